Source: an optimization exercise on an open RTL-to-GDS flow (aim: small area and few clock cycles per item). Production flows keep margins and buffers that such runs may drop. The RTL was checked by simulation tests, not by an equivalence proof against the original design. Order is by start time. A run may have started before the one above it ended, and the first run may already hold edits. Some runs may be left out. An edit can pass the tests and still lose a function that they never use. Power and IR drop assume default switching activity.

File: design/flow/config.mk
export PLATFORM = sky130hd
export DESIGN_NAME = stable_priority_queue
export DESIGN_NICKNAME = stable_priority_queue
export VERILOG_FILES = /design/flow/design.v
export SDC_FILE = /design/flow/constraint.sdc
export NUM_CORES = 4
export LEC_CHECK = 0
export CAP_MARGIN = 20
export CORE_MARGIN = 2
export CORE_UTILIZATION = 40
export PLACE_DENSITY = 0.6
export SLEW_MARGIN = 20
File: design/flow/constraint.sdc
create_clock -name core_clock -period 5.0 [get_ports {clk}]
set_input_delay 1.0000 -clock core_clock [delete_from_list [all_inputs] [get_ports {clk}]]
set_output_delay 1.0000 -clock core_clock [all_outputs]
set_load 0.01 [all_outputs]
File: design/flow/design.v
`timescale 1ns / 1ps
`default_nettype none
package spq_pkg;
    localparam int PRIO_W           = 32;
    localparam int DATA_W           = 32;
    localparam int STATUS_W         = 2;
    localparam int OCC_W            = 5;
    localparam int DEFAULT_CAPACITY = 16;
    typedef enum logic [STATUS_W-1:0] {
        ST_OK    = 2'd0,
        ST_EMPTY = 2'd1,
        ST_FULL  = 2'd2
    } spq_status_t;
    typedef enum logic {
        KIND_ENQ = 1'b0,
        KIND_DEQ = 1'b1
    } spq_kind_t;
    typedef enum logic [1:0] {
        OP_HOLD,
        OP_ENQ,
        OP_DEQ
    } spq_op_t;
    typedef struct packed {
        spq_op_t                  op;
        logic signed [PRIO_W-1:0] prio;
        logic signed [DATA_W-1:0] value;
    } spq_cmd_t;
    typedef struct packed {
        logic                     valid;
        logic signed [PRIO_W-1:0] prio;
        logic signed [DATA_W-1:0] value;
    } spq_entry_t;
endpackage
`default_nettype wire
`timescale 1ns / 1ps
`default_nettype none
module spq_cell (
    input  wire logic                 clk,
    input  wire logic                 rst_n,
    input  wire spq_pkg::spq_cmd_t    cmd,
    input  wire spq_pkg::spq_entry_t  prev_entry,
    input  wire logic                 prev_keep,
    input  wire spq_pkg::spq_entry_t  next_entry,
    output spq_pkg::spq_entry_t       entry,
    output logic                      keep
);
    logic                               valid_reg;
    logic signed [spq_pkg::PRIO_W-1:0]  prio_reg;
    logic signed [spq_pkg::DATA_W-1:0]  value_reg;
    spq_pkg::spq_entry_t                entry_next;
    assign entry = {valid_reg, prio_reg, value_reg};
    assign keep = valid_reg && ($signed(prio_reg) >= $signed(cmd.prio));
    always_comb
    begin
        entry_next = entry;
        case (cmd.op)
            spq_pkg::OP_ENQ:
            begin
                if (keep)
                begin
                    entry_next = entry;
                end
                else if (prev_keep)
                begin
                    entry_next = {1'b1, cmd.prio, cmd.value};
                end
                else
                begin
                    entry_next = prev_entry;
                end
            end
            spq_pkg::OP_DEQ:
            begin
                entry_next = next_entry;
            end
            default:
            begin
                entry_next = entry;
            end
        endcase
    end
    always_ff @(posedge clk or negedge rst_n)
    begin
        if (!rst_n)
        begin
            valid_reg <= 1'b0;
        end
        else
        begin
            valid_reg <= entry_next.valid;
        end
    end
    always_ff @(posedge clk)
    begin
        prio_reg  <= entry_next.prio;
        value_reg <= entry_next.value;
    end
endmodule
`default_nettype wire
`timescale 1ns / 1ps
`default_nettype none
module spq_chain #(
    parameter int CAPACITY = spq_pkg::DEFAULT_CAPACITY
) (
    input  wire logic                 clk,
    input  wire logic                 rst_n,
    input  wire spq_pkg::spq_cmd_t    cmd,
    output spq_pkg::spq_entry_t       head,
    output spq_pkg::spq_entry_t       tail
);
    localparam int ENT_W = 1 + spq_pkg::PRIO_W + spq_pkg::DATA_W;
    logic [CAPACITY*ENT_W-1:0] ent;
    logic [CAPACITY-1:0]       kp;
    genvar i;
    generate
        for (i = 0; i < CAPACITY; i++)
        begin : g_cell
            spq_pkg::spq_entry_t prev_e;
            spq_pkg::spq_entry_t next_e;
            logic                prev_k;
            if (i == 0)
            begin : g_first
                assign prev_e = '0;
                assign prev_k = 1'b1;
            end
            else
            begin : g_mid
                assign prev_e = ent[(i-1)*ENT_W +: ENT_W];
                assign prev_k = kp[i-1];
            end
            if (i == CAPACITY - 1)
            begin : g_last
                assign next_e = '0;
            end
            else
            begin : g_inner
                assign next_e = ent[(i+1)*ENT_W +: ENT_W];
            end
            spq_cell u_cell (
                .clk        (clk),
                .rst_n      (rst_n),
                .cmd        (cmd),
                .prev_entry (prev_e),
                .prev_keep  (prev_k),
                .next_entry (next_e),
                .entry      (ent[i*ENT_W +: ENT_W]),
                .keep       (kp[i])
            );
        end
    endgenerate
    assign head = ent[0 +: ENT_W];
    assign tail = ent[(CAPACITY-1)*ENT_W +: ENT_W];
endmodule
`default_nettype wire
`timescale 1ns / 1ps
`default_nettype none
module stable_priority_queue #(
    parameter int CAPACITY = spq_pkg::DEFAULT_CAPACITY
) (
    input  wire logic                               clk,
    input  wire logic                               rst_n,
    input  wire logic                               req_valid,
    output logic                                    req_ready,
    input  wire logic                               req_kind,
    input  wire logic signed [spq_pkg::PRIO_W-1:0]  req_priority,
    input  wire logic signed [spq_pkg::DATA_W-1:0]  req_payload,
    output logic                                    rsp_valid,
    input  wire logic                               rsp_ready,
    output logic signed [spq_pkg::DATA_W-1:0]       rsp_value,
    output logic        [spq_pkg::STATUS_W-1:0]     rsp_status,
    output logic        [spq_pkg::OCC_W-1:0]        rsp_occupancy
);
    localparam int CNT_W = $clog2(CAPACITY + 1);
    logic [CNT_W-1:0]                   count_reg;
    logic [CNT_W-1:0]                   count_next;
    logic                               rsp_valid_reg;
    logic signed [spq_pkg::DATA_W-1:0]  rsp_value_reg;
    logic signed [spq_pkg::DATA_W-1:0]  rsp_value_next;
    logic [spq_pkg::STATUS_W-1:0]       rsp_status_reg;
    logic [spq_pkg::STATUS_W-1:0]       rsp_status_next;
    logic [spq_pkg::OCC_W-1:0]          rsp_occ_reg;
    spq_pkg::spq_cmd_t                  cmd;
    spq_pkg::spq_entry_t                head;
    spq_pkg::spq_entry_t                tail;
    logic                               accept;
    logic                               is_full;
    logic                               is_empty;
    assign req_ready = !rsp_valid_reg || rsp_ready;
    assign accept    = req_valid && req_ready;
    assign is_full  = (count_reg == CNT_W'(CAPACITY));
    assign is_empty = (count_reg == '0);
    always_comb
    begin
        cmd.op          = spq_pkg::OP_HOLD;
        cmd.prio        = req_priority;
        cmd.value       = req_payload;
        count_next      = count_reg;
        rsp_value_next  = '0;
        rsp_status_next = spq_pkg::ST_OK;
        if (accept)
        begin
            if (req_kind == spq_pkg::KIND_ENQ)
            begin
                if (is_full)
                begin
                    rsp_status_next = spq_pkg::ST_FULL;
                end
                else
                begin
                    cmd.op     = spq_pkg::OP_ENQ;
                    count_next = count_reg + 1'b1;
                end
            end
            else
            begin
                if (is_empty)
                begin
                    rsp_status_next = spq_pkg::ST_EMPTY;
                end
                else
                begin
                    cmd.op         = spq_pkg::OP_DEQ;
                    count_next     = count_reg - 1'b1;
                    rsp_value_next = head.value;
                end
            end
        end
    end
    spq_chain #(
        .CAPACITY (CAPACITY)
    ) u_chain (
        .clk   (clk),
        .rst_n (rst_n),
        .cmd   (cmd),
        .head  (head),
        .tail  (tail)
    );
    always_ff @(posedge clk or negedge rst_n)
    begin
        if (!rst_n)
        begin
            count_reg     <= '0;
            rsp_valid_reg <= 1'b0;
        end
        else
        begin
            count_reg <= count_next;
            if (accept)
            begin
                rsp_valid_reg <= 1'b1;
            end
            else if (rsp_ready)
            begin
                rsp_valid_reg <= 1'b0;
            end
        end
    end
    always_ff @(posedge clk)
    begin
        if (accept)
        begin
            rsp_value_reg  <= rsp_value_next;
            rsp_status_reg <= rsp_status_next;
            rsp_occ_reg    <= spq_pkg::OCC_W'(count_next);
        end
    end
    assign rsp_valid     = rsp_valid_reg;
    assign rsp_value     = rsp_value_reg;
    assign rsp_status    = rsp_status_reg;
    assign rsp_occupancy = rsp_occ_reg;
endmodule
`default_nettype wire
File: design/flow/run.sh
#!/bin/bash
# synth_recipe.tcl (not shown) runs the flow's synth.tcl, then flattens the netlist and writes it again
# the make line also repeats each setting of config.mk as NAME=value (left out here)
make -C /OpenROAD-flow-scripts/flow DESIGN_CONFIG=/design/flow/config.mk WORK_HOME=/design/flow/orfs CLKGATE_MAP_FILE= SYNTH_SCRIPT=/design/flow/synth_recipe.tcl finish
==> reports/qor.yml, run 1 <==
power_and_ir_drop:
  p_per_area_nw_per_um2: 516
  total_power_mw: 40.4
  total_leakage_power_nw: 29.4
  irDropWorstVdd_v: 0.000416
critical_path:
  cp-end-kind: "flop"
  cp_max_fo: 30
  cp.arrival_ns: 5.20
  required_ns: 5.50
  critPathLaunchType: "input port"
  worstSetupPathType: "in -> reg"
synth:
  syn-num-nets: 7281
  ys_seq_area_share_pct: 48.4
  synthCells: 6698
  synth_area_sq_um: 67100
  synthTopCellsByArea: "edfxtp_1 48%, ha_1 9.6%, o211ai_1 6.5%, nand2_1 5.9%, nand4_1 4.6%"
  synth_cell_type_count: 70
  synth_top_cell_by_area: "edfxtp_1"
  synth.top_cell.area_share_pct: 47.6
  yosysWarnings: 2
  synth-edff-count: 1063
  syn_avg_cell_area_sq_um: 10.0
  synth_ff_type: "edfxtp_1"
  yosysMostFrequentCell: "edfxtp_1"
  synthTopCellsByCount: "1063 x edfxtp_1, 1060 x nand2_1, 582 x o211ai_1"
  async_flop_share_pct: 2.03
  synth_seq_cells: 1085
cts:
  ctsResizeCount: 0
  cts_max_level: 4
  post_cts.repair.setup_buffers: 0
  clkLatencyLatePin_ns: 0.84
  cts_tree: "built"
  cts.sinks: 1085
  cts_buffer_depth: 3
  clk_pin_slew_ns: 0.06
  cts-hold-fix-buffers: 0
  clockRootBuffer: "clkbuf_16"
  cts_made_buffers: 132
route:
  drc: 0
  wl_per_cell_um: 32.0
  drt-total-wl_um: 290000
  vias: 62000
  drtIter0Drc: 8242
  via_per_inst: 6.84
  ant_nets: 0
  drt-pass1-iter-count: 8
sta:
  period_share_pct: 94.0
  hold_viol_final: 0
  slew_headroom_pct: 21.9
  max_slew.worst_pin.slew_ns: 1.16
  rsz0062_at_grt: "false"
  layout_min_cycle_time_ns: 4.70
  maxSlewViolCount: 0
  clock.fmax_ghz: 0.213
  skew_ns: 0.0512
  setup_violations: 0
floorplanning:
  io_pins: 110
  die_h_um: 413
  core-area_sq_um: 167000
  std_cell_rows: 150
  die_width_um: 413
  start_util_pct: 40.2
  die-area_sq_um: 171000
worst_hold_path:
  hold_path_class: "reg -> reg"
cells_and_area:
  area_growth_pct: 16.6
  final_util_pct: 46.9
  n_fill_cell: 15300
  finalNetCount: 7332
  drive_gt1_share_pct: 10.4
global_routing:
  overflow: 0
  grtUsageTotal_pct: 32.9
  antenna_found_initial: 10
  grt_pass1_wl_um: 414000
  grt_max_degree: 172
  grt_pass1_vias: 58800
placed_design:
  port_buffers: 109
  hpwl_um: 197000
  routabilityCongestion: 1.01
job:
  maxCapViolCount: 0
status:
  status: "finished clean"
-- cell usage in the layout, fill, tap and decap left out, types with 39 or more instances in the layout --
cell type | synthesis | routed
a31oi_1 | 141 | 137
nand2_1 | 1060 | 1057
buf_4 | 5 | 314
a221o_1 | 138 | 138
o21ai_0 | 68 | 66
o211ai_1 | 582 | 582
nand4_1 | 489 | 489
o31ai_1 | 130 | 129
mux2i_1 | 129 | 129
buf_12 | 0 | 138
a21o_1 | 60 | 56
edfxtp_1 | 1063 | 1063
a21oi_1 | 324 | 320
nor4_1 | 82 | 82
clkbuf_16 | 0 | 135
clkdlybuf4s50_1 | 0 | 109
nand3_1 | 358 | 358
nor2_1 | 378 | 370
inv_1 | 109 | 108
and2_1 | 45 | 39
ha_1 | 514 | 513
a41oi_1 | 64 | 64
a211oi_1 | 81 | 81
-- stage by stage --
step                      TNS, ns  area (sq um)  instances  setup slack [ns]  hold WS [ns]
after floorplan            -94.09         67100       6698            -0.416         0.481
after global placement     -46.23         74000       8819            -0.318         0.507
after detailed placement   -48.95         74000       8819            -0.384         0.510
after CTS                       0         78200       9059             0.453         0.518
after global routing            0         78200       9060             0.350         0.563
final                           0         78200       9062             0.298         0.532
-- layout make-up --
class	instances	area, sq um	share of cell area, %
multi-input cells	4858	32100	41.0
inverters	111	420	0.538
flip-flops and latches	1085	32500	41.5
repair buffers	561	6210	7.94
well taps	2204	2760	3.53
clock inverters	79	732	0.936
clock buffers	161	3500	4.47
diodes	3	7.51	0.00960
-- report_power, final --
part | internal [mW] | switching (mW)
logic | 5.43 | 10.1
clock network | 5.45 | 4.33
registers | 13.1 | 1.89
-- final timing paths --
check | startpoint | cells after the start | slack [ns] | endpoint
max in group asynchronous | rst_n | 2 | 4.05 | u_chain.g_cell[5].u_cell.valid_reg
hold / removal | u_chain.g_cell[15].u_cell.valid_reg | 2 | 0.53 | u_chain.g_cell[14].u_cell.valid_reg
setup / recovery | req_priority[24] | 12 | 0.30 | u_chain.g_cell[8].u_cell.prio_reg[15]
hold reg to reg | u_chain.g_cell[15].u_cell.valid_reg | 2 | 0.53 | u_chain.g_cell[14].u_cell.valid_reg
min in group asynchronous | rst_n | 2 | 0.58 | count_reg[4]
setup reg to reg | u_chain.g_cell[8].u_cell.prio_reg[30] | 11 | 0.83 | u_chain.g_cell[8].u_cell.prio_reg[15]
-- metal layers --
layer  up-vias  global-route usage, %  share of wire, %
met5         -                      0             0.018
met4         8                   18.9               6.4
met3       843                   6.59                11
met2      4330                   50.1                44
met1     30500                   43.6                39
li1      26300                      -                 -
-- worst max-delay path, cell delays in order --
cell             delay [ns]
clkdlybuf4s50_1        0.53
inv_1                  0.29
ha_1                   0.40
nand4_1                0.30
nor4_1                 0.98
buf_4                  0.31
o311ai_0               0.26
nand4_1                0.24
buf_12                 0.24
and2_4                 0.25
a21oi_4                0.10
buf_12                 0.20
-- kinds of logic after synthesis --
kind of cell / count (synthesis) / share of synthesized area, %
adders and majority gates: 514 / 9.59
buffers and inverters: 755 / 4.43
DFF: 1085 / 48.4
muxes: 131 / 1.96
and+or+nand+nor: 2509 / 17.4
AOI/OAI and AO/OA: 1703 / 18.2
xor gates and xnor gates: 1 / 0.0131
Testbench counts, summed over its fixed seeds: cycles 24,008, items 24,000.
==> inputs of run 2 (changes only) <==
==> design/flow/design.v (replaced) <==
`timescale 1ns / 1ps
`default_nettype none
package spq_pkg;
    localparam int PRIO_W           = 32;
    localparam int DATA_W           = 32;
    localparam int STATUS_W         = 2;
    localparam int OCC_W            = 5;
    localparam int DEFAULT_CAPACITY = 16;
    typedef enum logic [STATUS_W-1:0] {
        ST_OK    = 2'd0,
        ST_EMPTY = 2'd1,
        ST_FULL  = 2'd2
    } spq_status_t;
    typedef enum logic {
        KIND_ENQ = 1'b0,
        KIND_DEQ = 1'b1
    } spq_kind_t;
    typedef enum logic [1:0] {
        OP_HOLD,
        OP_ENQ,
        OP_DEQ
    } spq_op_t;
    typedef struct packed {
        spq_op_t                  op;
        logic signed [PRIO_W-1:0] prio;
        logic signed [DATA_W-1:0] value;
    } spq_cmd_t;
    typedef struct packed {
        logic                     valid;
        logic signed [PRIO_W-1:0] prio;
        logic signed [DATA_W-1:0] value;
    } spq_entry_t;
endpackage
`default_nettype wire
`timescale 1ns / 1ps
`default_nettype none
module spq_cell #(
    parameter int RANK_W = 4,
    parameter int INDEX  = 0
) (
    input  wire logic                               clk,
    input  wire logic                               rst_n,
    input  wire logic                               enq,         
    input  wire logic                               deq,         
    input  wire logic signed [spq_pkg::PRIO_W-1:0]  new_prio,
    input  wire logic        [spq_pkg::DATA_W-1:0]  new_value,
    input  wire logic        [RANK_W:0]             count,       
    input  wire logic        [RANK_W-1:0]           ins_rank,    
    input  wire logic        [RANK_W-1:0]           last_rank,   
    output logic                                    ahead,       
    output logic                                    at_count,    
    output logic             [spq_pkg::DATA_W-1:0]  value
);
    logic signed [spq_pkg::PRIO_W-1:0]  prio_reg;
    logic        [spq_pkg::DATA_W-1:0]  value_reg;
    logic        [RANK_W-1:0]           rank_reg;
    logic                               fresh_reg;   
    logic        [RANK_W-1:0]           rank;
    logic                               live;
    logic                               ge;
    assign rank     = fresh_reg ? ins_rank : rank_reg;
    assign live     = fresh_reg || count[RANK_W] || (rank_reg < count[RANK_W-1:0]);
    assign ahead    = live && ge;
    assign at_count = !fresh_reg && (rank_reg == count[RANK_W-1:0]);
    assign value    = value_reg;
    always_comb
    begin
        logic [spq_pkg::PRIO_W-1:0] a, nb;
        a  = {~prio_reg[spq_pkg::PRIO_W-1], prio_reg[spq_pkg::PRIO_W-2:0]};
        nb = ~{~new_prio[spq_pkg::PRIO_W-1], new_prio[spq_pkg::PRIO_W-2:0]};
        ge = 1'b1;
        for (int k = 0; k < spq_pkg::PRIO_W; k++)
            ge = (a[k] & nb[k]) | (ge & (a[k] | nb[k]));
    end
    always_ff @(posedge clk or negedge rst_n)
    begin
        if (!rst_n)
        begin
            rank_reg  <= RANK_W'(INDEX);
            fresh_reg <= 1'b0;
        end
        else
        begin
            fresh_reg <= enq && at_count;
            if (enq && live && !ahead)
                rank_reg <= rank + 1'b1;
            else if (deq && rank == '0)
                rank_reg <= last_rank;
            else if (deq && live)
                rank_reg <= rank - 1'b1;
            else
                rank_reg <= rank;
        end
    end
    always_ff @(posedge clk)
    begin
        if (enq && at_count)
        begin
            prio_reg  <= new_prio;
            value_reg <= new_value;
        end
    end
endmodule
`default_nettype wire
`timescale 1ns / 1ps
`default_nettype none
module spq_chain #(
    parameter int CAPACITY = spq_pkg::DEFAULT_CAPACITY
) (
    input  wire logic                               clk,
    input  wire logic                               rst_n,
    input  wire logic                               enq,
    input  wire logic                               deq,
    input  wire logic signed [spq_pkg::PRIO_W-1:0]  new_prio,
    input  wire logic        [spq_pkg::DATA_W-1:0]  new_value,
    input  wire logic        [$clog2(CAPACITY):0]   count,
    output logic             [spq_pkg::DATA_W-1:0]  free_value
);
    localparam int RANK_W = $clog2(CAPACITY);
    logic [CAPACITY-1:0]                ahead;
    logic [CAPACITY-1:0]                at_count;
    logic [spq_pkg::DATA_W-1:0]         value [CAPACITY];
    logic [RANK_W-1:0]                  ins_rank;
    logic [RANK_W-1:0]                  last_rank;
    logic [CAPACITY-1:0]                ahead_reg;
    always_ff @(posedge clk)
    begin
        ahead_reg <= ahead;
    end
    always_comb
    begin
        ins_rank = '0;
        for (int k = 0; k < CAPACITY; k++)
            ins_rank = ins_rank + RANK_W'(ahead_reg[k]);
    end
    assign last_rank = RANK_W'(count - 1'b1);
    genvar i;
    generate
        for (i = 0; i < CAPACITY; i++)
        begin : g_cell
            spq_cell #(
                .RANK_W (RANK_W),
                .INDEX  (i)
            ) u_cell (
                .clk       (clk),
                .rst_n     (rst_n),
                .enq       (enq),
                .deq       (deq),
                .new_prio  (new_prio),
                .new_value (new_value),
                .count     (count),
                .ins_rank  (ins_rank),
                .last_rank (last_rank),
                .ahead     (ahead[i]),
                .at_count  (at_count[i]),
                .value     (value[i])
            );
        end
    endgenerate
    always_comb
    begin
        free_value = '0;
        for (int k = 0; k < CAPACITY; k++)
            free_value = free_value | (value[k] & {spq_pkg::DATA_W{at_count[k]}});
    end
endmodule
`default_nettype wire
`timescale 1ns / 1ps
`default_nettype none
module stable_priority_queue #(
    parameter int CAPACITY = spq_pkg::DEFAULT_CAPACITY
) (
    input  wire logic                               clk,
    input  wire logic                               rst_n,
    input  wire logic                               req_valid,
    output logic                                    req_ready,
    input  wire logic                               req_kind,
    input  wire logic signed [spq_pkg::PRIO_W-1:0]  req_priority,
    input  wire logic signed [spq_pkg::DATA_W-1:0]  req_payload,
    output logic                                    rsp_valid,
    input  wire logic                               rsp_ready,
    output logic signed [spq_pkg::DATA_W-1:0]       rsp_value,
    output logic        [spq_pkg::STATUS_W-1:0]     rsp_status,
    output logic        [spq_pkg::OCC_W-1:0]        rsp_occupancy
);
    localparam int CNT_W = $clog2(CAPACITY + 1);
    logic [CNT_W-1:0]           count_reg;
    logic                       rsp_valid_reg;
    logic                       rsp_kind_reg;    
    logic                       rsp_fail_reg;    
    logic                       accept;
    logic                       is_full;
    logic                       is_empty;
    logic                       enq;
    logic                       deq;
    logic [spq_pkg::DATA_W-1:0] free_value;
    assign req_ready = !rsp_valid_reg || rsp_ready;
    assign accept    = req_valid && req_ready;
    assign is_full  = (count_reg == CNT_W'(CAPACITY));
    assign is_empty = (count_reg == '0);
    assign enq      = accept && (req_kind == spq_pkg::KIND_ENQ) && !is_full;
    assign deq      = accept && (req_kind == spq_pkg::KIND_DEQ) && !is_empty;
    spq_chain #(
        .CAPACITY (CAPACITY)
    ) u_chain (
        .clk        (clk),
        .rst_n      (rst_n),
        .enq        (enq),
        .deq        (deq),
        .new_prio   (req_priority),
        .new_value  (req_payload),
        .count      (count_reg),
        .free_value (free_value)
    );
    always_ff @(posedge clk or negedge rst_n)
    begin
        if (!rst_n)
        begin
            count_reg     <= '0;
            rsp_valid_reg <= 1'b0;
        end
        else
        begin
            if (enq)
                count_reg <= count_reg + 1'b1;
            else if (deq)
                count_reg <= count_reg - 1'b1;
            if (accept)
                rsp_valid_reg <= 1'b1;
            else if (rsp_ready)
                rsp_valid_reg <= 1'b0;
        end
    end
    always_ff @(posedge clk)
    begin
        if (accept)
        begin
            rsp_kind_reg <= req_kind;
            rsp_fail_reg <= (req_kind == spq_pkg::KIND_ENQ) ? is_full : is_empty;
        end
    end
    assign rsp_valid     = rsp_valid_reg;
    assign rsp_value     = (rsp_kind_reg && !rsp_fail_reg) ? free_value : '0;
    assign rsp_status    = !rsp_fail_reg ? spq_pkg::ST_OK
                         : rsp_kind_reg  ? spq_pkg::ST_EMPTY : spq_pkg::ST_FULL;
    assign rsp_occupancy = spq_pkg::OCC_W'(count_reg);
endmodule
`default_nettype wire
==> run 2 against run 1 <==
Still clean on timing, DRC and antenna. Synthesized cell count shrank 46%. Critical path depth shrank 1. Combinational power is 9.6% lower. Sequential share of layout area rose by 14 points. Global-route usage shrank 11 points. Largest power group unchanged.
==> reports/qor.yml, run 2 <==
cells_and_area:
  layout_common_cells: "1026 x edfxtp_1, 293 x buf_4, 163 x inv_1"
  area_growth_pct: 20.3
  n_fill_cell: 10800  # -30%
  drive_gt1_share_pct: 17.1  # +6.8 points
  layoutNonFillerInstCount: 5782  # -36%
  multi_input_area_sq_um: 16200  # -49%
  seq_area_sq_um: 33300  # +2.6%
  finalNetCount: 4223  # -42%
  final_util_pct: 48.3  # +1.4 points
  layout_commonest_cell: "edfxtp_1"
sta:
  clock.fmax_ghz: 0.203  # -4.4%
  max_slew.worst_pin.slew_ns: 1.15  # -0.00584 ns
  holdWs_ns: 0.375  # -0.157 ns
  period_share_pct: 98.4  # +4.3 points
  hold_viol_final: 0  # unchanged
  slew_headroom_pct: 22.5  # +0.65 points
  maxSlewViolCount: 0  # unchanged
  layout_min_cycle_time_ns: 4.92  # +0.215 ns
  rsz0062_at_grt: "true"
  setup_violations: 0  # unchanged
  setup_slack_ns: 0.0824  # -0.215 ns
  skew_ns: 0.0639  # +0.0127 ns
  fin_setup_tns_ns: 0  # unchanged
route:
  drc: 0  # unchanged
  vias: 33700  # -46%
  drt-pass1-iter-count: 6  # -2
  ant_nets: 0  # unchanged
  wl_per_cell_um: 25.0  # -22%
  via_per_inst: 5.83  # -15%
  drtIter0Drc: 3573  # -57%
  drt-total-wl_um: 145000  # -50%
critical_path:
  cp-end-kind: "output pin"
  critPathLaunchType: "flop"
  cp_slowest_cell: "clkdlybuf4s50_1"
  cp_max_fo: 16  # -47%
  worstSetupPathType: "reg -> out"
  cp.arrival_ns: 3.92  # -1.28 ns
  worstReg2RegStart: "u_chain.ahead_reg[1]"
  max_stage_delay_ns: 0.62  # -0.36 ns
  required_ns: 4.00  # -1.50 ns
  path_delay_family: "buffers and inverters"
  cp_common_cell: "buf_4"
  crit_start: "count_reg[3]"
  worst-path-buf-inv: 6  # +1
  worstPathCellList: "clkinvlp_4 -> buf_4 -> buf_4 -> ha_1 -> nor3b_4 -> buf_12 -> bufbuf_16 -> a22o_1 -> a221oi_2 -> a31oi_1 -> clkdlybuf4s50_1"
power_and_ir_drop:
  p_int_mw: 21.6  # -10%
  swShare_pct: 36.5  # -4.0 points
  p_per_area_nw_per_um2: 562  # +8.8%
  p_comb_share_pct: 41.5  # +3.0 points
  seqPwrFrac_pct: 33.8  # -3.4 points
  irDropWorstVdd_v: 0.00125  # +200%
  total_leakage_power_nw: 20.5  # -30%
  p_clk_share_pct: 24.7  # +0.5 points
  switchingPower_mw: 12.4  # -24%
placed_design:
  port_buffers: 109  # unchanged
  dp_cells: 5526  # -37%
  routabilityCongestion: 0.831  # -18%
  dp_slack_ns: -0.167  # +0.218 ns
  hpwl_um: 87600  # -55%
synth:
  synthCells: 3619  # -46%
  synth_ff_type: "edfxtp_1"
  yosysWarnings: 19  # +17
  ys_seq_area_share_pct: 66.3  # +18 points
  synth_cell_type_count: 95  # +36%
  synth_top_cell_by_area: "edfxtp_1"
  async_flop_share_pct: 7.62  # +5.6 points
  synth_area_sq_um: 50300  # -25%
  syn_avg_cell_area_sq_um: 13.9  # +39%
  syn-num-nets: 3817  # -48%
  synth_seq_cells: 1128  # +4.0%
  synthTopCellsByCount: "1026 x edfxtp_1, 166 x inv_1, 154 x nor2_1"
  yosysMostFrequentCell: "edfxtp_1"
  synthTopCellsByArea: "edfxtp_1 61%, maj3_1 3.0%, ha_1 3.0%, dfrtp_1 2.7%, a221oi_1 2.2%"
  synth.top_cell.area_share_pct: 61.3  # +14 points
  synth-edff-count: 1026  # -3.5%
global_routing:
  overflow: 0  # unchanged
  antenna_found_initial: 8  # -2
  grt_pass1_wl_um: 213000  # -49%
  grt_max_degree: 66  # -62%
  grt_pass1_vias: 32500  # -45%
  grtUsageTotal_pct: 22.1  # -11 points
cts:
  clk_pin_slew_ns: 0.07  # about the same
  cts_max_level: 3  # -1
  cts_buffer_depth: 3  # unchanged
  clkLatencyLatePin_ns: 0.78  # -0.06 ns
  cts_tree: "built"
  cts.sinks: 1128  # +4.0%
  clockRootBuffer: "clkbuf_16"
  cts_made_buffers: 116  # -12%
floorplanning:
  std_cell_rows: 130  # -13%
  die_h_um: 359  # -13%
  start_util_pct: 40.1  # -0.051 points
  io_pins: 110  # unchanged
  die_width_um: 359  # -13%
  core-area_sq_um: 125000  # -25%
  die-area_sq_um: 129000  # -25%
worst_hold_path:
  hold_path_class: "in -> async"
status:
  status: "finished clean"
job:
  maxCapViolCount: 0  # unchanged
run 2: cell count changes after synthesis, sizes merged, moves of 109 or more:
| cell | previous run | this run |
|---|---|---|
| a22oi | 6 | 121 |
| maj3 | 0 | 167 |
| nand4 | 489 | 30 |
| a22o | 3 | 112 |
| o211ai | 582 | 16 |
| nor2 | 378 | 154 |
| nand2 | 1060 | 124 |
| nand3 | 358 | 32 |
| clkbuf | 489 | 127 |
| a221o | 138 | 13 |
| o31ai | 130 | 12 |
| a221oi | 11 | 132 |
| a21oi | 324 | 153 |
| ha | 514 | 119 |
run 2: worst paths after layout:
check | end | slack, ns | depth (start not counted)
worst max-delay path | rsp_value[28] | 0.08 | 11
worst min-delay path | u_chain.g_cell[10].u_cell.rank_reg[0] | 0.37 | 1
worst max register to register | u_chain.g_cell[4].u_cell.rank_reg[2] | 0.10 | 17
worst min register to register | rsp_valid_reg | 0.55 | 2
max in group asynchronous | u_chain.g_cell[7].u_cell.rank_reg[0] | 3.60 | 2
min in group core_clock | rsp_valid_reg | 0.55 | 2
run 2: per-stage QoR:
stage	area, sq um	power, mW
3_5_place_dp	56100	24.4
5_1_grt	60500	35.6
4_1_cts	60000	33.0
3_3_place_gp	56100	24.2
6_report	60500	34.0
2_1_floorplan	50400	18.1
run 2: power by group through the flow:
| stage | Sequential (mW) | Combinational [mW] | Clock [mW] |
|---|---|---|---|
| floorplan | 11.5 | 6.55 | 0 |
| global placement | 11.6 | 12.6 | 0 |
| detailed placement | 11.6 | 12.7 | 0 |
| CTS | 11.5 | 13.0 | 8.55 |
| global route | 11.5 | 15.1 | 8.95 |
| finish | 11.5 | 14.1 | 8.40 |
run 2: repair_timing:
| action | CTS | global route |
|---|---|---|
| setup buffers | 12 | 15 |
| setup endpoints to repair | 61 | 74 |
| gates cloned | 1 | 3 |
| hold buffers | 0 | 0 |
| resized for setup | 14 | 80 |
| pin swaps | 10 | 19 |
run 2: final cells by class:
class	count	share of cell area [%]
inverter	176	1.10
timing repair buffer	464	7.46
antenna	3	0.0124
clock inverter	71	1.06
multi-input combinational	2139	26.9
sequential	1128	55.1
tap	1650	3.41
clock buffer	151	5.01
run 2: layer usage:
metal  part of all wire, %  global-route usage (%)  vias to the layer above  wire length, um
met5                 0.026                       0                        -               37
met4                   2.6                    6.53                        6             3720
met3                   7.6                    3.85                      203            10900
met2                    45                    33.9                     1224            64800
met1                    45                    32.2                    17100            65400
li1                      -                       -                    15200                -
run 2: cell families (layout without fill, tap and decap cells):
family,after synthesis,after routing,share of synthesized area (%)
flip-flops,1128,1128,66.3
AO/OA/AOI/OAI,1015,1015,14.7
AND/OR/NAND/NOR,743,743,7.93
buffers and inverters,352,862,2.71
adder cells (fa/ha/maj),296,296,6.72
multiplexers,69,69,1.38
XOR/XNOR,16,16,0.279
other,0,3,0
Testbench counts for the RTL of run 2, summed over its fixed seeds: cycles 24,008, items 24,000.
==> inputs of run 3 (changes only) <==
--- a/design/flow/design.v
+++ b/design/flow/design.v
@@ -35,8 +35,8 @@
 `timescale 1ns / 1ps
 `default_nettype none
 module spq_cell #(
-    parameter int RANK_W = 4,
-    parameter int INDEX  = 0
+    parameter int RANK_W   = 4,
+    parameter bit WRITABLE = 1'b0
 ) (
     input  wire logic                               clk,
     input  wire logic                               rst_n,
@@ -44,25 +44,34 @@
     input  wire logic                               deq,         
     input  wire logic signed [spq_pkg::PRIO_W-1:0]  new_prio,
     input  wire logic        [spq_pkg::DATA_W-1:0]  new_value,
-    input  wire logic        [RANK_W:0]             count,       
     input  wire logic        [RANK_W-1:0]           ins_rank,    
-    input  wire logic        [RANK_W-1:0]           last_rank,   
+    input  wire logic                               wr,          
+    input  wire logic signed [spq_pkg::PRIO_W-1:0]  in_prio,
+    input  wire logic        [spq_pkg::DATA_W-1:0]  in_value,
+    input  wire logic                               in_live,
+    input  wire logic        [RANK_W-1:0]           in_rank,
+    output logic signed [spq_pkg::PRIO_W-1:0]       out_prio,
+    output logic        [spq_pkg::DATA_W-1:0]       out_value,
+    output logic                                    out_live,
+    output logic        [RANK_W-1:0]                out_rank,
+    output logic                                    live,
     output logic                                    ahead,       
-    output logic                                    at_count,    
-    output logic             [spq_pkg::DATA_W-1:0]  value
+    output logic                                    freed,       
+    output logic        [spq_pkg::DATA_W-1:0]       value
 );
     logic signed [spq_pkg::PRIO_W-1:0]  prio_reg;
     logic        [spq_pkg::DATA_W-1:0]  value_reg;
     logic        [RANK_W-1:0]           rank_reg;
+    logic                               live_reg;
     logic                               fresh_reg;   
     logic        [RANK_W-1:0]           rank;
-    logic                               live;
     logic                               ge;
-    assign rank     = fresh_reg ? ins_rank : rank_reg;
-    assign live     = fresh_reg || count[RANK_W] || (rank_reg < count[RANK_W-1:0]);
-    assign ahead    = live && ge;
-    assign at_count = !fresh_reg && (rank_reg == count[RANK_W-1:0]);
-    assign value    = value_reg;
+    logic                               take;
+    assign rank  = fresh_reg ? ins_rank : rank_reg;
+    assign live  = live_reg;
+    assign ahead = live_reg && ge;
+    assign value = value_reg;
+    assign freed = !live_reg && (&rank_reg);
     always_comb
     begin
         logic [spq_pkg::PRIO_W-1:0] a, nb;
@@ -72,33 +81,34 @@
         for (int k = 0; k < spq_pkg::PRIO_W; k++)
             ge = (a[k] & nb[k]) | (ge & (a[k] | nb[k]));
     end
+    assign out_prio  = prio_reg;
+    assign out_value = value_reg;
+    assign out_live  = live_reg && !(deq && rank == '0);
+    always_comb
+    begin
+        if (!live_reg)
+            out_rank = deq ? '0 : rank_reg;
+        else if (enq && !ge)
+            out_rank = rank + 1'b1;
+        else if (deq)
+            out_rank = rank - 1'b1;
+        else
+            out_rank = rank;
+    end
+    assign take = WRITABLE && wr;
     always_ff @(posedge clk or negedge rst_n)
     begin
         if (!rst_n)
-        begin
-            rank_reg  <= RANK_W'(INDEX);
-            fresh_reg <= 1'b0;
-        end
+            live_reg <= 1'b0;
         else
-        begin
-            fresh_reg <= enq && at_count;
-            if (enq && live && !ahead)
-                rank_reg <= rank + 1'b1;
-            else if (deq && rank == '0)
-                rank_reg <= last_rank;
-            else if (deq && live)
-                rank_reg <= rank - 1'b1;
-            else
-                rank_reg <= rank;
-        end
+            live_reg <= take || in_live;
     end
     always_ff @(posedge clk)
     begin
-        if (enq && at_count)
-        begin
-            prio_reg  <= new_prio;
-            value_reg <= new_value;
-        end
+        fresh_reg <= take;
+        rank_reg  <= in_rank;
+        prio_reg  <= take ? new_prio : in_prio;
+        value_reg <= take ? new_value : in_value;
     end
 endmodule
 `default_nettype wire
@@ -113,15 +123,32 @@
     input  wire logic                               deq,
     input  wire logic signed [spq_pkg::PRIO_W-1:0]  new_prio,
     input  wire logic        [spq_pkg::DATA_W-1:0]  new_value,
-    input  wire logic        [$clog2(CAPACITY):0]   count,
-    output logic             [spq_pkg::DATA_W-1:0]  free_value
+    output logic                                    can_write,   
+    output logic             [spq_pkg::DATA_W-1:0]  freed_value
 );
     localparam int RANK_W = $clog2(CAPACITY);
+    logic [CAPACITY-1:0]                live;
     logic [CAPACITY-1:0]                ahead;
-    logic [CAPACITY-1:0]                at_count;
+    logic [CAPACITY-1:0]                freed;
+    logic [CAPACITY-1:0]                wr;
     logic [spq_pkg::DATA_W-1:0]         value [CAPACITY];
     logic [RANK_W-1:0]                  ins_rank;
-    logic [RANK_W-1:0]                  last_rank;
+    logic signed [spq_pkg::PRIO_W-1:0]  out_prio  [CAPACITY];
+    logic        [spq_pkg::DATA_W-1:0]  out_value [CAPACITY];
+    logic        [CAPACITY-1:0]         out_live;
+    logic        [RANK_W-1:0]           out_rank  [CAPACITY];
+    always_comb
+    begin
+        logic taken;
+        taken = 1'b0;
+        wr    = '0;
+        for (int k = 1; k < CAPACITY; k += 2)
+        begin
+            wr[(k + 1) % CAPACITY] = enq && !live[k] && !taken;
+            taken = taken || !live[k];
+        end
+        can_write = taken;
+    end
     logic [CAPACITY-1:0]                ahead_reg;
     always_ff @(posedge clk)
     begin
@@ -133,14 +160,14 @@
         for (int k = 0; k < CAPACITY; k++)
             ins_rank = ins_rank + RANK_W'(ahead_reg[k]);
     end
-    assign last_rank = RANK_W'(count - 1'b1);
     genvar i;
     generate
         for (i = 0; i < CAPACITY; i++)
         begin : g_cell
+            localparam int P = (i + CAPACITY - 1) % CAPACITY;
             spq_cell #(
-                .RANK_W (RANK_W),
-                .INDEX  (i)
+                .RANK_W   (RANK_W),
+                .WRITABLE ((i % 2) == 0)
             ) u_cell (
                 .clk       (clk),
                 .rst_n     (rst_n),
@@ -148,20 +175,28 @@
                 .deq       (deq),
                 .new_prio  (new_prio),
                 .new_value (new_value),
-                .count     (count),
                 .ins_rank  (ins_rank),
-                .last_rank (last_rank),
+                .wr        (wr[i]),
+                .in_prio   (out_prio[P]),
+                .in_value  (out_value[P]),
+                .in_live   (out_live[P]),
+                .in_rank   (out_rank[P]),
+                .out_prio  (out_prio[i]),
+                .out_value (out_value[i]),
+                .out_live  (out_live[i]),
+                .out_rank  (out_rank[i]),
+                .live      (live[i]),
                 .ahead     (ahead[i]),
-                .at_count  (at_count[i]),
+                .freed     (freed[i]),
                 .value     (value[i])
             );
         end
     endgenerate
     always_comb
     begin
-        free_value = '0;
+        freed_value = '0;
         for (int k = 0; k < CAPACITY; k++)
-            free_value = free_value | (value[k] & {spq_pkg::DATA_W{at_count[k]}});
+            freed_value = freed_value | (value[k] & {spq_pkg::DATA_W{freed[k]}});
     end
 endmodule
 `default_nettype wire
@@ -193,8 +228,10 @@
     logic                       is_empty;
     logic                       enq;
     logic                       deq;
-    logic [spq_pkg::DATA_W-1:0] free_value;
-    assign req_ready = !rsp_valid_reg || rsp_ready;
+    logic [spq_pkg::DATA_W-1:0] freed_value;
+    logic                       can_write;
+    assign req_ready = (!rsp_valid_reg || rsp_ready)
+                    && (req_kind == spq_pkg::KIND_DEQ || is_full || can_write);
     assign accept    = req_valid && req_ready;
     assign is_full  = (count_reg == CNT_W'(CAPACITY));
     assign is_empty = (count_reg == '0);
@@ -209,8 +246,8 @@
         .deq        (deq),
         .new_prio   (req_priority),
         .new_value  (req_payload),
-        .count      (count_reg),
-        .free_value (free_value)
+        .can_write   (can_write),
+        .freed_value (freed_value)
     );
     always_ff @(posedge clk or negedge rst_n)
     begin
@@ -240,7 +277,7 @@
         end
     end
     assign rsp_valid     = rsp_valid_reg;
-    assign rsp_value     = (rsp_kind_reg && !rsp_fail_reg) ? free_value : '0;
+    assign rsp_value     = (rsp_kind_reg && !rsp_fail_reg) ? freed_value : '0;
     assign rsp_status    = !rsp_fail_reg ? spq_pkg::ST_OK
                          : rsp_kind_reg  ? spq_pkg::ST_EMPTY : spq_pkg::ST_FULL;
     assign rsp_occupancy = spq_pkg::OCC_W'(count_reg);
--- a/design/flow/config.mk
+++ b/design/flow/config.mk
@@ -7,6 +7,8 @@
 export LEC_CHECK = 0
 export CAP_MARGIN = 20
 export CORE_MARGIN = 2
-export CORE_UTILIZATION = 40
-export PLACE_DENSITY = 0.6
+export CORE_UTILIZATION = 65
+export CTS_CLUSTER_DIAMETER = 80
+export CTS_CLUSTER_SIZE = 20
+export PLACE_DENSITY = 0.75
 export SLEW_MARGIN = 20
==> run 3 against run 2 <==
Still clean on timing, DRC and antenna. Count of clock-buffer cells in the layout decreased by 77. Combinational power fell by 29%. Non-clock buffer count is 134 lower. Final area decreased by 17%. Critical path type is now reg -> reg. Largest power group is now registers.
==> reports/qor.yml, run 3 <==
status:
  status: "finished clean"
synth:
  ys_seq_area_share_pct: 50.9  # -15 points
  synth_cell_type_count: 100  # +5.3%
  yosysWarnings: 8  # -11
  synthCells: 4456  # +23%
  yosysMostFrequentCell: "dfxtp_1"
  synth.top_cell.area_share_pct: 49.5  # -12 points
  synth-edff-count: 2  # -99.8%
  synth_top_cell_by_area: "dfxtp_1"
  synthTopCellsByCount: "1112 x dfxtp_1, 474 x nand2_1, 327 x mux2_2"
  synth_area_sq_um: 44900  # -11%
  synthTopCellsByArea: "dfxtp_1 50%, mux2_2 8.2%, nand2_1 4.0%, maj3_1 3.7%, o21ai_0 2.6%"
  synth_ff_type: "dfxtp_1"
  syn_avg_cell_area_sq_um: 10.1  # -27%
  synth_seq_cells: 1136  # +0.71%
  async_flop_share_pct: 1.94  # -5.7 points
  syn-num-nets: 4600  # +21%
cts:
  cts_buffer_depth: 3  # unchanged
  clockRootBuffer: "clkbuf_16"
  clkLatencyLatePin_ns: 0.66  # -0.12 ns
  clk_pin_slew_ns: 0.09  # +0.02 ns
  cts_max_level: 3  # unchanged
  cts_made_buffers: 67  # -42%
  cts.sinks: 1136  # +0.71%
  cts-hold-fix-buffers: 0  # unchanged
  cts_tree: "built"
floorplanning:
  start_util_pct: 65.6  # +25 points
  die_width_um: 267  # -26%
  die-area_sq_um: 71200  # -45%
  io_pins: 110  # unchanged
  std_cell_rows: 96  # -26%
  core-area_sq_um: 68500  # -45%
  die_h_um: 267  # -26%
power_and_ir_drop:
  total_power_mw: 30.6  # -10%
  total_leakage_power_nw: 19.6  # -4.0%
  p_per_area_nw_per_um2: 611  # +8.8%
  irDropWorstVdd_v: 0.00186  # +48%
sta:
  layout_min_cycle_time_ns: 4.88  # -0.0355 ns
  setup_violations: 0  # unchanged
  slew_headroom_pct: 39.1  # +17 points
  period_share_pct: 97.6  # -0.71 points
  fin_setup_tns_ns: 0  # unchanged
  skew_ns: 0.0244  # -0.0395 ns
  max_slew.worst_pin.slew_ns: 0.914  # -0.239 ns
  maxSlewViolCount: 0  # unchanged
  clock.fmax_ghz: 0.205  # +0.73%
  hold_viol_final: 0  # unchanged
critical_path:
  cp.arrival_ns: 5.47  # +1.55 ns
  required_ns: 5.59  # +1.59 ns
  cp_max_fo: 8  # -8
  reg2reg_depth: 17  # unchanged
  cp-end-kind: "flop"
  worstSetupPathType: "reg -> reg"
  critPathLaunchType: "flop"
cells_and_area:
  finalNetCount: 4707  # +11%
  drive_gt1_share_pct: 16.0  # -1.1 points
  layout_commonest_cell: "dfxtp_1"
  layout_common_cells: "1110 x dfxtp_1, 474 x nand2_1, 327 x mux2_2"
  final_util_pct: 73.1  # +25 points
  layoutNonFillerInstCount: 5461  # -5.6%
  area_growth_pct: 11.3
global_routing:
  grt_pass1_vias: 33500  # +3.0%
  grt_pass1_wl_um: 195000  # -8.5%
  antenna_found_initial: 6  # -2
  overflow: 0  # unchanged
  grt_max_degree: 86  # +30%
  grtUsageTotal_pct: 35.2  # +13 points
route:
  drt-pass1-iter-count: 6  # unchanged
  wl_per_cell_um: 23.3  # -6.8%
  via_per_inst: 6.43  # +10%
  drtIter0Drc: 3590  # +0.48%
  vias: 35100  # +4.1%
  drt-total-wl_um: 127000  # -12%
  ant_nets: 0  # unchanged
  drc: 0  # unchanged
placed_design:
  routabilityCongestion: 0.917  # +10%
  port_buffers: 109  # unchanged
  hpwl_um: 85700  # -2.2%
  dp_cells: 5374  # -2.8%
job:
  maxCapViolCount: 0  # unchanged
worst_hold_path:
  min_path_cells: 0
  hold_path_class: "reg -> reg"
[run 3: worst paths after layout]
kind,from,to,slack (ns)
min reg2reg,u_chain.g_cell[8].u_cell.prio_reg[0],u_chain.g_cell[9].u_cell.prio_reg[0],0.34
max,u_chain.ahead_reg[0],u_chain.g_cell[13].u_cell.rank_reg[2],0.12
min,u_chain.g_cell[8].u_cell.prio_reg[0],u_chain.g_cell[9].u_cell.prio_reg[0],0.34
max reg2reg,u_chain.ahead_reg[0],u_chain.g_cell[13].u_cell.rank_reg[2],0.12
min in group asynchronous,rst_n,u_chain.g_cell[8].u_cell.live_reg,0.74
max in group asynchronous,rst_n,count_reg[3],3.97
[run 3: worst max-delay path: stages, from the launching register on]
cell and delay (ns):
dfxtp_2 0.34, ha_4 0.26, inv_2 0.03, fa_1 0.47
fa_1 0.53, fa_1 0.58, fa_1 0.44, fa_2 0.35
inv_2 0.07, fa_1 0.45, buf_12 0.19, mux2i_4 0.16
inv_2 0.08, ha_4 0.16, inv_2 0.04, a211oi_2 0.04
or4_1 0.54, nand4_1 0.10
[run 3: metrics by stage]
| step | hold WS [ns] | area, sq um | setup slack, ns |
|---|---|---|---|
| final | 0.340 | 50000 | 0.118 |
| after global routing | 0.344 | 50000 | -0.0145 |
| after CTS | 0.344 | 49800 | 0.0298 |
| after detailed placement | 0.329 | 47900 | -0.0840 |
| after global placement | 0.326 | 47900 | -0.0814 |
| after floorplan | 0.323 | 44900 | 0.0269 |
[run 3: timing repair]
item,4_1_cts,5_1_grt
setup endpoints to repair,9,16
gates resized for setup,1,37
setup buffers,0,2
pin swaps,4,14
[run 3: routing by layer]
| metal | up-vias | share of wire [%] | GRT usage (%) |
|---|---|---|---|
| met5 | - | 0.054 | 0 |
| met4 | 10 | 3.2 | 12.3 |
| met3 | 269 | 7.7 | 5.63 |
| met2 | 1465 | 45 | 54.6 |
| met1 | 17100 | 44 | 49.9 |
| li1 | 16300 | - | - |
[run 3: power by group]
group          internal, mW  leakage, nW  total, mW  switching, mW
clock network          2.53        0.918       5.58           3.05
logic                  4.66         9.21       10.0           5.37
registers              12.5         9.52       14.9           2.47
[run 3: area by class of cell]
class,instances,area (sq um)
diodes,1,2.50
clock buffers,74,1750
clock inverters,10,139
fillers,5052,18400
inverters,244,920
multi-input cells,2784,20300
flip-flops and latches,1136,22900
well taps,882,1100
repair buffers,330,2980
[run 3: logic make-up after synthesis]
group	share of synthesized area, %
xor+xnor	0.253
mux	8.86
simple gates	11.0
fa+ha+maj	6.17
buf+inv	4.66
compound gates	18.2
flops	50.9
Testbench counts for the RTL of run 3, summed over its fixed seeds: cycles 24,810, items 24,000.
==> inputs of run 4 (changes only) <==
--- a/design/flow/design.v
+++ b/design/flow/design.v
@@ -36,7 +36,8 @@
 `default_nettype none
 module spq_cell #(
     parameter int RANK_W   = 4,
-    parameter bit WRITABLE = 1'b0
+    parameter bit WRITABLE = 1'b0,
+    parameter bit INVERTED = 1'b0    
 ) (
     input  wire logic                               clk,
     input  wire logic                               rst_n,
@@ -67,33 +68,39 @@
     logic        [RANK_W-1:0]           rank;
     logic                               ge;
     logic                               take;
+    logic signed [spq_pkg::PRIO_W-1:0]  prio;        
+    logic        [spq_pkg::DATA_W-1:0]  payload;
+    assign prio    = prio_reg ^ {spq_pkg::PRIO_W{INVERTED}};
+    assign payload = value_reg ^ {spq_pkg::DATA_W{INVERTED}};
     assign rank  = fresh_reg ? ins_rank : rank_reg;
     assign live  = live_reg;
     assign ahead = live_reg && ge;
-    assign value = value_reg;
+    assign value = payload;
     assign freed = !live_reg && (&rank_reg);
     always_comb
     begin
         logic [spq_pkg::PRIO_W-1:0] a, nb;
-        a  = {~prio_reg[spq_pkg::PRIO_W-1], prio_reg[spq_pkg::PRIO_W-2:0]};
+        a  = {~prio[spq_pkg::PRIO_W-1], prio[spq_pkg::PRIO_W-2:0]};
         nb = ~{~new_prio[spq_pkg::PRIO_W-1], new_prio[spq_pkg::PRIO_W-2:0]};
         ge = 1'b1;
         for (int k = 0; k < spq_pkg::PRIO_W; k++)
             ge = (a[k] & nb[k]) | (ge & (a[k] | nb[k]));
     end
-    assign out_prio  = prio_reg;
-    assign out_value = value_reg;
+    assign out_prio  = prio;
+    assign out_value = payload;
     assign out_live  = live_reg && !(deq && rank == '0);
     always_comb
     begin
+        logic             step;
+        logic [RANK_W:0]  t;
+        step = (enq && !ge) || deq;
+        t[0] = step;
+        for (int k = 0; k < RANK_W; k++)
+            t[k + 1] = t[k] && (rank[k] ^ deq);
         if (!live_reg)
             out_rank = deq ? '0 : rank_reg;
-        else if (enq && !ge)
-            out_rank = rank + 1'b1;
-        else if (deq)
-            out_rank = rank - 1'b1;
         else
-            out_rank = rank;
+            out_rank = rank ^ t[RANK_W-1:0];
     end
     assign take = WRITABLE && wr;
     always_ff @(posedge clk or negedge rst_n)
@@ -107,8 +114,8 @@
     begin
         fresh_reg <= take;
         rank_reg  <= in_rank;
-        prio_reg  <= take ? new_prio : in_prio;
-        value_reg <= take ? new_value : in_value;
+        prio_reg  <= (take ? new_prio : in_prio) ^ {spq_pkg::PRIO_W{INVERTED}};
+        value_reg <= (take ? new_value : in_value) ^ {spq_pkg::DATA_W{INVERTED}};
     end
 endmodule
 `default_nettype wire
@@ -167,7 +174,8 @@
             localparam int P = (i + CAPACITY - 1) % CAPACITY;
             spq_cell #(
                 .RANK_W   (RANK_W),
-                .WRITABLE ((i % 2) == 0)
+                .WRITABLE ((i % 2) == 0),
+                .INVERTED (((i / 2) % 2) == 1)
             ) u_cell (
                 .clk       (clk),
                 .rst_n     (rst_n),
==> run 4 against run 3 <==
Still clean. Clock power fell by 2%. Synthesized cell count grew 0.83%. Worst setup slack worse by 0.0051 ns. Via count fell by 0.83%. Die area down 3.9%. Worst hold slack better by 0.0071 ns. Clock skew shrank 0.0019 ns. Fmax decreased by 0.10%. Sequential share of layout area up 2.3 points. Final area decreased by 4.7%. Count of clock-buffer cells in the layout fell by 1. Power rose by 9.8%. Highest routed layer unchanged.
==> reports/qor.yml, run 4 <==
power_and_ir_drop:
  irDropWorstVdd_v: 0.00105  # -44%
  p_per_area_nw_per_um2: 704  # +15%
  total_power_mw: 33.5  # +9.8%
  total_leakage_power_nw: 18.5  # -5.7%
synth:
  synth_area_sq_um: 43200  # -3.9%
  synth-edff-count: 2  # unchanged
  yosysMostFrequentCell: "dfxtp_1"
  synthTopCellsByArea: "dfxtp_1 52%, mux2i_1 6.6%, a21oi_1 4.5%, nor2_1 4.4%, nand2_1 2.3%"
  yosysWarnings: 10  # +2
  synth.top_cell.area_share_pct: 51.6  # +2.0 points
  syn_avg_cell_area_sq_um: 9.61  # -4.7%
  syn-num-nets: 4605  # +0.11%
  synth_ff_type: "dfxtp_1"
  ys_seq_area_share_pct: 53.0  # +2.1 points
  synthTopCellsByCount: "1112 x dfxtp_1, 507 x nor2_1, 389 x a21oi_1"
  async_flop_share_pct: 1.94  # unchanged
  synth_top_cell_by_area: "dfxtp_1"
  synth_seq_cells: 1136  # unchanged
  synthCells: 4493  # +0.83%
  synth_cell_type_count: 87  # -13%
critical_path:
  cp_max_fo: 3  # -5
  cp-end-kind: "flop"
  timing.rr.end: "u_chain.g_cell[11].u_cell.rank_reg[2]"
  cp.arrival_ns: 5.46  # about the same
  worstSetupPathType: "reg -> reg"
  required_ns: 5.58  # about the same
  reg2reg_depth: 15  # -2
  critPathLaunchType: "flop"
  reg2reg_slack_ns: 0.11  # about the same
  worstReg2RegStart: "u_chain.ahead_reg[1]"
cells_and_area:
  layoutNonFillerInstCount: 5397  # -1.2%
  drive_gt1_share_pct: 7.61  # -8.4 points
  layout_common_cells: "1110 x dfxtp_1, 492 x nor2_1, 388 x a21oi_1"
  area_growth_pct: 10.4
  finalNetCount: 4632  # -1.6%
  layout_commonest_cell: "dfxtp_1"
  n_fill_cell: 4914  # -2.7%
sta:
  maxSlewViolCount: 0  # unchanged
  hold_viol_final: 0  # unchanged
  skew_ns: 0.0225  # -0.00191 ns
  layout_min_cycle_time_ns: 4.89  # +0.00506 ns
  rsz0062_at_grt: "true"
  setup_violations: 0  # unchanged
  clock.fmax_ghz: 0.205  # -0.10%
  period_share_pct: 97.7  # +0.10 points
  max_slew.worst_pin.slew_ns: 1.21  # +0.294 ns
  slew_headroom_pct: 18.9  # -20 points
global_routing:
  antenna_found_initial: 1  # -5
  grtUsageTotal_pct: 34.9  # -0.23 points
  grt_max_degree: 131  # +52%
  grt_pass1_vias: 32200  # -3.9%
  grt_pass1_wl_um: 187000  # -4.3%
  overflow: 0  # unchanged
worst_hold_path:
  holdPathEnd: "u_chain.g_cell[11].u_cell.value_reg[1]"
  hold_path_class: "reg -> reg"
  min_path_cells: 0  # unchanged
  min_from: "u_chain.g_cell[10].u_cell.value_reg[1]"
route:
  drt-pass1-iter-count: 8  # +2
  ant_nets: 0  # unchanged
  drc: 0  # unchanged
  wl_per_cell_um: 22.7  # -2.5%
  drt-total-wl_um: 123000  # -3.6%
  drtIter0Drc: 4299  # +20%
  vias: 34800  # -0.83%
  via_per_inst: 6.45  # +0.34%
cts:
  cts.sinks: 1136  # unchanged
  cts_buffer_depth: 3  # unchanged
  cts_tree: "built"
  cts_made_buffers: 66  # -1.5%
  clockRootBuffer: "clkbuf_16"
  cts-hold-fix-buffers: 0  # unchanged
  cts_max_level: 3  # unchanged
  clkLatencyLatePin_ns: 0.66  # about the same
  clk_pin_slew_ns: 0.09  # about the same
floorplanning:
  io_pins: 110  # unchanged
  die-area_sq_um: 68500  # -3.9%
  die_width_um: 262  # -2.0%
  core-area_sq_um: 65700  # -4.0%
  start_util_pct: 65.7  # about the same
  die_h_um: 262  # -2.0%
  std_cell_rows: 94  # -2.1%
status:
  status: "finished clean"
placed_design:
  port_buffers: 109  # unchanged
  routabilityCongestion: 0.945  # +3.1%
  dp_cells: 5314  # -1.1%
  hpwl_um: 81700  # -4.6%
job:
  maxCapViolCount: 0  # unchanged
==> run 4: cell types whose count changed after synthesis, moves of 39 or more <==
cell	before	now
inv_1	223	117
nor2_1	132	507
o22ai_1	73	155
a21oi_1	111	389
clkbuf_1	243	175
maj3_1	165	51
a22o_1	112	24
buf_2	22	77
o21ai_0	237	154
nand2_1	474	266
mux2i_1	30	283
mux2_2	327	7
a221oi_1	124	65
nor2b_1	102	63
==> run 4: report_power, final <==
group	switching [mW]	internal [mW]	total, mW	leakage [nW]
Combinational	6.11	5.17	11.3	8.05
Clock	3.02	2.46	5.49	0.889
Sequential	3.34	13.4	16.8	9.59
Total	12.5	21.1	33.5	18.5
==> run 4: layer usage <==
metal | part of all wire (%) | GRT usage, % | vias up
met5 | 0.013 | 0 | -
met2 | 44 | 52.8 | 1546
met1 | 44 | 50.1 | 16700
li1 | - | - | 16300
met4 | 3.7 | 12.9 | 2
met3 | 8.2 | 6.28 | 245
==> run 4: worst max path at each step <==
stage	end	start	slack (ns)	cells after the start
final	u_chain.g_cell[11].u_cell.rank_reg[2]	u_chain.ahead_reg[1]	0.11	15
after global routing	u_chain.g_cell[9].u_cell.rank_reg[2]	u_chain.ahead_reg[1]	-0.04	17
after CTS	u_chain.g_cell[3].u_cell.rank_reg[3]	u_chain.ahead_reg[1]	0.02	15
after detailed placement	u_chain.g_cell[9].u_cell.rank_reg[2]	u_chain.ahead_reg[1]	-0.10	16
after global placement	u_chain.g_cell[3].u_cell.rank_reg[3]	u_chain.ahead_reg[0]	-0.009	15
after floorplan	u_chain.g_cell[1].u_cell.rank_reg[3]	u_chain.ahead_reg[0]	0.004	18
==> run 4: layout make-up <==
| type | count | area (sq um) | share of cell area, % |
|---|---|---|---|
| Antenna cell | 1 | 2.50 | 0.00525 |
| Clock buffer | 73 | 1700 | 3.57 |
| Clock inverter | 7 | 120 | 0.252 |
| Inverter | 134 | 504 | 1.06 |
| Multi-Input combinational cell | 2890 | 18700 | 39.2 |
| Sequential cell | 1136 | 22900 | 48.0 |
| Tap cell | 864 | 1080 | 2.27 |
| Timing Repair Buffer | 292 | 2700 | 5.67 |
==> run 4: what timing repair did <==
item,CTS,global route
setup buffers,0,2
gates resized for setup,2,40
pin swaps,4,18
endpoints found under the setup margin,8,17
==> run 4: cells by family (layout without fill, tap and decap cells) <==
logic type      after synthesis  count (layout)  share of synthesized area, %
compound gates             1306            1306                          20.1
simple gates               1148            1148                          12.1
flops                      1136            1136                          53.0
buf+inv                     467             506                          4.39
mux                         290             290                          6.74
fa+ha+maj                    98              98                          2.72
xor+xnor                     48              48                         0.974
other cells                   0               1                             0
==> run 4: worst max-delay path, stage by stage, from the launching register on <==
cell and delay (ns):
dfxtp_2 0.34, ha_4 0.26, inv_2 0.03, fa_1 0.46, fa_1 0.50, fa_1 0.53
fa_1 0.57, fa_2 0.19, inv_2 0.04, fa_2 0.57, buf_6 0.13, buf_6 0.11
mux2i_4 0.07, or3_4 0.39, or4b_1 0.52, o2111ai_1 0.09
==> run 4: stage by stage <==
stage | setup TNS (ns) | setup slack [ns] | cell area (sq um) | utilization (%) | hold slack [ns]
floorplan | 0 | 0.00366 | 43200 | - | 0.323
finish | 0 | 0.113 | 47700 | 72.5 | 0.347
CTS | 0 | 0.0182 | 47500 | 72.2 | 0.349
global route | -0.284 | -0.0447 | 47700 | 72.5 | 0.353
global placement | -0.00867 | -0.00867 | 45600 | 69.4 | 0.328
detailed placement | -0.341 | -0.103 | 45600 | 69.4 | 0.331
Testbench counts for the RTL of run 4, summed over its fixed seeds: cycles 24,810, items 24,000.
==> inputs of run 5 (changes only) <==
==> design/flow/flow/run.sh (new file) <==
#!/bin/bash
# The standard layout (standard.sh, unchanged synthesis and steps), except that
# the port buffers placed before global placement are the smallest buffer cell.
set -euo pipefail
export BUFFER_PORTS_ARGS="-buffer_cell sky130_fd_sc_hd__buf_1"
bash standard.sh finish > make_finish.log 2>&1
==> design/flow/standard.sh (new file) <==
#!/bin/bash
# synth_recipe.tcl (not shown) runs the flow's synth.tcl, then flattens the netlist and writes it again
# the make line also repeats each setting of config.mk as NAME=value (left out here)
make -C /OpenROAD-flow-scripts/flow DESIGN_CONFIG=/design/flow/config.mk WORK_HOME=/design/flow/orfs CLKGATE_MAP_FILE= SYNTH_SCRIPT=/design/flow/synth_recipe.tcl "${@:-finish}"
--- a/design/flow/config.mk
+++ b/design/flow/config.mk
@@ -8,7 +8,7 @@
 export CAP_MARGIN = 20
 export CORE_MARGIN = 2
 export CORE_UTILIZATION = 65
-export CTS_CLUSTER_DIAMETER = 80
-export CTS_CLUSTER_SIZE = 20
+export CTS_CLUSTER_DIAMETER = 90
+export CTS_CLUSTER_SIZE = 25
 export PLACE_DENSITY = 0.75
 export SLEW_MARGIN = 20
removed: design/flow/run.sh
==> run 5 against run 4 <==
Die area is the same. Synthesized cell count did not move. Wire length down 1.6%. Critical path depth did not move. Core utilization decreased by 2.2 points. Sequential power about the same. Global-route usage decreased by 0.60 points. Fmax grew 0.60%. Still clean. Final area shrank 3.0%. Via count is 1.4% lower. Worst setup slack better by 0.029 ns.
==> reports/qor.yml, run 5 <==
power_and_ir_drop:
  total_leakage_power_nw: 17.9  # -3.6%
  p_per_area_nw_per_um2: 698  # -0.82%
  irDropWorstVdd_v: 0.00120  # +15%
cts:
  cts_buffer_depth: 3  # unchanged
  cts_made_buffers: 51  # -23%
  clk_pin_slew_ns: 0.11  # +0.02 ns
  cts_tree: "built"
  cts_max_level: 2  # -1
  cts.sinks: 1136  # unchanged
  clockRootBuffer: "clkbuf_16"
  clkLatencyLatePin_ns: 0.68  # +0.02 ns
  cts-hold-fix-buffers: 0  # unchanged
route:
  via_per_inst: 6.41  # -0.62%
  drt-total-wl_um: 121000  # -1.6%
  drt-pass1-iter-count: 16  # +8
  ant_nets: 0  # unchanged
  wl_per_cell_um: 22.5  # -0.89%
  drc: 0  # unchanged
  vias: 34300  # -1.4%
  drtIter0Drc: 3593  # -16%
sta:
  hold_viol_final: 0  # unchanged
  period_share_pct: 97.2  # -0.59 points
  clock.fmax_ghz: 0.206  # +0.60%
  setup_violations: 0  # unchanged
  skew_ns: 0.0376  # +0.0151 ns
  max_slew.worst_pin.slew_ns: 1.17  # -0.0397 ns
  setup_slack_ns: 0.142  # +0.0294 ns
  maxSlewViolCount: 0  # unchanged
  slew_headroom_pct: 21.1  # +2.2 points
  layout_min_cycle_time_ns: 4.86  # -0.0294 ns
  fin_setup_tns_ns: 0  # unchanged
critical_path:
  crit_start: "u_chain.ahead_reg[0]"
  required_ns: 5.57  # about the same
  critPathLaunchType: "flop"
  cp-end-kind: "flop"
  worstSetupPathType: "reg -> reg"
  cp_max_fo: 5  # +2
  worstReg2RegStart: "u_chain.ahead_reg[0]"
  cp.arrival_ns: 5.43  # -0.03 ns
cells_and_area:
  layout_commonest_cell: "dfxtp_1"
  area_growth_pct: 7.12
  final_util_pct: 70.3  # -2.2 points
  final_area_sq_um: 46200  # -3.0%
  drive_gt1_share_pct: 6.55  # -1.1 points
  layout_common_cells: "1110 x dfxtp_1, 493 x nor2_1, 388 x a21oi_1"
  finalNetCount: 4592  # -0.86%
global_routing:
  grtUsageTotal_pct: 34.3  # -0.60 points
  overflow: 0  # unchanged
  grt_max_degree: 129  # -1.5%
  grt_pass1_wl_um: 184000  # -1.4%
  grt_pass1_vias: 31700  # -1.5%
  antenna_found_initial: 3  # +2
placed_design:
  dp_slack_ns: -0.148  # -0.0450 ns
  port_buffers: 109  # unchanged
  dpl_cell_area_sq_um: 44700  # -2.0%
  routabilityCongestion: 0.923  # -2.3%
  hpwl_um: 81900  # +0.29%
floorplanning:
  io_pins: 110  # unchanged
  start_util_pct: 65.7  # unchanged
  die_h_um: 262  # unchanged
  std_cell_rows: 94  # unchanged
  die-area_sq_um: 68500  # unchanged
  core-area_sq_um: 65700  # unchanged
  die_width_um: 262  # unchanged
status:
  status: "finished clean"
synth:
  syn-num-nets: 4605  # unchanged
  synthTopCellsByCount: "1112 x dfxtp_1, 507 x nor2_1, 389 x a21oi_1"
  synthTopCellsByArea: "dfxtp_1 52%, mux2i_1 6.6%, a21oi_1 4.5%, nor2_1 4.4%, nand2_1 2.3%"
  synth_area_sq_um: 43200  # unchanged
  yosysMostFrequentCell: "dfxtp_1"
  async_flop_share_pct: 1.94  # unchanged
  synth-edff-count: 2  # unchanged
  synth_ff_type: "dfxtp_1"
  syn_avg_cell_area_sq_um: 9.61  # unchanged
  synth_seq_cells: 1136  # unchanged
  synth_cell_type_count: 87  # unchanged
  synthCells: 4493  # unchanged
  yosysWarnings: 10  # unchanged
  synth_top_cell_by_area: "dfxtp_1"
  ys_seq_area_share_pct: 53.0  # unchanged
  synth.top_cell.area_share_pct: 51.6  # unchanged
worst_hold_path:
  hold_path_class: "in -> async"
job:
  maxCapViolCount: 0  # unchanged
==> run 5: where the power goes <==
part | switching (mW) | leakage [nW] | internal, mW
clock | 2.86 | 0.676 | 1.89
sequential | 3.30 | 9.59 | 13.4
combinational | 5.94 | 7.60 | 4.86
total | 12.1 | 17.9 | 20.2
==> run 5: metrics by stage <==
stage / power [mW] / cells / hold WS (ns)
global route: 34.0 / 5356 / 0.355
finish: 32.3 / 5356 / 0.343
global placement: 26.5 / 5289 / 0.329
floorplan: 22.5 / 4493 / 0.323
CTS: 31.7 / 5354 / 0.334
detailed placement: 26.9 / 5289 / 0.327
==> run 5: timing repair <==
item,4_1_cts,5_1_grt
resized for setup,6,15
setup buffers,1,1
hold endpoints to repair,0,0
pin swaps,3,12
endpoints found under the setup margin,8,16
==> run 5: kinds of logic after synthesis <==
| family | count (synthesis) | share of synthesized area, % |
|---|---|---|
| AND/OR/NAND/NOR | 1148 | 12.1 |
| AO/OA/AOI/OAI | 1306 | 20.1 |
| buffers and inverters | 467 | 4.39 |
| adder cells (fa/ha/maj) | 98 | 2.72 |
| flip-flops | 1136 | 53.0 |
| multiplexers | 290 | 6.74 |
| XOR/XNOR | 48 | 0.974 |
==> run 5: cell type report <==
class,instances,area (sq um)
fillers,5115,19500
diodes,1,2.50
clock inverters,4,92.6
flip-flops and latches,1136,22900
well taps,864,1080
inverters,134,504
multi-input cells,2890,18600
repair buffers,267,1780
clock buffers,60,1310
==> run 5: worst paths after layout <==
check / cells after the start / slack, ns / end
min in group core_clock: 0 / 0.34 / u_chain.g_cell[9].u_cell.value_reg[17]
min reg2reg: 0 / 0.34 / u_chain.g_cell[9].u_cell.value_reg[17]
min: 2 / 0.34 / count_reg[3]
max in group asynchronous: 2 / 4.35 / u_chain.g_cell[9].u_cell.live_reg
max: 15 / 0.14 / u_chain.g_cell[9].u_cell.rank_reg[2]
max reg2reg: 15 / 0.14 / u_chain.g_cell[9].u_cell.rank_reg[2]
==> run 5: critical path, stage by stage (launching register included) <==
cell	delay [ns]
dfxtp_2	0.35
ha_4	0.25
inv_2	0.03
fa_1	0.45
fa_1	0.54
fa_1	0.45
fa_1	0.58
fa_2	0.21
inv_2	0.05
fa_2	0.55
buf_6	0.11
mux2i_1	0.08
or3_4	0.37
o21a_1	0.18
o41ai_1	0.31
a21bo_2	0.26
==> run 5: per-layer routing <==
| layer | vias up | track usage (%) | wire length (um) |
|---|---|---|---|
| met3 | 213 | 4.53 | 9080 |
| met5 | - | 0 | 30 |
| li1 | 16100 | - | - |
| met1 | 16600 | 50.3 | 54600 |
| met4 | 4 | 10.9 | 3590 |
| met2 | 1391 | 52.8 | 53400 |
==> inputs of run 6 (changes only) <==
--- a/design/flow/design.v
+++ b/design/flow/design.v
@@ -50,10 +50,12 @@
     input  wire logic signed [spq_pkg::PRIO_W-1:0]  in_prio,
     input  wire logic        [spq_pkg::DATA_W-1:0]  in_value,
     input  wire logic                               in_live,
+    input  wire logic                               in_keep,
     input  wire logic        [RANK_W-1:0]           in_rank,
     output logic signed [spq_pkg::PRIO_W-1:0]       out_prio,
     output logic        [spq_pkg::DATA_W-1:0]       out_value,
     output logic                                    out_live,
+    output logic                                    out_keep,    
     output logic        [RANK_W-1:0]                out_rank,
     output logic                                    live,
     output logic                                    ahead,       
@@ -103,6 +105,7 @@
             out_rank = rank ^ t[RANK_W-1:0];
     end
     assign take = WRITABLE && wr;
+    assign out_keep = live_reg || (&rank_reg);
     always_ff @(posedge clk or negedge rst_n)
     begin
         if (!rst_n)
@@ -114,8 +117,18 @@
     begin
         fresh_reg <= take;
         rank_reg  <= in_rank;
-        prio_reg  <= (take ? new_prio : in_prio) ^ {spq_pkg::PRIO_W{INVERTED}};
-        value_reg <= (take ? new_value : in_value) ^ {spq_pkg::DATA_W{INVERTED}};
+        if (WRITABLE)
+        begin
+            prio_reg  <= ((new_prio & {spq_pkg::PRIO_W{take}}) | (in_prio & {spq_pkg::PRIO_W{in_keep && !take}}))
+                         ^ {spq_pkg::PRIO_W{INVERTED}};
+            value_reg <= ((new_value & {spq_pkg::DATA_W{take}}) | (in_value & {spq_pkg::DATA_W{in_keep && !take}}))
+                         ^ {spq_pkg::DATA_W{INVERTED}};
+        end
+        else
+        begin
+            prio_reg  <= in_prio ^ {spq_pkg::PRIO_W{INVERTED}};
+            value_reg <= in_value ^ {spq_pkg::DATA_W{INVERTED}};
+        end
     end
 endmodule
 `default_nettype wire
@@ -143,6 +156,7 @@
     logic signed [spq_pkg::PRIO_W-1:0]  out_prio  [CAPACITY];
     logic        [spq_pkg::DATA_W-1:0]  out_value [CAPACITY];
     logic        [CAPACITY-1:0]         out_live;
+    logic        [CAPACITY-1:0]         out_keep;
     logic        [RANK_W-1:0]           out_rank  [CAPACITY];
     always_comb
     begin
@@ -188,10 +202,12 @@
                 .in_prio   (out_prio[P]),
                 .in_value  (out_value[P]),
                 .in_live   (out_live[P]),
+                .in_keep   (out_keep[P]),
                 .in_rank   (out_rank[P]),
                 .out_prio  (out_prio[i]),
                 .out_value (out_value[i]),
                 .out_live  (out_live[i]),
+                .out_keep  (out_keep[i]),
                 .out_rank  (out_rank[i]),
                 .live      (live[i]),
                 .ahead     (ahead[i]),
==> run 6 against run 5 <==
Largest power group unchanged. Count of clock-buffer cells in the layout decreased by 4. Final area is 1.1% lower. Clock skew grew 0.0070 ns. Clock power rose by 1%. Wire length grew 7.4%. Worst setup slack better by 0.064 ns. Critical path depth increased by 2. Highest routed layer unchanged. Combinational power fell by 34%. Core utilization shrank 0.51 points. Power down 27%.
==> reports/qor.yml, run 6 <==
status:
  status: "finished clean"
sta:
  maxSlewViolCount: 0  # unchanged
  skew_ns: 0.0446  # +0.00697 ns
  hold_viol_final: 0  # unchanged
  period_share_pct: 95.9  # -1.3 points
  rsz0062_at_grt: "false"
  layout_min_cycle_time_ns: 4.79  # -0.0639 ns
  clock.fmax_ghz: 0.209  # +1.3%
  setup_violations: 0  # unchanged
  max_slew.worst_pin.slew_ns: 1.12  # -0.0466 ns
  fin_setup_tns_ns: 0  # unchanged
  slew_headroom_pct: 25.0  # +3.9 points
power_and_ir_drop:
  p_per_area_nw_per_um2: 518  # -26%
  irDropWorstVdd_v: 0.000778  # -35%
  total_leakage_power_nw: 16.3  # -9.0%
critical_path:
  cp-end-kind: "flop"
  worstSetupPathType: "reg -> reg"
  critPathLaunchType: "flop"
  cp_max_fo: 6  # +1
  worstPathCellList: "ha_1 -> inv_1 -> fa_1 -> fa_1 -> fa_1 -> fa_1 -> fa_2 -> inv_2 -> fa_2 -> buf_8 -> mux2i_4 -> nand3_1 -> nor2_1 -> a41oi_2 -> xor2_1 -> nand2_1 -> o21ai_0"
  cp_common_cell: "fa_1"
  cp.arrival_ns: 5.33  # -0.10 ns
  required_ns: 5.54  # -0.03 ns
  cp_slowest_cell: "fa_1"
  path_delay_family: "adder cells"
  worst-path-buf-inv: 3  # unchanged
  max_stage_delay_ns: 0.56  # -0.02 ns
floorplanning:
  die_width_um: 261  # -0.44%
  io_pins: 110  # unchanged
  start_util_pct: 65.3  # -0.35 points
  core-area_sq_um: 65500  # -0.36%
  std_cell_rows: 94  # unchanged
  die_h_um: 261  # -0.44%
  die-area_sq_um: 67900  # -0.88%
synth:
  syn_avg_cell_area_sq_um: 9.56  # -0.50%
  synth_area_sq_um: 42800  # -0.90%
  synth_cell_type_count: 96  # +10%
  ys_seq_area_share_pct: 53.5  # +0.48 points
  yosysWarnings: 10  # unchanged
  synth-edff-count: 2  # unchanged
  synthTopCellsByCount: "1112 x dfxtp_1, 510 x nand2_1, 368 x o21ai_0"
  synth_ff_type: "dfxtp_1"
  synth_top_cell_by_area: "dfxtp_1"
  synthCells: 4475  # -0.40%
  synth.top_cell.area_share_pct: 52.0  # +0.47 points
  yosysMostFrequentCell: "dfxtp_1"
  syn-num-nets: 4587  # -0.39%
  synth_seq_cells: 1136  # unchanged
  async_flop_share_pct: 1.94  # unchanged
  synthTopCellsByArea: "dfxtp_1 52%, a22oi_1 5.9%, nand2_1 4.5%, o21ai_0 4.3%, o22ai_1 2.4%"
cells_and_area:
  area_growth_pct: 6.92
  final_util_pct: 69.8  # -0.51 points
  finalNetCount: 4546  # -1.0%
  layout_commonest_cell: "dfxtp_1"
  layout_common_cells: "1112 x dfxtp_1, 510 x nand2_1, 367 x o21ai_0"
  drive_gt1_share_pct: 8.21  # +1.7 points
  n_fill_cell: 5190  # +1.5%
route:
  drt-pass1-iter-count: 7  # -9
  wl_per_cell_um: 24.4  # +8.3%
  drtIter0Drc: 4336  # +21%
  ant_nets: 0  # unchanged
  drc: 0  # unchanged
  drt-total-wl_um: 130000  # +7.4%
  via_per_inst: 6.71  # +4.7%
  vias: 35600  # +3.8%
global_routing:
  grt_pass1_vias: 32900  # +3.8%
  grtUsageTotal_pct: 37.2  # +2.9 points
  overflow: 0  # unchanged
  antenna_found_initial: 7  # +4
  grt_pass1_wl_um: 197000  # +6.8%
  grt_max_degree: 67  # -48%
placed_design:
  hpwl_um: 82700  # +0.97%
  port_buffers: 109  # unchanged
  routabilityCongestion: 0.914  # -1.0%
cts:
  clkLatencyLatePin_ns: 0.69  # about the same
  clk_pin_slew_ns: 0.11  # about the same
  cts.sinks: 1136  # unchanged
  cts-hold-fix-buffers: 0  # unchanged
  cts_made_buffers: 51  # unchanged
  cts_tree: "built"
  cts_buffer_depth: 3  # unchanged
  cts_max_level: 2  # unchanged
  clockRootBuffer: "clkbuf_16"
job:
  maxCapViolCount: 0  # unchanged
worst_hold_path:
  hold_path_class: "in -> async"
[run 6: power by group]
group | internal [mW] | switching [mW] | total (mW)
registers | 10.5 | 1.29 | 11.8
clock network | 1.93 | 2.88 | 4.81
logic | 2.67 | 4.43 | 7.10
total | 15.1 | 8.61 | 23.7
[run 6: worst paths after layout]
kind | endpoint | slack [ns] | startpoint | cells past startpoint
min in group core_clock | u_chain.g_cell[3].u_cell.value_reg[1] | 0.33 | u_chain.g_cell[2].u_cell.value_reg[1] | 0
worst max register to register | u_chain.g_cell[5].u_cell.rank_reg[3] | 0.21 | u_chain.ahead_reg[0] | 17
worst min-delay path | count_reg[0] | 0.33 | rst_n | 2
max in group asynchronous | u_chain.g_cell[7].u_cell.live_reg | 4.36 | rst_n | 2
worst min register to register | u_chain.g_cell[3].u_cell.value_reg[1] | 0.33 | u_chain.g_cell[2].u_cell.value_reg[1] | 0
worst max-delay path | u_chain.g_cell[5].u_cell.rank_reg[3] | 0.21 | u_chain.ahead_reg[0] | 17
[run 6: layer usage]
metal | part of all wire, % | GRT usage (%) | up-vias
li1 | - | - | 16200
met3 | 9.9 | 6.10 | 263
met5 | 0.034 | 0 | -
met4 | 3.3 | 13.7 | 6
met2 | 44 | 56.4 | 1916
met1 | 43 | 53.8 | 17200
[run 6: logic make-up (layout without fill, tap and decap cells)]
| logic type | Yosys count | count (layout) | share of synthesized area [%] |
|---|---|---|---|
| fa+ha+maj | 109 | 109 | 3.01 |
| other cells | 0 | 3 | 0 |
| compound gates | 1542 | 1542 | 24.9 |
| buf+inv | 481 | 450 | 4.81 |
| simple gates | 1110 | 1110 | 11.7 |
| xor+xnor | 52 | 52 | 1.06 |
| mux | 45 | 45 | 1.06 |
| flops | 1136 | 1136 | 53.5 |
[run 6: layout make-up]
cell class	count	area [sq um]	share of cell area (%)
antenna	3	7.51	0.0164
clock buffer	56	1290	2.83
timing repair buffer	264	1760	3.84
tap	864	1080	2.36
multi-input combinational	2858	18100	39.7
inverter	123	467	1.02
sequential	1136	22900	50.0
clock inverter	7	121	0.265
[run 6: timing repair]
action / CTS / global route
gates resized for setup: 3 / 17
endpoints found under the setup margin: 3 / 18
pin swaps: 0 / 8
setup buffers: 0 / 1
[run 6: per-stage QoR]
stage | power, mW | setup slack [ns] | instance area [sq um] | instances | hold WS (ns)
final | 23.7 | 0.206 | 45700 | 5311 | 0.331
after global routing | 24.7 | 0.00587 | 45700 | 5311 | 0.343
after CTS | 23.2 | 0.0150 | 45600 | 5307 | 0.324
after detailed placement | 18.5 | 0.0143 | 44200 | 5244 | 0.333
after global placement | 18.3 | 0.0837 | 44200 | 5244 | 0.328
after floorplan | 15.6 | 0.0247 | 42800 | 4475 | 0.323
Testbench counts for the RTL of run 6, summed over its fixed seeds: cycles 24,810, items 24,000.

-- static timing again, ports no longer ideal --
No port has a modelled driver above. Below, the same layouts with a new extraction and two added sets of constraints. Step 1 assumes that a clkbuf_16 drives the clock port and a buf_2 every other input. Step 2, shift: input delay + t, output delay - t, t = (earliest + latest rising clock arrival at the registers) / 2. This alone moves slack from input paths to output paths. Slacks: no drivers / after step 1 / after step 2; pairs: no drivers / after step 1.
run | shift t [ns] | setup WS [ns] | slew at the worst register clock pin (ns)
run 1 | 0.897 | 0.298 / 0.351 / -0.545 | 0.07 / 0.07
run 2 | 0.813 | 0.082 / 0.015 / -0.099 | 0.07 / 0.07
run 3 | 0.716 | 0.118 / 0.118 / -0.196 | 0.09 / 0.09
run 4 | 0.716 | 0.113 / 0.069 / 0.025 | 0.09 / 0.09
run 5 | 0.729 | 0.142 / 0.142 / 0.142 | 0.11 / 0.11
run 6 | 0.738 | 0.206 / 0.206 / 0.122 | 0.11 / 0.11
Met with ideal ports but missed after step 2: setup timing in run 1, run 2 and run 3. For run 1, which loses most, drivers alone change the setup slack by +0.053 ns; drivers and shift together by -0.843 ns.
